Source: an optimization exercise on an open RTL-to-GDS flow (aim: small area). Production flows keep margins and buffers that such runs may drop.
Only simulation tests tie the RTL to the original design; equivalence was not proved.
The runs stand in the order in which they began. Some may have run side by side, so a run need not build on the results above it, and the first need not be the original design.
Not every run is shown, and edits may drop behaviour that the tests do not exercise.
Power and IR drop assume default switching activity.

==> flow/design.v <==
`timescale 1ns/1ns
`default_nettype none
module rv_alu_execute (
    input  logic                clk,
    input  logic [32-1:0] instr,
    input  logic [32-1:0] rs1,
    input  logic [32-1:0] rs2,
    output logic [32-1:0] value,      
    output logic                illegal
);
    localparam int CUT1 = 11;
    localparam int CUT2 = 22;
    logic [6:0]  opcode;
    logic [2:0]  f3;
    logic [6:0]  f7;
    logic        is_op, is_opi, f7_base, f7_alt;
    logic [31:0] a, b, bb, p, g, sum, sr_in, sr, sll;
    logic [32:0] c;
    logic        inv_b, fill, sltu, slt;
    logic        c1_q, c2_q;
    logic [31:0] alu_val;
    assign opcode  = instr[6:0];
    assign f3      = instr[14:12];
    assign f7      = instr[31:25];
    assign is_op   = (opcode == 7'b0110011);
    assign is_opi  = (opcode == 7'b0010011);
    assign f7_base = (f7 == 7'b0000000);
    assign f7_alt  = (f7 == 7'b0100000);
    always_comb begin
        illegal = !(is_op || is_opi);
        if (is_op && !(f7_base || (f7_alt && (f3 == 3'b000 || f3 == 3'b101))))
            illegal = 1'b1;
        if (is_opi && f3 == 3'b001 && !f7_base)
            illegal = 1'b1;
        if (is_opi && f3 == 3'b101 && !(f7_base || f7_alt))
            illegal = 1'b1;
    end
    assign a = rs1;
    assign b = instr[5] ? rs2 : {{20{instr[31]}}, instr[31:20]};
    assign inv_b = (f3 == 3'b000) ? (instr[5] & instr[30]) : (f3[2:1] == 2'b01);
    assign bb    = b ^ {32{inv_b}};
    assign p     = a ^ bb;
    assign g     = a & bb;
    always_comb begin
        c[0] = inv_b;
        for (int i = 0; i < 32; i++) begin
            if (i + 1 == CUT1)      c[i+1] = c1_q;
            else if (i + 1 == CUT2) c[i+1] = c2_q;
            else                    c[i+1] = g[i] | (p[i] & c[i]);
        end
    end
    always_ff @(posedge clk) begin
        c1_q <= g[CUT1-1] | (p[CUT1-1] & c[CUT1-1]);
        c2_q <= g[CUT2-1] | (p[CUT2-1] & c[CUT2-1]);
    end
    assign sum  = p ^ c[31:0];
    assign sltu = ~c[32];
    assign slt  = (a[31] ^ b[31]) ? a[31] : ~c[32];
    assign fill = f3[2] & instr[30] & a[31];
    always_comb begin
        for (int i = 0; i < 32; i++) sr_in[i] = f3[2] ? a[i] : a[31-i];
    end
    assign sr = $unsigned($signed({fill, sr_in}) >>> b[4:0]) ;
    always_comb begin
        for (int i = 0; i < 32; i++) sll[i] = sr[31-i];
    end
    always_comb begin
        case (f3)
            3'b000:  alu_val = sum;
            3'b001:  alu_val = sll;
            3'b010:  alu_val = {31'd0, slt};
            3'b011:  alu_val = {31'd0, sltu};
            3'b100:  alu_val = p;
            3'b101:  alu_val = sr;
            3'b110:  alu_val = p | g;
            default: alu_val = g;
        endcase
    end
    assign value = illegal ? '0 : alu_val;
endmodule
`default_nettype wire
`timescale 1ns/1ns
`default_nettype none
module rv_alu_top (
    input  logic                   clk,
    input  logic                   arst_n,
    input  logic [5-1:0] awaddr,
    input  logic                   awvalid,
    output logic                   awready,
    input  logic [32-1:0]    wdata,
    input  logic [3:0]             wstrb,
    input  logic                   wvalid,
    output logic                   wready,
    output logic [1:0]             bresp,
    output logic                   bvalid,
    input  logic                   bready,
    input  logic [5-1:0] araddr,
    input  logic                   arvalid,
    output logic                   arready,
    output logic [32-1:0]    rdata,
    output logic [1:0]             rresp,
    output logic                   rvalid,
    input  logic                   rready
);
    logic                wr_rdy_q;       
    logic                wr_fire, wr_en, rd_fire;
    logic [32-1:0] rs1, rs2, instr;
    logic                s1_q, s2_q, s3_q;   
    logic [32-1:0] alu_value;
    logic                alu_illegal;
    logic [32-1:0] result_q;       
    logic                res_ok_q;       
    logic                illegal_flag;
    logic [15:0]         done_count;
    logic [16:0]         inc_c;
    logic [32-1:0] rd_data;
    assign awready = wr_rdy_q;
    assign wready  = wr_rdy_q;
    assign bresp   = 2'b00;
    assign rresp   = 2'b00;
    assign wr_fire = awvalid && wr_rdy_q && wvalid;
    assign rd_fire = arvalid && arready;
    assign wr_en   = wr_fire && (awaddr[1:0] == 2'b00) && (&wstrb);
    always_ff @(posedge clk or negedge arst_n) begin
        if (!arst_n) begin
            wr_rdy_q <= 1'b0;
            bvalid   <= 1'b0;
            arready  <= 1'b0;
            rvalid   <= 1'b0;
            s1_q     <= 1'b0;
            s2_q     <= 1'b0;
            s3_q     <= 1'b0;
        end else begin
            wr_rdy_q <= awvalid && wvalid && !wr_rdy_q && !bvalid;
            arready  <= arvalid && !arready && !rvalid;
            s1_q     <= wr_en && (awaddr[4:2] == 3'd2);
            s2_q     <= s1_q;
            s3_q     <= s2_q;
            if (wr_fire)     bvalid <= 1'b1;
            else if (bready) bvalid <= 1'b0;
            if (rd_fire)     rvalid <= 1'b1;
            else if (rready) rvalid <= 1'b0;
        end
    end
    always_ff @(posedge clk) begin
        if (wr_en && awaddr[4:2] == 3'd0) rs1   <= wdata;
        if (wr_en && awaddr[4:2] == 3'd1) rs2   <= wdata;
        if (wr_en && awaddr[4:2] == 3'd2) instr <= wdata;
    end
    rv_alu_execute i_execute (
        .clk, .instr, .rs1, .rs2, .value(alu_value), .illegal(alu_illegal)
    );
    always_ff @(posedge clk) begin
        if (s3_q) result_q <= alu_value;
    end
    always_comb begin
        inc_c[0] = s3_q;
        for (int i = 0; i < 16; i++) inc_c[i+1] = inc_c[i] & done_count[i];
    end
    always_ff @(posedge clk or negedge arst_n) begin
        if (!arst_n) begin
            res_ok_q     <= 1'b0;
            illegal_flag <= 1'b0;
            done_count   <= '0;
        end else begin
            done_count <= done_count ^ inc_c[15:0];
            if (s3_q) begin
                res_ok_q     <= 1'b1;
                illegal_flag <= illegal_flag | alu_illegal;
            end
        end
    end
    always_comb begin
        rd_data = '0;
        if (araddr[1:0] == 2'b00) begin
            case (araddr[4:2])
                3'd0:    rd_data = rs1;
                3'd1:    rd_data = rs2;
                3'd2:    rd_data = instr;
                3'd3:    rd_data = res_ok_q ? result_q : '0;
                3'd4:    rd_data = {done_count, 15'd0, illegal_flag};
                default: rd_data = '0;
            endcase
        end
    end
    always_ff @(posedge clk) begin
        if (!rvalid) rdata <= rd_data;
    end
endmodule
`default_nettype wire
==> flow/run.sh <==
#!/bin/bash
# synth_recipe.tcl (not shown) runs the flow's synth.tcl, then flattens the netlist and writes it again
# the make line also repeats each setting of config.mk as NAME=value (left out here)
make -C /OpenROAD-flow-scripts/flow DESIGN_CONFIG=/design/flow/config.mk WORK_HOME=/design/flow/orfs CLKGATE_MAP_FILE= SYNTH_SCRIPT=/design/flow/synth_recipe.tcl finish
==> flow/config.mk <==
export PLATFORM = sky130hd
export DESIGN_NAME = rv_alu_top
export DESIGN_NICKNAME = rv_alu_top
export VERILOG_FILES = /design/flow/design.v
export SDC_FILE = /design/flow/constraint.sdc
export NUM_CORES = 4
export LEC_CHECK = 0
export CAP_MARGIN = 20
export CORE_MARGIN = 2
export CORE_UTILIZATION = 40
export SLEW_MARGIN = 20
==> flow/constraint.sdc <==
create_clock -name core_clock -period 5.0 [get_ports {clk}]
set_input_delay 1.0000 -clock core_clock [delete_from_list [all_inputs] [get_ports {clk}]]
set_output_delay 1.0000 -clock core_clock [all_outputs]
set_load 0.01 [all_outputs]
==> impl_summary.log, run 1 <==
INFO  metric worstSetupStartpoint = instr[5]$_DFFE_PP_
INFO  metric power.density = approximately 210 nW/um2
INFO  metric setup_viol_count_final = 10
INFO  metric vdd_ir_drop_max = 268 uV
INFO  metric drt_first_pass_iters = 6
INFO  metric crit_required = 5.33 ns
INFO  metric tritoncts = built
INFO  metric endpoint_of_the_worst_hold_timing_path = s2_q$_DFF_PN0_
INFO  metric first_global_vias = 10826
INFO  metric critical_path_cell_list = buf_6 > buf_6 > a21oi_4 > xnor2_4 > inv_2 > buf_6 > fa_2 > inv_2 > fa_2 > fa_2 > fa_2 > fa_2 > fa_2 > fa_2 > fa_2 > fa_2 > inv_2 > fa_2 > nor2_2 > a21oi_1 > o221ai_1 > o221a_1
INFO  metric syn_area_per_cell = ~11 um2
INFO  metric netlist_top_cells_count = edfxtp_1 (160), a21oi_1 (115), ha_1 (79)
INFO  metric synth_enable_flop_cells = 160
INFO  metric final_design_utilization = 0.493
INFO  metric switching_share = 0.241
INFO  metric setup.worst_path.end_class = flop
INFO  metric fp.dieH = about 180 um
INFO  metric yosys_register_bits = 187
INFO  metric yosys-top-cells-area = edfxtp_1 (38%), ha_1 (7.8%), mux4_2 (5.1%)
INFO  metric post-route-cell-area = 15500 um2
INFO  metric clock_sinks = approximately 190
INFO  metric clock_tree.buffer_depth = 2
INFO  metric synth_top_cell_by_area = edfxtp_1
INFO  metric die-width = 182 um
INFO  metric i_o_pin_total = 94
INFO  metric h-tree-depth = 4
INFO  metric maxSlewHeadroom = 0.234
INFO  metric synth_warnings = 2
INFO  metric intPower = approximately 2.5 mW
INFO  metric timing.critical_path.fanout_max = 4
INFO  metric clk_pin_slew_worst_paths = about 0.080 ns
INFO  metric achievable-frequency = 173 MHz
INFO  metric drv.max_cap_violation_count = 0
INFO  metric finalSetupTns = -4.76 ns
INFO  metric detail_route.drc_violations = 0
INFO  metric design.final.nets = 1434
INFO  metric timing_max_transition_violations_final = 0
INFO  metric timing.critical_path.arrival = 6.10 ns
INFO  metric clockPowerShare = 0.406
INFO  metric gr-usage-all-layers = 0.291
INFO  metric slowest_stage_delay_cp = between 0.5 and 0.6 ns
INFO  metric synth_ff_type = edfxtp_1
INFO  metric min_from = s1_q$_DFF_PN0_
INFO  metric holdWs = 0.353 ns
INFO  metric synth_cells = 1128
INFO  metric final_number_of_hold_violating_endpoints = 0
INFO  metric min_path_cells = 0
INFO  metric post-place-ws = -0.816 ns
INFO  metric crit_slowest_cell = edfxtp_1
INFO  metric cell_family_with_most_cp_delay = adder cells
INFO  metric post_synth_num_cell_types = 69
INFO  metric place.port_buffers = 89
INFO  metric final_cells = 1687
INFO  metric floorplan.initialDensity = 0.404
INFO  metric routed-via-count = roughly 11000
INFO  metric period_minus_slack = roughly 5.8 ns
INFO  metric core_region_area = about 31000 um2
INFO  metric power.leakage = 5.87 nW
INFO  metric antenna_found_initial = 1
INFO  metric rr_startpoint = instr[5]$_DFFE_PP_
INFO  metric crit_buf_inv = 6
INFO  metric power.share.sequential = 0.530
INFO  metric timing.final.ws_setup = -0.766 ns
INFO  metric min_path_type = flop to flop
INFO  metric ys_seq_area_frac = 0.431
INFO  metric total_power = 3.28 mW
INFO  metric drt-vias-per-instance = 6.42
INFO  metric layout-drive-gt1-share = 0.205
INFO  metric grt_overflow = 0
INFO  metric largest_net_degree_at_the_start_of_global_routing = 61
INFO  metric outcome = complete, but fails checks
INFO  metric power_switching = 788 uW
INFO  metric area_delta_synth_final = 22.0%
INFO  metric clock_insertion_delay_worst_skew = 0.45 ns
INFO  metric async_flop_share = 0.134
INFO  metric failed_layout_checks = setup timing
INFO  metric share_comb_of_total_power = 0.064
INFO  metric path_common_cell = fa_2
INFO  metric postRouteAntennaNets = 0
INFO  metric place_area = 14400 um2
INFO  metric fin_worst_skew = 0.0129 ns
INFO  metric initialDrtViolationCount = between 1000 and 1500
INFO  metric worst-slew-pin-transition = 1.15 ns
INFO  metric synth.top_cell.area_share = 0.379
INFO  metric core.rowCount = 65
INFO  metric r2r_end = result_q[31]$_SDFFCE_PP0P_
INFO  metric most_repeated_cell_in_the_gate_level_netlist_after_synthesis = edfxtp_1
INFO  metric cp-start-kind = flop
INFO  metric dpl.hpwl = around 33 mm
INFO  metric root_buffer = clkbuf_16
INFO  metric die_area = 33200 um2
INFO  metric n_fill_cell = about 2800
INFO  metric global_route_wire_length_before_repair = 71.0 mm
INFO  metric place_inst = 1615
INFO  metric critical_path_class = flop to flop
INFO  metric cts_inserted_buffers = 17
INFO  metric worst_reg_to_reg_path_cell_count = 22
INFO  metric reg2reg_slack = -0.77 ns
INFO  metric setup_repair_after_global_routing_missed_its_margin = true
INFO  metric gp_congestion = approximately 0.97
INFO  metric post_synth_instance_area = 12700 um2
INFO  metric routedWlPerCell = between 20 and 30 um
INFO  metric detail_route.wirelength = 47.5 mm
INFO  metric timing.final.crit_share = 1.15
-- layer usage --
| layer | wire (um) | up-vias | global-route usage |
|---|---|---|---|
| li1 | - | 4628 | - |
| met1 | 18900 | 5435 | 0.379 |
| met2 | 22500 | 642 | 0.472 |
| met3 | 3750 | 129 | 0.0545 |
| met4 | 2360 | 0 | 0.136 |
| met5 | 0 | - | 0 |
-- cells in the final DEF (no fill, tap or decap), drive strengths merged, types with 8 or more instances in the layout --
cell type / count
nand3: 13
xnor2: 33
o21ai: 43
a211oi: 15
clkdlybuf4s50: 89
clkinv: 8
a222oi: 18
o21bai: 15
buf: 118
nor2: 69
a22oi: 54
edfxtp: 160
mux4: 30
fa: 31
a21oi: 115
o221a: 11
o22ai: 27
nor3: 14
mux2i: 52
a21o: 10
ha: 79
clkbuf: 17
o221ai: 13
a221oi: 9
inv: 83
nand2: 41
a31oi: 8
dfrtp: 25
-- timing repair --
item / in CTS / in global routing
setup endpoints to repair: 11 / 14
setup buffers: 35 / 7
hold buffers: 0 / 0
pin swaps: 33 / 16
resized for setup: 19 / 27
-- worst reg2reg max path, stage by stage, from the launching register on --
cell	delay (ns)
edfxtp_1	0.54
buf_6	0.19
buf_6	0.11
a21oi_4	0.20
xnor2_4	0.11
inv_2	0.08
buf_6	0.09
fa_2	0.18
inv_2	0.04
fa_2	0.38
fa_2	0.40
fa_2	0.36
fa_2	0.40
fa_2	0.35
fa_2	0.36
fa_2	0.42
fa_2	0.35
inv_2	0.07
fa_2	0.43
nor2_2	0.10
a21oi_1	0.07
o221ai_1	0.24
o221a_1	0.19
-- sequential cells by signal, indices dropped and copies added, names as in the netlist, 16 cells and up --
name / count
done_count: 16
instr: 32
rdata: 32
result_q: 32
rs1: 32
rs2: 32
-- worst max-delay path by stage --
stage               slack (ns)  cells after the start                          to
floorplan                -1.15                     26  result_q[21]$_SDFFCE_PP0P_
global placement         -0.71                     21  result_q[21]$_SDFFCE_PP0P_
detailed placement       -0.82                     21  result_q[21]$_SDFFCE_PP0P_
CTS                      -0.70                     22  result_q[21]$_SDFFCE_PP0P_
global route             -0.87                     22  result_q[21]$_SDFFCE_PP0P_
finish                   -0.77                     22  result_q[31]$_SDFFCE_PP0P_
-- cell type report --
cell class              count  area, um2  share of cell area
well taps                 402        503              0.0325
clock buffers              17        425              0.0275
flip-flops and latches    187       5470               0.354
diodes                      1       2.50            0.000162
inverters                  78        293              0.0189
multi-input cells         780       6840               0.442
repair buffers            207       1810               0.117
clock inverters            15        134             0.00865
-- cell families after synthesis --
family | share of synthesized area
buffers and inverters | 0.0538
DFF | 0.431
muxes | 0.101
xor gates and xnor gates | 0.0242
other | 0.000296
AOI/OAI and AO/OA | 0.207
and+or+nand+nor | 0.0550
adders and majority gates | 0.127
-- power by group through the flow --
stage / Combinational [mW] / Sequential, mW / Clock [mW]
after global routing: 0.223 / 1.74 / 1.41
after detailed placement: 0.210 / 1.77 / 0
after global placement: 0.209 / 1.77 / 0
after floorplan: 0.0415 / 1.79 / 0
after CTS: 0.211 / 1.74 / 1.34
final: 0.209 / 1.74 / 1.33
==> run 2, diff against run 1 <==
--- a/flow/design.v
+++ b/flow/design.v
@@ -9,14 +9,13 @@
     output logic                illegal
 );
-    localparam int CUT1 = 11;
-    localparam int CUT2 = 22;
+    localparam int CUT1 = 16;
     logic [6:0]  opcode;
     logic [2:0]  f3;
     logic [6:0]  f7;
     logic        is_op, is_opi, f7_base, f7_alt;
-    logic [31:0] a, b, bb, p, g, sum, sr_in, sr, sll;
+    logic [31:0] a, b, ax, p, sum, sr_in, sr, sll;
     logic [32:0] c;
     logic        inv_b, fill, sltu, slt;
-    logic        c1_q, c2_q;
+    logic        c1_q;
     logic [31:0] alu_val;
     assign opcode  = instr[6:0];
@@ -39,18 +38,15 @@
     assign b = instr[5] ? rs2 : {{20{instr[31]}}, instr[31:20]};
     assign inv_b = (f3 == 3'b000) ? (instr[5] & instr[30]) : (f3[2:1] == 2'b01);
-    assign bb    = b ^ {32{inv_b}};
-    assign p     = a ^ bb;
-    assign g     = a & bb;
+    assign ax    = a ^ {32{inv_b}};
+    assign p     = ax ^ b;              
     always_comb begin
         c[0] = inv_b;
         for (int i = 0; i < 32; i++) begin
-            if (i + 1 == CUT1)      c[i+1] = c1_q;
-            else if (i + 1 == CUT2) c[i+1] = c2_q;
-            else                    c[i+1] = g[i] | (p[i] & c[i]);
+            if (i + 1 == CUT1) c[i+1] = c1_q;
+            else               c[i+1] = p[i] ? c[i] : a[i];
         end
     end
     always_ff @(posedge clk) begin
-        c1_q <= g[CUT1-1] | (p[CUT1-1] & c[CUT1-1]);
-        c2_q <= g[CUT2-1] | (p[CUT2-1] & c[CUT2-1]);
+        c1_q <= p[CUT1-1] ? c[CUT1-1] : a[CUT1-1];
     end
     assign sum  = p ^ c[31:0];
@@ -73,6 +69,6 @@
             3'b100:  alu_val = p;
             3'b101:  alu_val = sr;
-            3'b110:  alu_val = p | g;
-            default: alu_val = g;
+            3'b110:  alu_val = a | b;
+            default: alu_val = a & b;
         endcase
     end
--- a/flow/config.mk
+++ b/flow/config.mk
@@ -6,4 +6,5 @@
 export NUM_CORES = 4
 export LEC_CHECK = 0
+export ABC_AREA = 1
 export CAP_MARGIN = 20
 export CORE_MARGIN = 2
==> run 2 against run 1 <==
Compared with the run above:
- the run now finishes clean
- synthesized cell count up 34%
- synthesized area fell by 3.4%
- worst hold slack worse by 0.0077 ns
- maximum frequency is 31% higher
- critical path depth increased by 17
==> impl_summary.log, run 2 <==
INFO  metric syn_area_per_cell = 8.08 um2
INFO  metric yosys.area_share.adder = 0.0194
INFO  metric first_global_vias = between 10000 and 15000
INFO  metric gp_congestion = 0.971
INFO  metric crit_required = 5.20 ns
INFO  metric drv.max_cap_violation_count = 0
INFO  metric detail_route.drc_violations = 0
INFO  metric crit_slowest_cell = edfxtp_1
INFO  metric power.leakage = 5.68 nW
INFO  metric synth_top_cell_by_area = edfxtp_1
INFO  metric drt_first_pass_iters = 6
INFO  metric setup_viol_count_final = 0
INFO  metric path_common_cell = nand2_2
INFO  metric synth-simple-area-share = 0.230
INFO  metric timing.final.crit_share = 0.882
INFO  metric h-tree-depth = 4
INFO  metric routed-via-count = 11534
INFO  metric final_common_cell = nand2_1
INFO  metric holdBufCountCts = 0
INFO  metric detail_route.wirelength = 43.5 mm
INFO  metric switching_share = 0.239
INFO  metric holdWs = 0.346 ns
INFO  metric core.rowCount = between 60 and 70
INFO  metric synth_cells = 1516
INFO  metric worst_reg_to_reg_path_cell_count = 39
INFO  metric root_buffer = clkbuf_16
INFO  metric synth_compound_area_frac = 0.193
INFO  metric clock_sinks = around 190
INFO  metric finalSetupTns = 0 ns
INFO  metric ys_seq_area_frac = 0.445
INFO  metric synth_enable_flop_cells = 160
INFO  metric period_minus_slack = between 4 and 5 ns
INFO  metric die_area = around 32000 um2
INFO  metric yosys_register_bits = 186
INFO  metric final_number_of_hold_violating_endpoints = 0
INFO  metric ctsResizeCount = 0
INFO  metric slowest_stage_delay_cp = 0.57 ns
INFO  metric timing_max_transition_violations_final = 0
INFO  metric dpl.hpwl = 31.3 mm
INFO  metric clock_insertion_delay_worst_skew = 0.45 ns
INFO  metric outcome = finished clean
INFO  metric fp.dieH = between 150 and 200 um
INFO  metric critical_path_class = flop to flop
INFO  metric power.share.sequential = 0.531
INFO  metric main_combinational_cell_family_by_area_after_synthesis = simple AND/OR/NAND/NOR gates
INFO  metric post_synth_num_cell_types = 57
INFO  metric post-route-cell-area = 14100 um2
INFO  metric timing.critical_path.fanout_max = 16
INFO  metric synth.top_cell.area_share = 0.392
INFO  metric clockPowerShare = 0.402
INFO  metric min_path_type = flop to flop
INFO  metric design.final.nets = 1652
INFO  metric min_path_cells = 0
INFO  metric intPower = 2.48 mW
INFO  metric n_fill_cell = 2932
INFO  metric most_repeated_cell_in_the_gate_level_netlist_after_synthesis = nand2_1
INFO  metric cp-start-kind = flop
INFO  metric routedWlPerCell = ~22 um
INFO  metric area_delta_synth_final = 15.0%
INFO  metric tritoncts = built
INFO  metric antenna_found_initial = 2
INFO  metric initialDrtViolationCount = 1352
INFO  metric async_flop_share = 0.134
INFO  metric grt_overflow = 0
INFO  metric timing.critical_path.arrival = 4.60 ns
INFO  metric postCtsSetupRepairBufs = 0
INFO  metric setup_repair_after_global_routing_missed_its_margin = false
INFO  metric postRouteAntennaNets = 0
INFO  metric achievable-frequency = around 230 MHz
INFO  metric share_comb_of_total_power = 0.066
INFO  metric power_switching = just under 800 uW
INFO  metric post_synth_mux_area_share = 0.00408
INFO  metric worst-slew-pin-transition = 0.947 ns
INFO  metric yosys-top-cells-area = edfxtp_1 (39%), nand2_1 (11%), o21ai_0 (7.4%)
INFO  metric cts_inserted_buffers = 17
INFO  metric synth_ff_type = edfxtp_1
INFO  metric core_region_area = around 30000 um2
INFO  metric vdd_ir_drop_max = 209 uV
INFO  metric i_o_pin_total = 94
INFO  metric drt-vias-per-instance = 5.79
INFO  metric synth_warnings = 2
INFO  metric power.density = 231 nW/um2
INFO  metric post-place-ws = roughly 0.63 ns
INFO  metric fin_worst_skew = approximately 0.015 ns
INFO  metric post_synth_instance_area = 12300 um2
INFO  metric clk_pin_slew_worst_paths = 0.08 ns
INFO  metric floorplan.initialDensity = 0.404
INFO  metric global_route_wire_length_before_repair = ~65 mm
INFO  metric netlist_top_cells_count = nand2_1 (366), o21ai_0 (180), inv_1 (161)
INFO  metric die-width = 179 um
INFO  metric layout_common_cells = nand2_1 (366), o21ai_0 (180), inv_1 (161)
INFO  metric place.port_buffers = 89
INFO  metric setup.worst_path.end_class = flop
INFO  metric maxSlewHeadroom = 0.366
INFO  metric place_area = 13500 um2
INFO  metric clock_tree.buffer_depth = 2
INFO  metric synth_xor_xnor_area_share = 0.0204
INFO  metric timing.final.ws_setup = 0.591 ns
INFO  metric layout-drive-gt1-share = 0.110
INFO  metric gr-usage-all-layers = 0.276
INFO  metric largest_net_degree_at_the_start_of_global_routing = 38
-- run 2: power groups by stage --
stage	clock, mW	sequential (mW)	combinational [mW]
finish	1.31	1.73	0.216
global route	1.38	1.73	0.233
CTS	1.34	1.73	0.219
floorplan	0	1.79	0.0495
global placement	0	1.76	0.216
detailed placement	0	1.77	0.217
-- run 2: worst paths after layout --
| check | from | end | slack [ns] |
|---|---|---|---|
| worst max-delay path | instr[5]$_DFFE_PP_ | result_q[0]$_SDFFCE_PP0P_ | 0.59 |
| min in group asynchronous | arst_n | done_count[3]$_DFF_PN0_ | 0.90 |
| worst min register to register | s1_q$_DFF_PN0_ | s2_q$_DFF_PN0_ | 0.35 |
| worst max register to register | instr[5]$_DFFE_PP_ | result_q[0]$_SDFFCE_PP0P_ | 0.59 |
| max in group asynchronous | arst_n | done_count[0]$_DFF_PN0_ | 3.84 |
| worst min-delay path | s1_q$_DFF_PN0_ | s2_q$_DFF_PN0_ | 0.35 |
-- run 2: area by class of cell --
type / count / area (um2) / area share
multi-input cells: 1075 / 5760 / 0.409
well taps: 396 / 495 / 0.0352
clock inverters: 14 / 111 / 0.00790
inverters: 170 / 641 / 0.0455
repair buffers: 130 / 1200 / 0.0850
flip-flops and latches: 186 / 5450 / 0.387
diodes: 2 / 5.00 / 0.000355
clock buffers: 18 / 429 / 0.0305
-- run 2: metrics by stage --
| step | cells | util | total power, mW |
|---|---|---|---|
| 2_1_floorplan | 1519 | - | 1.83 |
| 3_3_place_gp | 1957 | 0.446 | 1.98 |
| 3_5_place_dp | 1957 | 0.446 | 1.98 |
| 4_1_cts | 1989 | 0.464 | 3.28 |
| 5_1_grt | 1989 | 0.464 | 3.35 |
| 6_report | 1991 | 0.464 | 3.26 |
-- run 2: worst max-delay path, delay by kind of cell (launching register included) --
kind	cells	cell delay, ns
simple gates	36	2.81
buf+inv	2	0.67
flops	1	0.57
compound gates	1	0.08
-- run 2: per-layer routing --
layer	track usage	wire [um]	vias to the layer above
li1	-	-	5355
met1	0.404	19200	5459
met2	0.405	18500	650
met3	0.0585	4610	70
met4	0.0942	1200	0
met5	0	0	-
-- run 2: kinds of logic after synthesis --
kind of cell / after synthesis
XOR/XNOR: 26
adder cells (fa/ha/maj): 19
buffers and inverters: 258
AO/OA/AOI/OAI: 385
other: 1
flip-flops: 186
AND/OR/NAND/NOR: 636
multiplexers: 5
==> run 3, diff against run 2 <==
--- a/flow/config.mk
+++ b/flow/config.mk
@@ -7,6 +7,6 @@
 export LEC_CHECK = 0
 export ABC_AREA = 1
-export CAP_MARGIN = 20
+export CAP_MARGIN = 0
 export CORE_MARGIN = 2
-export CORE_UTILIZATION = 40
-export SLEW_MARGIN = 20
+export CORE_UTILIZATION = 65
+export SLEW_MARGIN = 0
==> run 3 against run 2 <==
Compared with the run above:
- sequential power about the same
- via count increased by 3.7%
- first-iteration DRC count increased by 28%
- combinational power about the same
- synthesized cell count unchanged
==> impl_summary.log, run 3 <==
INFO  metric fp.dieH = 141 um
INFO  metric synth_enable_flop_cells = 160
INFO  metric switching_share = 0.243
INFO  metric layout_common_cells = nand2_1 (366), o21ai_0 (180), inv_1 (161)
INFO  metric initialDrtViolationCount = roughly 1700
INFO  metric timing.critical_path.arrival = 4.72 ns
INFO  metric clock_sinks = 186
INFO  metric final_cells = between 1500 and 2000
INFO  metric post_synth_num_cell_types = 57
INFO  metric post_synth_instance_area = 12300 um2
INFO  metric vdd_ir_drop_max = 270 uV
INFO  metric holdBufCountCts = 0
INFO  metric fin_worst_skew = roughly 0.013 ns
INFO  metric syn_area_per_cell = 8.08 um2
INFO  metric drv.max_cap_violation_count = 0
INFO  metric min_from = s2_q$_DFF_PN0_
INFO  metric floorplan.initialDensity = 0.659
INFO  metric outcome = finished clean
INFO  metric clk_pin_slew_worst_paths = 0.08 ns
INFO  metric power_switching = 819 uW
INFO  metric routedWlPerCell = 22.6 um
INFO  metric grt_overflow = 0
INFO  metric die_area = 20000 um2
INFO  metric critical_path_class = flop to flop
INFO  metric reg2reg_slack = 0.47 ns
INFO  metric rr_startpoint = instr[5]$_DFFE_PP_
INFO  metric ctsResizeCount = 0
INFO  metric timing_max_transition_violations_final = 0
INFO  metric root_buffer = clkbuf_16
INFO  metric finalSetupTns = 0 ns
INFO  metric place_area = 13300 um2
INFO  metric clock_insertion_delay_worst_skew = 0.45 ns
INFO  metric cts_inserted_buffers = 17
INFO  metric achievable-frequency = approximately 220 MHz
INFO  metric maxSlewHeadroom = 0.186
INFO  metric area_delta_synth_final = 13.4%
INFO  metric setup_viol_count_final = 0
INFO  metric place.port_buffers = 89
INFO  metric die-width = 141 um
INFO  metric path_common_cell = nand2_2
INFO  metric share_comb_of_total_power = 0.064
INFO  metric antenna_found_initial = 0
INFO  metric min_path_cells = 0
INFO  metric postCtsSetupRepairBufs = 0
INFO  metric period_minus_slack = 4.53 ns
INFO  metric first_global_vias = roughly 11000
INFO  metric synth_cells = 1516
INFO  metric place_inst = about 1800
INFO  metric timing.critical_path.fanout_max = 36
INFO  metric synth.top_cell.area_share = 0.392
INFO  metric final_number_of_hold_violating_endpoints = 0
INFO  metric h-tree-depth = 4
INFO  metric setup.worst_path.end_class = flop
INFO  metric min_path_type = flop to flop
INFO  metric postRouteAntennaNets = 0
INFO  metric drt-vias-per-instance = ~6.6
INFO  metric clock_tree.buffer_depth = 2
INFO  metric r2r_end = result_q[15]$_SDFFCE_PP0P_
INFO  metric worst_reg_to_reg_path_cell_count = 30
INFO  metric routed-via-count = 11965
INFO  metric i_o_pin_total = between 90 and 100
INFO  metric power.leakage = around 5.7 nW
INFO  metric timing.final.crit_share = 0.907
INFO  metric detail_route.drc_violations = 0
INFO  metric dpl.hpwl = 29.3 mm
INFO  metric post-route-cell-area = between 10000 and 15000 um2
INFO  metric netlist_top_cells_count = nand2_1 (366), o21ai_0 (180), inv_1 (161)
INFO  metric async_flop_share = 0.134
INFO  metric gr-usage-all-layers = 0.414
INFO  metric yosys_register_bits = 186
INFO  metric synth_top_cell_by_area = edfxtp_1
INFO  metric yosys-top-cells-area = edfxtp_1 (39%), nand2_1 (11%), o21ai_0 (7.4%)
INFO  metric detail_route.wirelength = 41.0 mm
INFO  metric crit_required = 5.19 ns
INFO  metric endpoint_of_the_worst_hold_timing_path = s3_q$_DFF_PN0_
INFO  metric worst-slew-pin-transition = 1.22 ns
INFO  metric intPower = 2.56 mW
INFO  metric cp-start-kind = flop
INFO  metric power.density = approximately 240 nW/um2
INFO  metric crit_slowest_cell = edfxtp_1
INFO  metric largest_net_degree_at_the_start_of_global_routing = 52
INFO  metric final_common_cell = nand2_1
INFO  metric gp_congestion = 1.01
INFO  metric drt_first_pass_iters = 6
INFO  metric tritoncts = built
INFO  metric core.rowCount = 50
INFO  metric global_route_wire_length_before_repair = 62.5 mm
INFO  metric slowest_stage_delay_cp = 0.63 ns
INFO  metric setup_repair_after_global_routing_missed_its_margin = false
INFO  metric ys_seq_area_frac = 0.445
INFO  metric design.final.nets = 1641
INFO  metric power.share.sequential = 0.513
INFO  metric n_diodes = 0
INFO  metric clockPowerShare = 0.423
INFO  metric synth_ff_type = edfxtp_1
INFO  metric synth_warnings = 2
INFO  metric layout-drive-gt1-share = 0.104
INFO  metric most_repeated_cell_in_the_gate_level_netlist_after_synthesis = nand2_1
INFO  metric core_region_area = 18600 um2
==> run 3: cell counts after synthesis <==
No cell type changed its count.
==> run 3: cell type report <==
class / instances / area [um2]
clock buffers: 17 / 425
clock inverters: 15 / 191
well taps: 234 / 293
flip-flops and latches: 186 / 5450
inverters: 170 / 641
multi-input cells: 1075 / 5760
repair buffers: 119 / 1130
fillers: 1344 / 4690
==> run 3: cells by family (layout without fill, tap and decap cells) <==
group                      after synthesis  after routing  synth area share
and+or+nand+nor                        636            636             0.230
AOI/OAI and AO/OA                      385            385             0.193
buffers and inverters                  258            321            0.0883
DFF                                    186            186             0.445
xor gates and xnor gates                26             26            0.0204
adders and majority gates               19             19            0.0194
muxes                                    5              5           0.00409
other                                    1              4          0.000306
==> run 3: stage by stage <==
step                utilization  setup WS [ns]  power [mW]  hold WS, ns
floorplan                     -          0.658        1.83        0.331
global placement          0.714          0.740        1.97        0.336
detailed placement        0.714          0.577        1.98        0.343
CTS                       0.748          0.573        3.38        0.361
global route              0.748        0.00732        3.44        0.362
finish                    0.748          0.466        3.38        0.358
==> run 3: worst max-delay path by stage <==
stage                                            end  slack (ns)  cells after the start               start
final                     result_q[15]$_SDFFCE_PP0P_        0.47                     30  instr[5]$_DFFE_PP_
after global routing      result_q[15]$_SDFFCE_PP0P_       0.007                     30  instr[5]$_DFFE_PP_
after CTS                 result_q[15]$_SDFFCE_PP0P_        0.57                     30  instr[5]$_DFFE_PP_
after detailed placement  result_q[15]$_SDFFCE_PP0P_        0.58                     30  instr[5]$_DFFE_PP_
after global placement    result_q[15]$_SDFFCE_PP0P_        0.74                     30  instr[5]$_DFFE_PP_
after floorplan                     rs2[0]$_DFFE_PP_        0.66                      4              wvalid
==> run 3: layer usage <==
| layer | wire [um] | track usage |
|---|---|---|
| met1 | 15200 | 0.556 |
| met2 | 17700 | 0.615 |
| met3 | 5960 | 0.131 |
| met4 | 2140 | 0.201 |
| met5 | 0 | 0 |
==> run 3: power groups by stage <==
stage                     logic (mW)  registers [mW]  clock network, mW
after floorplan               0.0495            1.79                  0
after global placement         0.204            1.76                  0
after detailed placement       0.212            1.77                  0
after CTS                      0.215            1.73               1.43
after global routing           0.228            1.73               1.48
final                          0.216            1.73               1.43
==> run 3: worst max-delay path, delay by kind of cell, from the launching register on <==
family	cells	cell delay, ns
simple gates	22	2.25
buf+inv	2	0.71
compound gates	6	0.68
flops	1	0.63
==> run 4, diff against run 3 <==
==> flow/flow/run.sh (new file) <==
#!/bin/bash
set -euo pipefail
export BUFFER_PORTS_ARGS="-buffer_cell sky130_fd_sc_hd__buf_1"
export CTS_ARGS="-sink_clustering_enable -repair_clock_nets -buf_list sky130_fd_sc_hd__clkbuf_8 -root_buf sky130_fd_sc_hd__clkbuf_16 -dont_use_dummy_load"
bash standard.sh > standard_make.log 2>&1
==> flow/standard.sh (new file) <==
#!/bin/bash
# synth_recipe.tcl (not shown) runs the flow's synth.tcl, then flattens the netlist and writes it again
# the make line also repeats each setting of config.mk as NAME=value (left out here)
make -C /OpenROAD-flow-scripts/flow DESIGN_CONFIG=/design/flow/config.mk WORK_HOME=/design/flow/orfs CLKGATE_MAP_FILE= SYNTH_SCRIPT=/design/flow/synth_recipe.tcl "${@:-finish}"
--- a/flow/config.mk
+++ b/flow/config.mk
@@ -7,6 +7,6 @@
 export LEC_CHECK = 0
 export ABC_AREA = 1
-export CAP_MARGIN = 0
+export CAP_MARGIN = 20
 export CORE_MARGIN = 2
-export CORE_UTILIZATION = 65
-export SLEW_MARGIN = 0
+export CORE_UTILIZATION = 40
+export SLEW_MARGIN = 20
removed: flow/run.sh
==> run 4 against run 3 <==
Compared with the run above:
- sequential share of layout area increased by 2.1 points
- routed wire length is 3.1% higher
- synthesized area unchanged
- via count fell by 5.5%
- register-to-register slack improved by 0.05 ns
==> impl_summary.log, run 4 <==
INFO  metric layout_common_cells = nand2_1 (366), o21ai_0 (180), inv_1 (161)
INFO  metric netlist_top_cells_count = nand2_1 (366), o21ai_0 (180), inv_1 (161)
INFO  metric core.rowCount = 64
INFO  metric syn_area_per_cell = a little over 8 um2
INFO  metric multi_input_area = 5760 um2
INFO  metric min_path_cells = 0
INFO  metric h-tree-depth = 4
INFO  metric holdWs = about 0.36 ns
INFO  metric path_common_cell = nand2_2
INFO  metric fp.dieH = between 150 and 200 um
INFO  metric largest_net_degree_at_the_start_of_global_routing = 42
INFO  metric dpl.hpwl = 30.3 mm
INFO  metric worst_reg_to_reg_path_cell_count = 31
INFO  metric cp-start-kind = flop
INFO  metric drv.max_cap_violation_count = 0
INFO  metric timing.critical_path.arrival = 4.63 ns
INFO  metric outcome = finished clean
INFO  metric synth_ff_type = edfxtp_1
INFO  metric setup.worst_path.end_class = flop
INFO  metric timing.final.crit_share = 0.897
INFO  metric setup_viol_count_final = 0
INFO  metric slowest_stage_delay_cp = 0.77 ns
INFO  metric finalSetupTns = 0 ns
INFO  metric synth_warnings = 2
INFO  metric seq_area = 5450 um2
INFO  metric synth_top_cell_by_area = edfxtp_1
INFO  metric timing_max_transition_violations_final = 0
INFO  metric initialDrtViolationCount = 1222
INFO  metric most_repeated_cell_in_the_gate_level_netlist_after_synthesis = nand2_1
INFO  metric min_path_type = flop to flop
INFO  metric n_fill_cell = between 3000 and 4000
INFO  metric synth-simple-area-share = 0.230
INFO  metric antenna_found_initial = 0
INFO  metric gr-usage-all-layers = 0.268
INFO  metric area_delta_synth_final = 7.61%
INFO  metric post-place-ws = 0.545 ns
INFO  metric timing.critical_path.fanout_max = 37
INFO  metric clk_pin_slew_worst_paths = 0.09 ns
INFO  metric yosys_register_bits = about 190
INFO  metric worstSetupStartpoint = instr[5]$_DFFE_PP_
INFO  metric die-width = around 180 um
INFO  metric crit_required = 5.15 ns
INFO  metric power.density = ~210 nW/um2
INFO  metric core_region_area = 30300 um2
INFO  metric place.port_buffers = between 80 and 90
INFO  metric detail_route.wirelength = 42.3 mm
INFO  metric main_combinational_cell_family_by_area_after_synthesis = simple AND/OR/NAND/NOR gates
INFO  metric root_buffer = clkbuf_16
INFO  metric critical_path_class = flop to flop
INFO  metric timing.final.ws_setup = a little over 0.5 ns
INFO  metric maxSlewHeadroom = 0.367
INFO  metric synth_cells = 1516
INFO  metric postCtsSetupRepairBufs = 0
INFO  metric setup_repair_after_global_routing_missed_its_margin = false
INFO  metric design.final.nets = 1645
INFO  metric postRouteAntennaNets = 0
INFO  metric worst-slew-pin-transition = 0.950 ns
INFO  metric period_minus_slack = 4.49 ns
INFO  metric holdBufCountCts = 0
INFO  metric rr_startpoint = instr[5]$_DFFE_PP_
INFO  metric clock_sinks = 186
INFO  metric crit_slowest_cell = o21ai_4
INFO  metric power.leakage = 5.27 nW
INFO  metric vdd_ir_drop_max = 193 uV
INFO  metric ctsResizeCount = 0
INFO  metric gp_congestion = 0.934
INFO  metric ys_seq_area_frac = 0.445
INFO  metric tritoncts = built
INFO  metric grt_overflow = 0
INFO  metric final_common_cell = nand2_1
INFO  metric routed-via-count = 11309
INFO  metric fin_worst_skew = approximately 0.035 ns
INFO  metric first_global_vias = between 10000 and 15000
INFO  metric clock_insertion_delay_worst_skew = between 0.4 and 0.5 ns
INFO  metric die_area = ~32000 um2
INFO  metric routedWlPerCell = 21.5 um
INFO  metric post_synth_mux_area_share = 0.00408
INFO  metric final_number_of_hold_violating_endpoints = 0
INFO  metric drt_first_pass_iters = 5
INFO  metric async_flop_share = 0.134
INFO  metric layout-drive-gt1-share = 0.0980
INFO  metric synth_enable_flop_cells = between 150 and 200
INFO  metric i_o_pin_total = 94
INFO  metric yosys-top-cells-area = edfxtp_1 (39%), nand2_1 (11%), o21ai_0 (7.4%)
INFO  metric post_synth_instance_area = 12300 um2
INFO  metric floorplan.initialDensity = 0.404
INFO  metric achievable-frequency = 223 MHz
INFO  metric synth_xor_xnor_area_share = 0.0204
INFO  metric n_diodes = 0
INFO  metric synth_compound_area_frac = 0.193
INFO  metric cts_inserted_buffers = 17
INFO  metric global_route_wire_length_before_repair = between 60 and 70 mm
INFO  metric detail_route.drc_violations = 0
INFO  metric clock_tree.buffer_depth = 2
INFO  metric yosys.area_share.adder = 0.0194
INFO  metric drt-vias-per-instance = 5.75
INFO  metric post_synth_num_cell_types = 57
INFO  metric synth.top_cell.area_share = 0.392
INFO  metric min_from = s1_q$_DFF_PN0_
run 4: worst paths after layout:
path | to | slack [ns]
max | result_q[15]$_SDFFCE_PP0P_ | 0.51
min | s2_q$_DFF_PN0_ | 0.36
max reg2reg | result_q[15]$_SDFFCE_PP0P_ | 0.51
min reg2reg | s2_q$_DFF_PN0_ | 0.36
max in group asynchronous | done_count[7]$_DFF_PN0_ | 4.15
min in group asynchronous | res_ok_q$_DFFE_PN0P_ | 0.56
run 4: cell type report:
type | count | area share
clock buffer | 17 | 0.0186
inverter | 170 | 0.0486
multi-input combinational | 1075 | 0.437
sequential | 186 | 0.413
tap | 396 | 0.0376
timing repair buffer | 123 | 0.0447
run 4: power breakdown:
part | switching, mW | internal [mW] | total [mW] | leakage [nW]
clock | 0.508 | 0.323 | 0.832 | 0.127
combinational | 0.104 | 0.0398 | 0.144 | 3.35
sequential | 0.0110 | 1.72 | 1.73 | 1.80
total | 0.624 | 2.08 | 2.71 | 5.27
run 4: routing by layer:
metal,up-vias,track usage,part of all wire
li1,5318,-,-
met1,5365,0.393,0.44
met2,562,0.403,0.43
met3,64,0.0437,0.10
met4,0,0.0840,0.024
met5,-,0,0
run 4: cells by family (layout without fill, tap and decap cells):
kind of cell               after synthesis  in the layout
and+or+nand+nor                        636            636
adders and majority gates               19             19
AOI/OAI and AO/OA                      385            385
buffers and inverters                  258            310
muxes                                    5              5
xor gates and xnor gates                26             26
DFF                                    186            186
other                                    1              4
run 4: per-stage QoR:
stage	cell area (um2)	utilization	instances	total power [mW]
detailed placement	12900	0.426	1950	1.91
CTS	13200	0.434	1967	2.72
finish	13200	0.434	1967	2.71
global placement	12900	0.426	1950	1.91
floorplan	12300	-	1519	1.83
global route	13200	0.434	1967	2.79
run 4: worst max-delay path: cells and delay by family (launching register included):
kind	cells	cell delay, ns
flip-flops	1	0.69
AO/OA/AOI/OAI	7	1.25
AND/OR/NAND/NOR	23	1.92
buffers and inverters	1	0.35
==> run 5, diff against run 4 <==
--- a/flow/design.v
+++ b/flow/design.v
@@ -9,14 +9,13 @@
     output logic                illegal
 );
-    localparam int CUT1 = 16;
+    localparam int CUT = 16;
     logic [6:0]  opcode;
     logic [2:0]  f3;
     logic [6:0]  f7;
     logic        is_op, is_opi, f7_base, f7_alt;
-    logic [31:0] a, b, ax, p, sum, sr_in, sr, sll;
+    logic [31:0] a, b, ax, p, sr_in, sr, x1, x0;
     logic [32:0] c;
-    logic        inv_b, fill, sltu, slt;
-    logic        c1_q;
-    logic [31:0] alu_val;
+    logic        sub, fill, slt_bit, c_cut_q;
+    logic        en_add, en_xo, en_ao, en_srl, en_sll, en_slt, en_sltu;
     assign opcode  = instr[6:0];
     assign f3      = instr[14:12];
@@ -35,43 +34,52 @@
             illegal = 1'b1;
     end
+    assign en_add  = !illegal && (f3 == 3'b000);
+    assign en_sll  = !illegal && (f3 == 3'b001);
+    assign en_slt  = !illegal && (f3 == 3'b010);
+    assign en_sltu = !illegal && (f3 == 3'b011);
+    assign en_xo   = !illegal && (f3 == 3'b100 || f3 == 3'b110);    
+    assign en_srl  = !illegal && (f3 == 3'b101);
+    assign en_ao   = !illegal && (f3 == 3'b110 || f3 == 3'b111);    
     assign a = rs1;
     assign b = instr[5] ? rs2 : {{20{instr[31]}}, instr[31:20]};
-    assign inv_b = (f3 == 3'b000) ? (instr[5] & instr[30]) : (f3[2:1] == 2'b01);
-    assign ax    = a ^ {32{inv_b}};
-    assign p     = ax ^ b;              
+    assign sub = (f3 == 3'b000) ? (instr[5] & instr[30]) : (f3[2:1] == 2'b01);
+    assign ax  = a ^ {32{sub}};
+    assign p   = ax ^ b;                
     always_comb begin
-        c[0] = inv_b;
+        c[0] = sub;
         for (int i = 0; i < 32; i++) begin
-            if (i + 1 == CUT1) c[i+1] = c1_q;
-            else               c[i+1] = p[i] ? c[i] : a[i];
+            if (i + 1 == CUT) c[i+1] = c_cut_q;
+            else              c[i+1] = p[i] ? c[i] : a[i];
         end
     end
     always_ff @(posedge clk) begin
-        c1_q <= p[CUT1-1] ? c[CUT1-1] : a[CUT1-1];
+        c_cut_q <= p[CUT-1] ? c[CUT-1] : a[CUT-1];
     end
-    assign sum  = p ^ c[31:0];
-    assign sltu = ~c[32];
-    assign slt  = (a[31] ^ b[31]) ? a[31] : ~c[32];
+    assign slt_bit = (en_sltu & ~c[32]) | (en_slt & ((a[31] ^ b[31]) ? a[31] : ~c[32]));
     assign fill = f3[2] & instr[30] & a[31];
     always_comb begin
         for (int i = 0; i < 32; i++) sr_in[i] = f3[2] ? a[i] : a[31-i];
     end
-    assign sr = $unsigned($signed({fill, sr_in}) >>> b[4:0]) ;
+    logic [31:0] lv [0:5];
+    assign lv[0] = sr_in;
+    for (genvar k = 0; k < 5; k++) begin : g_lvl
+        localparam int SB = 4 - k;
+        localparam int SH = 1 << SB;
+        for (genvar i = 0; i < 32; i++) begin : g_bit
+            if (i + SH < 32) assign lv[k+1][i] = b[SB] ? lv[k][i+SH] : lv[k][i];
+            else             assign lv[k+1][i] = b[SB] ? fill : lv[k][i];
+        end
+    end
+    assign sr = lv[5];
+    assign x1 = ({32{en_add}} & ~c[31:0]) | {32{en_xo}};
+    assign x0 = ({32{en_add}} &  c[31:0]) | ({32{en_ao}} & a);
     always_comb begin
-        for (int i = 0; i < 32; i++) sll[i] = sr[31-i];
+        for (int i = 0; i < 32; i++) begin
+            value[i] = (p[i] ? x1[i] : x0[i])
+                     | (en_srl & sr[i])
+                     | (en_sll & sr[31-i]);
+        end
+        value[0] = value[0] | slt_bit;
     end
-    always_comb begin
-        case (f3)
-            3'b000:  alu_val = sum;
-            3'b001:  alu_val = sll;
-            3'b010:  alu_val = {31'd0, slt};
-            3'b011:  alu_val = {31'd0, sltu};
-            3'b100:  alu_val = p;
-            3'b101:  alu_val = sr;
-            3'b110:  alu_val = a | b;
-            default: alu_val = a & b;
-        endcase
-    end
-    assign value = illegal ? '0 : alu_val;
 endmodule
 `default_nettype wire
==> flow/flow/run.sh (replaced) <==
#!/bin/bash
set -euo pipefail
export BUFFER_PORTS_ARGS="-buffer_cell sky130_fd_sc_hd__buf_1"
export CTS_ARGS="-sink_clustering_enable -repair_clock_nets -buf_list sky130_fd_sc_hd__clkbuf_8 -root_buf sky130_fd_sc_hd__clkbuf_16 -sink_clustering_size 25 -sink_clustering_max_diameter 120 -dont_use_dummy_load"
bash standard.sh > standard_make.log 2>&1
--- a/flow/config.mk
+++ b/flow/config.mk
@@ -7,6 +7,6 @@
 export LEC_CHECK = 0
 export ABC_AREA = 1
-export CAP_MARGIN = 20
+export CAP_MARGIN = 0
 export CORE_MARGIN = 2
-export CORE_UTILIZATION = 40
-export SLEW_MARGIN = 20
+export CORE_UTILIZATION = 55
+export SLEW_MARGIN = 0
==> run 5 against run 4 <==
Compared with the run above:
- still clean on timing, DRC and antenna
- synthesized cell count fell by 11%
- sequential share of layout area rose by 2.6 points
- synthesized area fell by 5.8%
==> impl_summary.log, run 5 <==
INFO  metric endpoint_of_the_worst_hold_timing_path = s3_q$_DFF_PN0_
INFO  metric n_diodes = 0
INFO  metric r2r_end = result_q[31]$_DFFE_PP_
INFO  metric clk_pin_slew_worst_paths = 0.11 ns
INFO  metric cell_family_with_most_cp_delay = simple AND/OR/NAND/NOR gates
INFO  metric min_from = s2_q$_DFF_PN0_
INFO  metric worst-slew-pin-transition = 0.887 ns
INFO  metric yosys-top-cells-area = edfxtp_1 (42%), nand2_1 (9.2%), o21ai_0 (6.9%)
INFO  metric period_minus_slack = 4.04 ns
INFO  metric fin_worst_skew = around 0.053 ns
INFO  metric timing.final.crit_share = 0.808
INFO  metric synth_warnings = 3
INFO  metric vdd_ir_drop_max = ~170 uV
INFO  metric critical_path_class = flop to flop
INFO  metric ctsResizeCount = 0
INFO  metric yosys_register_bits = 186
INFO  metric post_synth_instance_area = roughly 12000 um2
INFO  metric h-tree-depth = 4
INFO  metric final_number_of_hold_violating_endpoints = 0
INFO  metric crit_required = 5.12 ns
INFO  metric synth_cells = 1345
INFO  metric root_buffer = clkbuf_16
INFO  metric power.density = 217 nW/um2
INFO  metric critical_path_cell_list = buf_4 > a21oi_1 > nand2_2 > nand3_1 > nand2_2 > nand2_1 > nand3_1 > nand3_1 > nand3_1 > nand3_1 > nand3_2 > nand3_2 > nand3_2 > nand3_2 > nand3_2 > nand3_2 > nand3_2 > nand3_2 > nand3_2 > nand2_1 > nand2_2 > nand2_1 > a21oi_1 > nand2_1
INFO  metric dpl.hpwl = 27.8 mm
INFO  metric achievable-frequency = 248 MHz
INFO  metric multi_input_area = 5260 um2
INFO  metric drt_first_pass_iters = 5
INFO  metric min_path_cells = 0
INFO  metric gp_congestion = approximately 1.1
INFO  metric holdBufCountCts = 0
INFO  metric n_fill_cell = about 1800
INFO  metric timing.critical_path.fanout_max = 31
INFO  metric fp.dieH = roughly 150 um
INFO  metric crit_slowest_cell = edfxtp_1
INFO  metric floorplan.initialDensity = 0.565
INFO  metric postCtsSetupRepairBufs = 0
INFO  metric maxSlewHeadroom = 0.408
INFO  metric die_area = 22200 um2
INFO  metric antenna_found_initial = 0
INFO  metric postRouteAntennaNets = 0
INFO  metric outcome = finished clean
INFO  metric detail_route.wirelength = 37.3 mm
INFO  metric design.final.nets = approximately 1500
INFO  metric initialDrtViolationCount = 1143
INFO  metric setup.worst_path.end_class = flop
INFO  metric rr_startpoint = instr[14]$_DFFE_PP_
INFO  metric cts_inserted_buffers = 17
INFO  metric gr-usage-all-layers = 0.342
INFO  metric clock_tree.buffer_depth = 2
INFO  metric wl_met3 = 2.99 mm
INFO  metric total_power = about 2.7 mW
INFO  metric netlist_top_cells_count = nand2_1 (284), edfxtp_1 (160), o21ai_0 (158)
INFO  metric clock_insertion_delay_worst_skew = 0.41 ns
INFO  metric synth.top_cell.area_share = 0.416
INFO  metric synth_top_cell_by_area = edfxtp_1
INFO  metric area_delta_synth_final = 7.47%
INFO  metric cp-start-kind = flop
INFO  metric setup_repair_after_global_routing_missed_its_margin = false
INFO  metric path_common_cell = nand3_2
INFO  metric wl_met1 = 15.1 mm
INFO  metric layout-drive-gt1-share = 0.0783
INFO  metric routedWlPerCell = 22.3 um
INFO  metric grt_overflow = 0
INFO  metric post_synth_num_cell_types = 55
INFO  metric most_repeated_cell_in_the_gate_level_netlist_after_synthesis = nand2_1
INFO  metric global_route_wire_length_before_repair = 56.6 mm
INFO  metric min_path_type = flop to flop
INFO  metric drt-vias-per-instance = 6.22
INFO  metric layout_common_cells = nand2_1 (284), edfxtp_1 (160), o21ai_0 (158)
INFO  metric largest_net_degree_at_the_start_of_global_routing = 36
INFO  metric final_common_cell = nand2_1
INFO  metric core.rowCount = 52
INFO  metric core_region_area = 20400 um2
INFO  metric worst_reg_to_reg_path_cell_count = 24
INFO  metric place.port_buffers = 89
INFO  metric timing.critical_path.arrival = 4.16 ns
INFO  metric die-width = 149 um
INFO  metric crit_buf_inv = 1
INFO  metric drv.max_cap_violation_count = 0
INFO  metric detail_route.drc_violations = 0
INFO  metric async_flop_share = 0.134
INFO  metric setup_viol_count_final = 0
INFO  metric routed-via-count = 10414
INFO  metric met2RoutedLength = 17.5 mm
INFO  metric timing_max_transition_violations_final = 0
INFO  metric ys_seq_area_frac = 0.472
INFO  metric seq_area = 5450 um2
INFO  metric clock_sinks = 186
INFO  metric finalSetupTns = 0 ns
INFO  metric power.leakage = 5.06 nW
INFO  metric synth_enable_flop_cells = 160
INFO  metric synth_ff_type = edfxtp_1
INFO  metric tritoncts = built
INFO  metric topRoutingLayerUsed = met4
INFO  metric slowest_stage_delay_cp = ~0.69 ns
INFO  metric i_o_pin_total = between 90 and 100
INFO  metric reg2reg_slack = 0.96 ns
INFO  metric syn_area_per_cell = 8.58 um2
INFO  metric first_global_vias = around 10000
-- run 5: changes by cell type after synthesis, sizes merged, moves of 18 or more --
cell / change
inv: -27
clkbuf: -18
xor2: +28
o21ai: -28
nand3: -27
mux2i: +22
nand2: -115
-- run 5: stage by stage --
step	setup slack, ns	cell area (um2)	util	std cells	hold WS, ns
3_5_place_dp	1.08	12200	0.595	1658	0.338
5_1_grt	0.623	12400	0.607	1675	0.368
4_1_cts	1.05	12400	0.607	1675	0.364
6_report	0.961	12400	0.607	1675	0.363
2_1_floorplan	0.658	11600	-	1348	0.331
3_3_place_gp	1.12	12200	0.595	1658	0.337
-- run 5: kinds of logic after synthesis --
group	after synthesis	synth area share
compound gates	357	0.189
flops	186	0.472
mux	27	0.0234
other cells	1	0.000325
buf+inv	225	0.0771
xor+xnor	54	0.0423
fa+ha+maj	15	0.0163
simple gates	480	0.180
-- run 5: area by class of cell --
cell class	instances	share of cell area
Timing Repair Buffer	121	0.0463
Sequential cell	186	0.439
Clock buffer	17	0.0198
Inverter	144	0.0436
Tap cell	270	0.0272
Multi-Input combinational cell	937	0.424
-- run 5: layer usage --
| metal | up-vias | global-route usage |
|---|---|---|
| met5 | - | 0 |
| met4 | 0 | 0.140 |
| met3 | 107 | 0.0535 |
| met2 | 581 | 0.569 |
| met1 | 4911 | 0.450 |
| li1 | 4815 | - |
-- run 5: worst max-delay path by stage --
stage	depth (start not counted)	startpoint	end	slack (ns)
after floorplan	4	wvalid	rs2[0]$_DFFE_PP_	0.66
after global placement	22	instr[14]$_DFFE_PP_	result_q[31]$_DFFE_PP_	1.12
after detailed placement	28	instr[5]$_DFFE_PP_	result_q[15]$_DFFE_PP_	1.08
after CTS	22	instr[14]$_DFFE_PP_	result_q[31]$_DFFE_PP_	1.05
after global routing	28	instr[14]$_DFFE_PP_	result_q[15]$_DFFE_PP_	0.62
final	24	instr[14]$_DFFE_PP_	result_q[31]$_DFFE_PP_	0.96
-- run 5: power by group --
group          internal (mW)  total, mW  switching [mW]
clock network          0.324      0.818           0.495
registers               1.72       1.73         0.00972
logic                 0.0410      0.146           0.105
==> run 6, diff against run 5 <==
--- a/flow/design.v
+++ b/flow/design.v
@@ -9,5 +9,6 @@
     output logic                illegal
 );
-    localparam int CUT = 16;
+    localparam int CUT1 = 11;
+    localparam int CUT2 = 22;
     logic [6:0]  opcode;
     logic [2:0]  f3;
@@ -16,5 +17,5 @@
     logic [31:0] a, b, ax, p, sr_in, sr, x1, x0;
     logic [32:0] c;
-    logic        sub, fill, slt_bit, c_cut_q;
+    logic        sub, fill, slt_bit, c1_q, c2_q;
     logic        en_add, en_xo, en_ao, en_srl, en_sll, en_slt, en_sltu;
     assign opcode  = instr[6:0];
@@ -49,10 +50,12 @@
         c[0] = sub;
         for (int i = 0; i < 32; i++) begin
-            if (i + 1 == CUT) c[i+1] = c_cut_q;
-            else              c[i+1] = p[i] ? c[i] : a[i];
+            if (i + 1 == CUT1)      c[i+1] = c1_q;
+            else if (i + 1 == CUT2) c[i+1] = c2_q;
+            else                    c[i+1] = p[i] ? c[i] : a[i];
         end
     end
     always_ff @(posedge clk) begin
-        c_cut_q <= p[CUT-1] ? c[CUT-1] : a[CUT-1];
+        c1_q <= p[CUT1-1] ? c[CUT1-1] : a[CUT1-1];
+        c2_q <= p[CUT2-1] ? c[CUT2-1] : a[CUT2-1];
     end
     assign slt_bit = (en_sltu & ~c[32]) | (en_slt & ((a[31] ^ b[31]) ? a[31] : ~c[32]));
==> flow/flow/run.sh (replaced) <==
#!/bin/bash
set -euo pipefail
rm -rf scripts_mod
cp -r "$FLOW_HOME/scripts" scripts_mod
printf 'strash\ndch -f\namap\ntopo\n' > scripts_mod/abc_area.script
export SCRIPTS_DIR="$PWD/scripts_mod"
export BUFFER_PORTS_ARGS="-buffer_cell sky130_fd_sc_hd__buf_1"
export CTS_ARGS="-sink_clustering_enable -repair_clock_nets -buf_list sky130_fd_sc_hd__clkbuf_8 -root_buf sky130_fd_sc_hd__clkbuf_16 -sink_clustering_size 20 -dont_use_dummy_load"
bash standard.sh > standard_make.log 2>&1
==> run 6 against run 5 <==
Compared with the run above:
- largest power group unchanged
- synthesized cell count decreased by 23%
- final area decreased by 4.8%
- clock-buffer cell count unchanged
- utilization increased by 2.6 points
- routed wire length decreased by 0.75%
==> impl_summary.log, run 6 <==
INFO  metric async_flop_share = 0.134
INFO  metric ys_seq_area_frac = 0.525
INFO  metric initialDrtViolationCount = about 1300
INFO  metric clk_pin_slew_worst_paths = 0.11 ns
INFO  metric setup.worst_path.end_class = flop
INFO  metric final_design_utilization = 0.633
INFO  metric h-tree-depth = 4
INFO  metric outcome = finished clean
INFO  metric crit_slowest_cell = edfxtp_1
INFO  metric fin_worst_skew = 0.0416 ns
INFO  metric crit_required = about 5.1 ns
INFO  metric final_common_cell = edfxtp_1
INFO  metric synth_ff_type = edfxtp_1
INFO  metric synth.top_cell.area_share = 0.461
INFO  metric layout_common_cells = edfxtp_1 (160), nor2_1 (145), o22ai_1 (129)
INFO  metric largest_net_degree_at_the_start_of_global_routing = 43
INFO  metric post-place-ws = 0.520 ns
INFO  metric post_synth_num_cell_types = 43
INFO  metric syn_area_per_cell = 10.1 um2
INFO  metric clock_insertion_delay_worst_skew = a little over 0.4 ns
INFO  metric postRouteAntennaNets = 0
INFO  metric power.leakage = 3.87 nW
INFO  metric post_synth_instance_area = 10400 um2
INFO  metric layout-drive-gt1-share = 0.0795
INFO  metric worst-slew-pin-transition = slightly above 0.8 ns
INFO  metric routed-via-count = 9994
INFO  metric clock_sinks = 187
INFO  metric period_minus_slack = 4.54 ns
INFO  metric synth_top_cell_by_area = edfxtp_1
INFO  metric drv.max_cap_violation_count = 0
INFO  metric vdd_ir_drop_max = 177 uV
INFO  metric n_fill_cell = 1565
INFO  metric finalSetupTns = 0 ns
INFO  metric detail_route.drc_violations = 0
INFO  metric final_number_of_hold_violating_endpoints = 0
INFO  metric critical_path_class = flop to flop
INFO  metric path_common_cell = nand2_1
INFO  metric timing.final.ws_setup = 0.461 ns
INFO  metric drt_first_pass_iters = 8
INFO  metric yosys-top-cells-area = edfxtp_1 (46%), o22ai_1 (8.3%), dfrtp_1 (6.0%)
INFO  metric crit_buf_inv = 6
INFO  metric tritoncts = built
INFO  metric i_o_pin_total = 94
INFO  metric dpl.hpwl = 26.4 mm
INFO  metric synth_enable_flop_cells = 160
INFO  metric timing.final.crit_share = 0.908
INFO  metric gr-usage-all-layers = 0.372
INFO  metric root_buffer = clkbuf_16
INFO  metric setup_repair_after_global_routing_missed_its_margin = false
INFO  metric antenna_found_initial = 0
INFO  metric most_repeated_cell_in_the_gate_level_netlist_after_synthesis = edfxtp_1
INFO  metric min_path_type = flop to flop
INFO  metric global_route_wire_length_before_repair = 55.5 mm
INFO  metric design.final.nets = roughly 1300
INFO  metric slowest_stage_delay_cp = 0.41 ns
INFO  metric floorplan.initialDensity = 0.559
INFO  metric timing.critical_path.fanout_max = 15
INFO  metric cell_family_with_most_cp_delay = compound AO/OA/AOI/OAI gates
INFO  metric n_diodes = 0
INFO  metric routedWlPerCell = 26.1 um
INFO  metric netlist_top_cells_count = edfxtp_1 (160), nor2_1 (146), o22ai_1 (138)
INFO  metric cts_inserted_buffers = 17
INFO  metric die_area = 20100 um2
INFO  metric timing_max_transition_violations_final = 0
INFO  metric maxSlewHeadroom = 0.440
INFO  metric cp-start-kind = flop
INFO  metric timing.critical_path.arrival = 4.64 ns
INFO  metric reg2reg_slack = 0.46 ns
INFO  metric setup_viol_count_final = 0
INFO  metric fp.dieH = about 140 um
INFO  metric synth_warnings = 3
INFO  metric core.rowCount = 50
INFO  metric grt_overflow = 0
INFO  metric area_delta_synth_final = 13.3%
INFO  metric die-width = 142 um
INFO  metric core_region_area = 18600 um2
INFO  metric place.port_buffers = 89
INFO  metric power.density = 229 nW/um2
INFO  metric first_global_vias = roughly 9500
INFO  metric clock_tree.buffer_depth = 2
INFO  metric gp_congestion = 1.00
INFO  metric synth_cells = 1029
INFO  metric detail_route.wirelength = 37.0 mm
INFO  metric yosys_register_bits = 187
INFO  metric drt-vias-per-instance = 7.05
INFO  metric achievable-frequency = approximately 220 MHz
[run 6: cell types whose count changed in the layout (fill, tap and decap cells not counted), moves of 53 or more]
cell / previous run / this run
o22a_1: 0 / 58
inv_1: 133 / 0
nor2_1: 92 / 145
o22ai_1: 44 / 129
clkinv_1: 2 / 101
o21ai_0: 158 / 76
nand2_1: 284 / 42
[run 6: layout make-up]
| class | count | area, um2 | share of cell area |
|---|---|---|---|
| repair buffers | 139 | 709 | 0.0601 |
| flip-flops and latches | 187 | 5470 | 0.463 |
| multi-input cells | 730 | 4660 | 0.395 |
| clock buffers | 17 | 245 | 0.0208 |
| inverters | 110 | 432 | 0.0366 |
| well taps | 234 | 293 | 0.0248 |
[run 6: path summary, 6_finish.rpt]
path / end / cells past startpoint / startpoint
max: result_q[21]$_DFFE_PP_ / 29 / instr[14]$_DFFE_PP_
min in group asynchronous: wr_rdy_q$_DFF_PN0_ / 2 / arst_n
max in group asynchronous: done_count[5]$_DFF_PN0_ / 2 / arst_n
max reg2reg: result_q[21]$_DFFE_PP_ / 29 / instr[14]$_DFFE_PP_
min reg2reg: s2_q$_DFF_PN0_ / 0 / s1_q$_DFF_PN0_
min: s2_q$_DFF_PN0_ / 0 / s1_q$_DFF_PN0_
[run 6: kinds of logic after synthesis]
group | after synthesis | synth area share
AO/OA/AOI/OAI | 467 | 0.308
XOR/XNOR | 20 | 0.0168
adder cells (fa/ha/maj) | 15 | 0.0180
buffers and inverters | 115 | 0.0432
flip-flops | 187 | 0.525
other | 1 | 0.000360
AND/OR/NAND/NOR | 224 | 0.0886
[run 6: per-stage QoR]
| stage | total power [mW] | hold slack [ns] | area, um2 | std cells |
|---|---|---|---|---|
| after floorplan | 1.84 | 0.331 | 10600 | 1032 |
| final | 2.70 | 0.364 | 11800 | 1417 |
| after CTS | 2.71 | 0.365 | 11800 | 1413 |
| after global routing | 2.77 | 0.385 | 11800 | 1417 |
| after detailed placement | 1.92 | 0.336 | 11500 | 1396 |
| after global placement | 1.92 | 0.336 | 11500 | 1396 |
[run 6: layer usage]
metal / vias to the layer above / routed length (um) / GRT usage
li1: 4451 / - / -
met1: 4705 / 14000 / 0.482
met2: 693 / 17300 / 0.598
met3: 145 / 3540 / 0.0695
met4: 0 / 2160 / 0.200
met5: - / 0 / 0
[run 6: power by group]
group | internal, mW | switching, mW | total [mW]
Sequential | 1.73 | 0.0103 | 1.74
Clock | 0.323 | 0.489 | 0.812
Combinational | 0.0410 | 0.109 | 0.150
[run 6: repair_timing]
action | in CTS | in global routing
endpoints found under the setup margin | 0 | 2
setup buffers | 0 | 4
hold buffers | 0 | 0
gates resized for setup | 0 | 1
[run 6: worst reg2reg max path: cells and delay by family, from the launching register on]
family	cells	cell delay (ns)
compound gates	13	1.86
buf+inv	6	0.92
flops	1	0.41
simple gates	9	0.84
xor+xnor	1	0.23
==> run 7, diff against run 6 <==
--- a/flow/design.v
+++ b/flow/design.v
@@ -172,13 +172,11 @@
         end else begin
             done_count <= done_count ^ inc_c[15:0];
-            if (s3_q) begin
-                res_ok_q     <= 1'b1;
-                illegal_flag <= illegal_flag | alu_illegal;
-            end
+            res_ok_q     <= res_ok_q | s3_q;
+            illegal_flag <= illegal_flag | (s3_q & alu_illegal);
         end
     end
     always_comb begin
         rd_data = '0;
-        if (araddr[1:0] == 2'b00) begin
+        if (araddr[1:0] == 2'b00 && !rvalid) begin
             case (araddr[4:2])
                 3'd0:    rd_data = rs1;
@@ -192,5 +190,5 @@
     end
     always_ff @(posedge clk) begin
-        if (!rvalid) rdata <= rd_data;
+        rdata <= rd_data | (rdata & {32{rvalid}});
     end
 endmodule
--- a/flow/flow/run.sh
+++ b/flow/flow/run.sh
@@ -5,4 +5,5 @@
 printf 'strash\ndch -f\namap\ntopo\n' > scripts_mod/abc_area.script
 export SCRIPTS_DIR="$PWD/scripts_mod"
+export REMOVE_ABC_BUFFERS=1
 export BUFFER_PORTS_ARGS="-buffer_cell sky130_fd_sc_hd__buf_1"
 export CTS_ARGS="-sink_clustering_enable -repair_clock_nets -buf_list sky130_fd_sc_hd__clkbuf_8 -root_buf sky130_fd_sc_hd__clkbuf_16 -sink_clustering_size 20 -dont_use_dummy_load"
--- a/flow/config.mk
+++ b/flow/config.mk
@@ -10,3 +10,4 @@
 export CORE_MARGIN = 2
 export CORE_UTILIZATION = 55
+export GPL_TIMING_DRIVEN = 0
 export SLEW_MARGIN = 0
==> run 7 against run 6 <==
Compared with the run above:
- still clean
- synthesized cell count grew 3.5%
- clock skew is essentially flat
- die area shrank 1.3%
- final area grew 1.4%
- clock-buffer cell count is the same
- non-clock buffer count shrank 1
- routed wire length shrank 2.3%
- synthesized area shrank 1.3%
- via count grew 0.12%
- first-iteration DRC count grew 12%
- combinational power shrank 35%
- clock power shrank 2%
- largest cell class unchanged
==> impl_summary.log, run 7 <==
INFO  metric outcome = finished clean
INFO  metric fp.dieH = 141 um
INFO  metric h-tree-depth = 4
INFO  metric timing_max_transition_violations_final = 0
INFO  metric dpl.hpwl = 24.3 mm
INFO  metric largest_net_degree_at_the_start_of_global_routing = 45
INFO  metric fin_worst_skew = between 0.04 and 0.05 ns
INFO  metric core.rowCount = 50
INFO  metric root_buffer = clkbuf_16
INFO  metric routedWlPerCell = 24.9 um
INFO  metric yosys-top-cells-area = edfxtp_1 (37%), o22ai_1 (8.3%), dfxtp_1 (6.6%)
INFO  metric worst-slew-pin-transition = 1.21 ns
INFO  metric netlist_top_cells_count = nor2_1 (139), o22ai_1 (136), edfxtp_1 (128)
INFO  metric achievable-frequency = 210 MHz
INFO  metric n_fill_cell = 1536
INFO  metric post-place-ws = -3.91 ns
INFO  metric place_area = 11300 um2
INFO  metric timing.final.ws_setup = around 0.24 ns
INFO  metric postRouteAntennaNets = 0
INFO  metric cts_inserted_buffers = 17
INFO  metric crit_slowest_cell = edfxtp_1
INFO  metric synth_top_cell_by_area = edfxtp_1
INFO  metric clock_sinks = 187
INFO  metric die_area = between 15000 and 20000 um2
INFO  metric post_synth_instance_area = 10300 um2
INFO  metric post_synth_num_cell_types = 40
INFO  metric i_o_pin_total = 94
INFO  metric n_diodes = 0
INFO  metric final_number_of_hold_violating_endpoints = 0
INFO  metric period_minus_slack = 4.76 ns
INFO  metric setup_viol_count_final = 0
INFO  metric floorplan.initialDensity = 0.555
INFO  metric place.port_buffers = between 80 and 90
INFO  metric tritoncts = built
INFO  metric synth_ff_type = edfxtp_1
INFO  metric gr-usage-all-layers = 0.364
INFO  metric timing.critical_path.fanout_max = 15
INFO  metric antenna_found_initial = 0
INFO  metric syn_area_per_cell = 9.66 um2
INFO  metric most_repeated_cell_in_the_gate_level_netlist_after_synthesis = nor2_1
INFO  metric area_delta_synth_final = 16.4%
INFO  metric clock_tree.buffer_depth = 2
INFO  metric timing.critical_path.arrival = 4.88 ns
INFO  metric crit_required = 5.12 ns
INFO  metric drt-vias-per-instance = 6.89
INFO  metric grt_overflow = 0
INFO  metric initialDrtViolationCount = ~1400
INFO  metric detail_route.drc_violations = 0
INFO  metric design.final.nets = between 1000 and 1500
INFO  metric clock_insertion_delay_worst_skew = 0.41 ns
INFO  metric post-route-cell-area = 12000 um2
INFO  metric die-width = 141 um
INFO  metric timing.final.crit_share = 0.952
INFO  metric slowest_stage_delay_cp = 0.33 ns
INFO  metric final_common_cell = nor2_1
INFO  metric gp_congestion = between 1 and 1.5
INFO  metric min_path_type = flop to flop
INFO  metric synth_enable_flop_cells = 128
INFO  metric setup.worst_path.end_class = flop
INFO  metric yosys_register_bits = 187
INFO  metric synth_cells = 1065
INFO  metric async_flop_share = 0.134
INFO  metric power.leakage = 3.91 nW
INFO  metric power.density = 215 nW/um2
INFO  metric critical_path_class = flop to flop
INFO  metric cp-start-kind = flop
INFO  metric layout_common_cells = nor2_1 (132), edfxtp_1 (128), o22ai_1 (127)
INFO  metric detail_route.wirelength = 36.2 mm
INFO  metric routed-via-count = 10006
INFO  metric maxSlewHeadroom = 0.194
INFO  metric vdd_ir_drop_max = 247 uV
INFO  metric first_global_vias = 9256
INFO  metric clk_pin_slew_worst_paths = 0.11 ns
INFO  metric synth.top_cell.area_share = 0.374
INFO  metric ys_seq_area_frac = 0.501
INFO  metric synth_warnings = 3
INFO  metric layout-drive-gt1-share = 0.0935
INFO  metric drt_first_pass_iters = 7
INFO  metric core_region_area = 18500 um2
INFO  metric drv.max_cap_violation_count = 0
INFO  metric global_route_wire_length_before_repair = 53.9 mm
==> run 7: cell types whose count changed after synthesis, sizes merged, moves of 16 or more <==
cell    change
a22oi      -17
a31oi      -16
dfxtp      +32
edfxtp     -32
nand2      +34
o21ai      +33
==> run 7: worst max-delay path, delay by kind of cell, from the launching register on <==
family	cells	cell delay, ns
flops	1	0.33
simple gates	13	1.45
buf+inv	6	0.87
compound gates	10	1.83
==> run 7: per-layer routing <==
| layer | routed length (um) | up-vias | track usage |
|---|---|---|---|
| li1 | - | 4554 | - |
| met1 | 14700 | 4698 | 0.496 |
| met2 | 16100 | 653 | 0.552 |
| met3 | 3990 | 101 | 0.0927 |
| met4 | 1410 | 0 | 0.161 |
| met5 | 0 | - | 0 |
==> run 7: area by class of cell <==
cell class              count  area (um2)  area share
flip-flops and latches    187        5150       0.430
multi-input cells         772        4930       0.412
repair buffers            138         887      0.0741
inverters                 104         452      0.0377
well taps                 234         293      0.0245
clock buffers              17         245      0.0205
repair inverters            1        8.76    0.000732
==> run 7: path summary, 6_finish.rpt <==
path | cells after the start | start | end | slack (ns)
max in group asynchronous | 1 | arst_n | rvalid$_DFFE_PN0P_ | 3.83
setup / recovery | 29 | instr[14]$_DFFE_PP_ | result_q[10]$_DFFE_PP_ | 0.24
hold reg to reg | 0 | s2_q$_DFF_PN0_ | s3_q$_DFF_PN0_ | 0.36
min in group asynchronous | 1 | arst_n | arready$_DFF_PN0_ | 0.63
hold / removal | 0 | s2_q$_DFF_PN0_ | s3_q$_DFF_PN0_ | 0.36
setup reg to reg | 29 | instr[14]$_DFFE_PP_ | result_q[10]$_DFFE_PP_ | 0.24
==> run 7: where the power goes <==
part           total (mW)  internal [mW]  switching [mW]
Clock               0.796          0.322           0.474
Sequential           1.68           1.66          0.0198
Combinational      0.0973         0.0305          0.0668
Total                2.57           2.01           0.560
==> run 7: cell families (layout without fill, tap and decap cells) <==
logic type               after synthesis  in the layout  share of synthesized area
AO/OA/AOI/OAI                        482            482                      0.322
AND/OR/NAND/NOR                      251            251                     0.0996
flip-flops                           187            187                      0.501
buffers and inverters                109            260                     0.0416
XOR/XNOR                              20             20                     0.0170
adder cells (fa/ha/maj)               15             15                     0.0182
other                                  1              4                   0.000365
==> run 7: stage by stage <==
step	hold WS [ns]	total power, mW	setup TNS (ns)	std cells	util
floorplan	0.331	1.75	-76.50	1063	-
global placement	0.336	1.80	-445.29	1386	0.588
detailed placement	0.340	1.81	-90.28	1408	0.609
CTS	0.365	2.58	-0.00531	1440	0.636
global route	0.368	2.64	-0.0417	1453	0.647
finish	0.363	2.57	0	1453	0.647
==> run 7: timing repair <==
action                                  in CTS  in global routing
gates cloned                                 1                  0
setup buffers                               14                 13
pin swaps                                    4                  5
endpoints found under the setup margin      34                 10
endpoints found under the hold margin        0                  0
resized for setup                           29                 27
hold buffers                                 0                  0
==> run 8, diff against run 7 <==
--- a/flow/flow/run.sh
+++ b/flow/flow/run.sh
@@ -5,5 +5,4 @@
 printf 'strash\ndch -f\namap\ntopo\n' > scripts_mod/abc_area.script
 export SCRIPTS_DIR="$PWD/scripts_mod"
-export REMOVE_ABC_BUFFERS=1
 export BUFFER_PORTS_ARGS="-buffer_cell sky130_fd_sc_hd__buf_1"
 export CTS_ARGS="-sink_clustering_enable -repair_clock_nets -buf_list sky130_fd_sc_hd__clkbuf_8 -root_buf sky130_fd_sc_hd__clkbuf_16 -sink_clustering_size 20 -dont_use_dummy_load"
--- a/flow/config.mk
+++ b/flow/config.mk
@@ -10,4 +10,3 @@
 export CORE_MARGIN = 2
 export CORE_UTILIZATION = 55
-export GPL_TIMING_DRIVEN = 0
 export SLEW_MARGIN = 0
==> run 8 against run 7 <==
Compared with the run above:
- still clean on timing, DRC and antenna
- die area did not move
- largest cell class unchanged
- cell count is 0.48% lower
- critical path type unchanged
- sequential power about the same
==> impl_summary.log, run 8 <==
INFO  metric antenna_found_initial = 1
INFO  metric place_inst = 1425
INFO  metric maxSlewHeadroom = 0.277
INFO  metric routedWlPerCell = 24.6 um
INFO  metric synth_enable_flop_cells = between 100 and 150
INFO  metric routed-via-count = 10019
INFO  metric final_cells = 1446
INFO  metric floorplan.initialDensity = 0.555
INFO  metric syn_area_per_cell = 9.66 um2
INFO  metric global_route_wire_length_before_repair = 53.5 mm
INFO  metric switching_share = 0.223
INFO  metric netlist_top_cells_count = nor2_1 (139), o22ai_1 (136), edfxtp_1 (128)
INFO  metric min_path_cells = 0
INFO  metric clock_insertion_delay_worst_skew = slightly above 0.4 ns
INFO  metric core_region_area = approximately 19000 um2
INFO  metric reg2reg_slack = about 0.43 ns
INFO  metric core.rowCount = 50
INFO  metric synth_cells = 1065
INFO  metric post_synth_instance_area = 10300 um2
INFO  metric timing.critical_path.arrival = 4.80 ns
INFO  metric h-tree-depth = 4
INFO  metric timing.final.ws_setup = 0.427 ns
INFO  metric final_number_of_hold_violating_endpoints = 0
INFO  metric power.share.sequential = 0.646
INFO  metric worst-slew-pin-transition = 1.08 ns
INFO  metric synth_warnings = 3
INFO  metric power.leakage = 3.81 nW
INFO  metric gr-usage-all-layers = 0.355
INFO  metric most_repeated_cell_in_the_gate_level_netlist_after_synthesis = nor2_1
INFO  metric detail_route.drc_violations = 0
INFO  metric post-place-ws = 0.591 ns
INFO  metric period_minus_slack = 4.57 ns
INFO  metric yosys_register_bits = 187
INFO  metric clockPowerShare = 0.312
INFO  metric cts_inserted_buffers = 17
INFO  metric holdWs = 0.336 ns
INFO  metric synth.top_cell.area_share = 0.374
INFO  metric initialDrtViolationCount = 1733
INFO  metric layout-drive-gt1-share = 0.0734
INFO  metric setup.worst_path.end_class = flop
INFO  metric n_diodes = 0
INFO  metric clock_sinks = about 190
INFO  metric grt_overflow = 0
INFO  metric critical_path_class = flop to flop
INFO  metric power.density = 222 nW/um2
INFO  metric fp.dieH = roughly 140 um
INFO  metric postRouteAntennaNets = 0
INFO  metric detail_route.wirelength = about 36 mm
INFO  metric n_fill_cell = 1624
INFO  metric worst_reg_to_reg_path_cell_count = 27
INFO  metric synth_top_cell_by_area = edfxtp_1
INFO  metric fin_worst_skew = 0.0432 ns
INFO  metric final_common_cell = nor2_1
INFO  metric timing_max_transition_violations_final = 0
INFO  metric largest_net_degree_at_the_start_of_global_routing = 39
INFO  metric vdd_ir_drop_max = about 200 uV
INFO  metric place_area = roughly 11000 um2
INFO  metric drt-vias-per-instance = 6.93
INFO  metric i_o_pin_total = 94
INFO  metric cp-start-kind = flop
INFO  metric share_comb_of_total_power = 0.042
INFO  metric tritoncts = built
INFO  metric dpl.hpwl = 24.9 mm
INFO  metric synth_ff_type = edfxtp_1
INFO  metric die_area = 19800 um2
INFO  metric achievable-frequency = 219 MHz
INFO  metric timing.final.crit_share = 0.915
INFO  metric min_path_type = flop to flop
INFO  metric timing.critical_path.fanout_max = 21
INFO  metric area_delta_synth_final = 13.3%
INFO  metric ys_seq_area_frac = 0.501
INFO  metric post_synth_num_cell_types = 40
INFO  metric yosys-top-cells-area = edfxtp_1 (37%), o22ai_1 (8.3%), dfxtp_1 (6.6%)
INFO  metric gp_congestion = 1.00
INFO  metric clock_tree.buffer_depth = 2
INFO  metric place.port_buffers = 89
INFO  metric root_buffer = clkbuf_16
INFO  metric post-route-cell-area = between 10000 and 15000 um2
INFO  metric drv.max_cap_violation_count = 0
INFO  metric async_flop_share = 0.134
INFO  metric finalSetupTns = 0 ns
INFO  metric die-width = 141 um
INFO  metric outcome = finished clean
INFO  metric clk_pin_slew_worst_paths = 0.09 ns
INFO  metric layout_common_cells = nor2_1 (139), edfxtp_1 (128), o22ai_1 (127)
INFO  metric setup_viol_count_final = 0
INFO  metric power_switching = 577 uW
INFO  metric crit_required = 5.22 ns
INFO  metric intPower = approximately 2.0 mW
INFO  metric first_global_vias = 9102
INFO  metric drt_first_pass_iters = 13
INFO  metric design.final.nets = 1282
[run 8: cell counts after synthesis]
No cell type changed its count.
[run 8: path summary, 6_finish.rpt]
check                                     from                  endpoint
min reg2reg                     s2_q$_DFF_PN0_            s3_q$_DFF_PN0_
min in group asynchronous               arst_n         arready$_DFF_PN0_
min                             s2_q$_DFF_PN0_            s3_q$_DFF_PN0_
max reg2reg                instr[13]$_DFFE_PP_     result_q[0]$_DFFE_PP_
max in group asynchronous               arst_n  done_count[11]$_DFF_PN0_
max                        instr[13]$_DFFE_PP_     result_q[0]$_DFFE_PP_
[run 8: logic make-up after synthesis]
kind of cell | after synthesis | share of synthesized area
AO/OA/AOI/OAI | 482 | 0.322
AND/OR/NAND/NOR | 251 | 0.0996
flip-flops | 187 | 0.501
buffers and inverters | 109 | 0.0416
XOR/XNOR | 20 | 0.0170
adder cells (fa/ha/maj) | 15 | 0.0182
other | 1 | 0.000365
[run 8: power groups by stage]
stage | clock network (mW) | logic, mW | registers [mW]
after floorplan | 0 | 0.0359 | 1.71
after global placement | 0 | 0.107 | 1.71
after detailed placement | 0 | 0.108 | 1.71
after CTS | 0.812 | 0.109 | 1.67
after global routing | 0.861 | 0.120 | 1.68
final | 0.808 | 0.109 | 1.67
[run 8: area by class of cell]
| cell class | count | area, um2 | area share |
|---|---|---|---|
| clock buffers | 17 | 245 | 0.0210 |
| inverters | 104 | 410 | 0.0352 |
| multi-input cells | 772 | 4880 | 0.419 |
| flip-flops and latches | 187 | 5150 | 0.442 |
| well taps | 234 | 293 | 0.0251 |
| repair buffers | 131 | 667 | 0.0572 |
| repair inverters | 1 | 5.00 | 0.000429 |
[run 8: timing repair]
| action | 4_1_cts | 5_1_grt |
|---|---|---|
| gates resized for setup | 0 | 1 |
| setup buffers | 0 | 3 |
| setup endpoints to repair | 0 | 1 |
| hold buffers | 0 | 0 |
[run 8: per-stage QoR]
step	utilization	power (mW)
after detailed placement	0.614	1.82
final	0.629	2.59
after global placement	0.614	1.81
after global routing	0.629	2.66
after floorplan	-	1.75
after CTS	0.627	2.59
[run 8: layer usage]
layer | track usage | routed length, um
met3 | 0.0751 | 4040
met5 | 0 | 0
met2 | 0.525 | 15600
met4 | 0.0979 | 771
met1 | 0.533 | 15200
[run 8: worst max-delay path: stages (launching register included)]
cell and delay (ns):
edfxtp_1 0.43, clkinv_1 0.12, nor2_1 0.08, a41oi_4 0.30, buf_6 0.30, o22ai_1 0.12, xor2_1 0.26, clkinv_1 0.15
a21oi_1 0.23, nand2_1 0.10, o21ai_0 0.17, nor2_1 0.10, nor2_1 0.15, nand2_1 0.08, o21ai_0 0.12, nand2_1 0.09
o21ai_0 0.11, nand2_1 0.09, o21ai_0 0.16, nor2_1 0.10, nor2_1 0.22, nand2_1 0.10, o21ai_0 0.14, nand2_1 0.11
o21ai_0 0.15, nand2_1 0.13, o221a_1 0.14, o221ai_1 0.17
==> run 9, diff against run 8 <==
--- a/flow/config.mk
+++ b/flow/config.mk
@@ -9,4 +9,4 @@
 export CAP_MARGIN = 0
 export CORE_MARGIN = 2
-export CORE_UTILIZATION = 55
+export CORE_UTILIZATION = 70
 export SLEW_MARGIN = 0
==> run 9 against run 8 <==
Compared with the run above:
- still clean on timing, DRC and antenna
- register-to-register slack worse by 0.07 ns
- combinational power increased by 4%
- global-route usage grew 9.5 points
- non-clock buffer count unchanged
- clock power increased by 0.5%
- synthesized cell count is the same
==> impl_summary.log, run 9 <==
INFO  metric cp-start-kind = flop
INFO  metric synth_cells = 1065
INFO  metric gr-usage-all-layers = 0.451
INFO  metric worst-slew-pin-transition = 1.26 ns
INFO  metric yosys-top-cells-area = edfxtp_1 (37%), o22ai_1 (8.3%), dfxtp_1 (6.6%)
INFO  metric achievable-frequency = roughly 220 MHz
INFO  metric outcome = finished clean
INFO  metric n_diodes = 0
INFO  metric floorplan.initialDensity = 0.713
INFO  metric tritoncts = built
INFO  metric power.density = 224 nW/um2
INFO  metric async_flop_share = 0.134
INFO  metric timing.critical_path.fanout_max = 14
INFO  metric synth_enable_flop_cells = 128
INFO  metric most_repeated_cell_in_the_gate_level_netlist_after_synthesis = nor2_1
INFO  metric post_synth_num_cell_types = 40
INFO  metric detail_route.drc_violations = 0
INFO  metric synth_top_cell_by_area = edfxtp_1
INFO  metric layout_common_cells = nor2_1 (139), edfxtp_1 (128), o22ai_1 (127)
INFO  metric dpl.hpwl = 24.4 mm
INFO  metric core.rowCount = 44
INFO  metric vdd_ir_drop_max = roughly 430 uV
INFO  metric setup.worst_path.end_class = flop
INFO  metric clk_pin_slew_worst_paths = 0.10 ns
INFO  metric grt_overflow = 0
INFO  metric post-route-cell-area = about 12000 um2
INFO  metric die_area = around 16000 um2
INFO  metric yosys_register_bits = ~190
INFO  metric holdBufCountCts = 0
INFO  metric drv.max_cap_violation_count = 0
INFO  metric critical_path_class = flop to flop
INFO  metric postRouteAntennaNets = 0
INFO  metric maxSlewHeadroom = 0.157
INFO  metric h-tree-depth = 4
INFO  metric netlist_top_cells_count = nor2_1 (139), o22ai_1 (136), edfxtp_1 (128)
INFO  metric holdWs = 0.365 ns
INFO  metric drt_first_pass_iters = 10
INFO  metric design.final.nets = around 1300
INFO  metric area_delta_synth_final = 12.7%
INFO  metric first_global_vias = 9846
INFO  metric global_route_wire_length_before_repair = 54.4 mm
INFO  metric synth_ff_type = edfxtp_1
INFO  metric synth.top_cell.area_share = 0.374
INFO  metric timing_max_transition_violations_final = 0
INFO  metric largest_net_degree_at_the_start_of_global_routing = 39
INFO  metric ys_seq_area_frac = 0.501
INFO  metric crit_required = 5.14 ns
INFO  metric clock_tree.buffer_depth = 2
INFO  metric min_path_cells = 0
INFO  metric total_power = ~2.6 mW
INFO  metric worst_reg_to_reg_path_cell_count = 26
INFO  metric period_minus_slack = 4.65 ns
INFO  metric timing.critical_path.arrival = 4.79 ns
INFO  metric min_path_type = flop to flop
INFO  metric routedWlPerCell = 25.4 um
INFO  metric post_synth_instance_area = 10300 um2
INFO  metric i_o_pin_total = 94
INFO  metric place_inst = 1373
INFO  metric syn_area_per_cell = 9.66 um2
INFO  metric drt-vias-per-instance = 7.58
INFO  metric root_buffer = clkbuf_16
INFO  metric die-width = 125 um
INFO  metric layout-drive-gt1-share = 0.0735
INFO  metric fin_worst_skew = 0.0408 ns
INFO  metric setup_viol_count_final = 0
INFO  metric setup_repair_after_global_routing_missed_its_margin = false
INFO  metric detail_route.wirelength = 35.4 mm
INFO  metric initialDrtViolationCount = about 2200
INFO  metric place.port_buffers = 89
INFO  metric power.leakage = between 3 and 4 nW
INFO  metric core_region_area = 14400 um2
INFO  metric final_cells = around 1400
INFO  metric fp.dieH = 125 um
INFO  metric place_area = around 11000 um2
INFO  metric gp_congestion = between 1 and 1.5
INFO  metric antenna_found_initial = 1
INFO  metric clock_sinks = 187
INFO  metric routed-via-count = 10568
INFO  metric post-place-ws = 0.522 ns
INFO  metric seq_area = 5150 um2
INFO  metric final_number_of_hold_violating_endpoints = 0
INFO  metric synth_warnings = 3
INFO  metric timing.final.crit_share = 0.929
INFO  metric timing.final.ws_setup = 0.353 ns
INFO  metric clock_insertion_delay_worst_skew = 0.41 ns
INFO  metric cts_inserted_buffers = 17
INFO  metric n_fill_cell = 937
INFO  metric multi_input_area = 4880 um2
INFO  metric final_common_cell = nor2_1
-- run 9: changes by cell type in the layout (fill, tap and decap cells not counted), sizes merged --
| cell | change |
|---|---|
| buf | +1 |
| clkbuf | -1 |
| clkinv | -1 |
-- run 9: final timing paths --
kind	start	end	slack, ns
max	instr[12]$_DFFE_PP_	result_q[10]$_DFFE_PP_	0.35
min	s2_q$_DFF_PN0_	s3_q$_DFF_PN0_	0.36
max reg2reg	instr[12]$_DFFE_PP_	result_q[10]$_DFFE_PP_	0.35
min reg2reg	s2_q$_DFF_PN0_	s3_q$_DFF_PN0_	0.36
max in group asynchronous	arst_n	done_count[2]$_DFF_PN0_	4.01
min in group asynchronous	arst_n	done_count[12]$_DFF_PN0_	0.64
-- run 9: kinds of logic (layout without fill, tap and decap cells) --
group | after synthesis | count (layout) | share of synthesized area
xor gates and xnor gates | 20 | 20 | 0.0170
and+or+nand+nor | 251 | 251 | 0.0996
adders and majority gates | 15 | 15 | 0.0182
AOI/OAI and AO/OA | 482 | 482 | 0.322
other | 1 | 4 | 0.000365
buffers and inverters | 109 | 252 | 0.0416
DFF | 187 | 187 | 0.501
-- run 9: through the flow --
| stage | TNS (ns) | util |
|---|---|---|
| floorplan | -0.928 | - |
| global placement | 0 | 0.782 |
| detailed placement | 0 | 0.782 |
| CTS | 0 | 0.799 |
| global route | 0 | 0.804 |
| finish | 0 | 0.804 |
-- run 9: cell type report --
cell class                      count  area share
Timing Repair Buffer              131      0.0585
Sequential cell                   187       0.444
Clock buffer                       17      0.0212
Inverter                          104      0.0354
Multi-Input combinational cell    772       0.421
Tap cell                          184      0.0199
-- run 9: power by group --
part / internal, mW / leakage [nW] / switching [mW] / total, mW
combinational: 0.0323 / 1.97 / 0.0804 / 0.113
clock: 0.323 / 0.127 / 0.489 / 0.812
sequential: 1.66 / 1.71 / 0.0138 / 1.67
-- run 9: critical path: stages (launching register included) --
cell and delay (ns):
edfxtp_1 0.45, clkinv_1 0.20, a41oi_4 0.24, clkinv_4 0.14, buf_4 0.22, o22ai_1 0.20
nor2_1 0.06, a21oi_1 0.19, nand2_1 0.10, o21ai_0 0.11, nand2_1 0.10, o21ai_0 0.16
o22ai_1 0.21, a21oi_2 0.18, nor2b_1 0.08, nor2_1 0.14, nor2b_1 0.08, nor2_1 0.14
nor2b_1 0.07, nor2_1 0.25, nor2b_1 0.13, nor2_1 0.19, nand2_1 0.10, o21ai_0 0.19
clkinv_1 0.14, a31oi_1 0.18, o21ai_0 0.12
-- run 9: metal layers --
metal	global-route usage	share of wire	vias to the layer above	wire, um
met5	0	0.00034	-	12
met4	0.199	0.051	2	1790
met3	0.144	0.16	187	5730
met2	0.679	0.43	1037	15300
met1	0.605	0.35	4823	12600
li1	-	-	4519	-
-- run 9: timing repair --
| action | 4_1_cts | 5_1_grt |
|---|---|---|
| resized for setup | 0 | 3 |
| endpoints found under the setup margin | 0 | 2 |
| setup buffers | 0 | 5 |
==> run 10, diff against run 9 <==
--- a/flow/design.v
+++ b/flow/design.v
@@ -4,4 +4,5 @@
     input  logic                clk,
     input  logic [32-1:0] instr,
+    input  logic                sub,        
     input  logic [32-1:0] rs1,
     input  logic [32-1:0] rs2,
@@ -17,5 +18,5 @@
     logic [31:0] a, b, ax, p, sr_in, sr, x1, x0;
     logic [32:0] c;
-    logic        sub, fill, slt_bit, c1_q, c2_q;
+    logic        fill, slt_bit, c1_q, c2_q;
     logic        en_add, en_xo, en_ao, en_srl, en_sll, en_slt, en_sltu;
     assign opcode  = instr[6:0];
@@ -44,5 +45,4 @@
     assign a = rs1;
     assign b = instr[5] ? rs2 : {{20{instr[31]}}, instr[31:20]};
-    assign sub = (f3 == 3'b000) ? (instr[5] & instr[30]) : (f3[2:1] == 2'b01);
     assign ax  = a ^ {32{sub}};
     assign p   = ax ^ b;                
@@ -155,6 +155,11 @@
         if (wr_en && awaddr[4:2] == 3'd2) instr <= wdata;
     end
+    logic sub_q;
+    always_ff @(posedge clk) begin
+        if (wr_en && awaddr[4:2] == 3'd2)
+            sub_q <= (wdata[14:12] == 3'b000) ? (wdata[5] & wdata[30]) : (wdata[14:13] == 2'b01);
+    end
     rv_alu_execute i_execute (
-        .clk, .instr, .rs1, .rs2, .value(alu_value), .illegal(alu_illegal)
+        .clk, .instr, .sub(sub_q), .rs1, .rs2, .value(alu_value), .illegal(alu_illegal)
     );
     always_ff @(posedge clk) begin
--- a/flow/config.mk
+++ b/flow/config.mk
@@ -9,4 +9,4 @@
 export CAP_MARGIN = 0
 export CORE_MARGIN = 2
-export CORE_UTILIZATION = 70
+export CORE_UTILIZATION = 55
 export SLEW_MARGIN = 0
==> run 10 against run 9 <==
Compared with the run above:
- non-clock buffer count is 6 lower
- synthesized cell count increased by 2.4%
- critical path depth is 1 lower
- combinational power shrank 4%
- largest cell class unchanged
==> impl_summary.log, run 10 <==
INFO  metric timing.critical_path.fanout_max = 13
INFO  metric clock_insertion_delay_worst_skew = a little over 0.4 ns
INFO  metric most_repeated_cell_in_the_gate_level_netlist_after_synthesis = nor2_1
INFO  metric power.density = 226 nW/um2
INFO  metric place.port_buffers = 89
INFO  metric path_common_cell = o21ai_0
INFO  metric final_number_of_hold_violating_endpoints = 0
INFO  metric grt_overflow = 0
INFO  metric synth_xor_xnor_area_share = 0.000849
INFO  metric outcome = finished clean
INFO  metric postRouteAntennaNets = 0
INFO  metric min_path_type = flop to flop
INFO  metric grtUsageMet1 = 0.524
INFO  metric vdd_ir_drop_max = 172 uV
INFO  metric fin_worst_skew = 0.0454 ns
INFO  metric initialDrtViolationCount = roughly 1900
INFO  metric design.final.nets = 1301
INFO  metric syn_area_per_cell = 9.46 um2
INFO  metric critical_path_class = flop to flop
INFO  metric cell_family_with_most_cp_delay = compound AO/OA/AOI/OAI gates
INFO  metric area_delta_synth_final = 11.7%
INFO  metric yosys.area_share.adder = 0.0182
INFO  metric crit_required = 5.14 ns
INFO  metric first_global_vias = 9125
INFO  metric place_inst = around 1400
INFO  metric routedWlPerCell = 24.1 um
INFO  metric crit_slowest_cell = edfxtp_1
INFO  metric layout_common_cells = nor2_1 (178), edfxtp_1 (129), o22ai_1 (128)
INFO  metric setup_repair_after_global_routing_missed_its_margin = false
INFO  metric setup_viol_count_final = 0
INFO  metric slowest_stage_delay_cp = 0.40 ns
INFO  metric detail_route.wirelength = roughly 35 mm
INFO  metric gp_congestion = 1.05
INFO  metric holdBufCountCts = 0
INFO  metric root_buffer = clkbuf_16
INFO  metric largest_net_degree_at_the_start_of_global_routing = 48
INFO  metric antenna_found_initial = 0
INFO  metric die-width = roughly 140 um
INFO  metric i_o_pin_total = 94
INFO  metric post_synth_instance_area = ~10000 um2
INFO  metric crit_buf_inv = 2
INFO  metric drt-vias-per-instance = 6.90
INFO  metric fp.dieH = 141 um
INFO  metric seq_area = just over 5000 um2
INFO  metric synth_enable_flop_cells = 129
INFO  metric holdWs = between 0.3 and 0.4 ns
INFO  metric core_region_area = 18600 um2
INFO  metric synth-simple-area-share = 0.119
INFO  metric die_area = between 15000 and 20000 um2
INFO  metric grt.busiest_layer = met2
INFO  metric synth_compound_area_frac = 0.323
INFO  metric timing_max_transition_violations_final = 0
INFO  metric ys_seq_area_frac = 0.502
INFO  metric main_combinational_cell_family_by_area_after_synthesis = compound AO/OA/AOI/OAI gates
INFO  metric dpl.hpwl = 24.6 mm
INFO  metric clock_tree.buffer_depth = 2
INFO  metric setup.worst_path.end_class = flop
INFO  metric h-tree-depth = 4
INFO  metric post-place-ws = 0.593 ns
INFO  metric post_synth_mux_area_share = 0
INFO  metric yosys-top-cells-area = edfxtp_1 (38%), o22ai_1 (8.0%), dfxtp_1 (6.6%)
INFO  metric core.rowCount = 50
INFO  metric floorplan.initialDensity = 0.555
INFO  metric synth_warnings = 3
INFO  metric tritoncts = built
INFO  metric netlist_top_cells_count = nor2_1 (180), o22ai_1 (132), edfxtp_1 (129)
INFO  metric layout-drive-gt1-share = 0.0552
INFO  metric drt_first_pass_iters = 10
INFO  metric groute.layer.met3.usage = 0.100
INFO  metric final_common_cell = nor2_1
INFO  metric timing.critical_path.arrival = 4.64 ns
INFO  metric synth_top_cell_by_area = edfxtp_1
INFO  metric power.leakage = roughly 3.8 nW
INFO  metric maxSlewHeadroom = 0.351
INFO  metric final_cells = 1465
INFO  metric multi_input_area = 4850 um2
INFO  metric yosys_register_bits = about 190
INFO  metric async_flop_share = 0.133
INFO  metric drv.max_cap_violation_count = 0
INFO  metric synth_cells = around 1100
INFO  metric timing.final.crit_share = 0.900
INFO  metric clock_sinks = 188
INFO  metric globalRouteMet2Util = 0.529
INFO  metric detail_route.drc_violations = 0
INFO  metric n_diodes = 0
INFO  metric final_design_utilization = 0.620
INFO  metric cts_inserted_buffers = 17
INFO  metric timing.final.ws_setup = approximately 0.50 ns
INFO  metric cp-start-kind = flop
INFO  metric post_synth_num_cell_types = 40
INFO  metric worst-slew-pin-transition = ~0.97 ns
INFO  metric achievable-frequency = 222 MHz
INFO  metric period_minus_slack = ~4.5 ns
INFO  metric gr-usage-all-layers = 0.357
INFO  metric synth.top_cell.area_share = 0.375
INFO  metric synth_ff_type = edfxtp_1
INFO  metric n_fill_cell = 1648
INFO  metric routed-via-count = 10106
INFO  metric clk_pin_slew_worst_paths = 0.12 ns
INFO  metric global_route_wire_length_before_repair = 53.8 mm
## run 10: cell types whose count changed after synthesis, sizes merged, moves of 4 or more
cell and change:
o21ai +10, o22ai -4, a21oi +12, xor2 -9, a222oi +4, nor2b +7
o21a -4, clkinv -13, o221ai -13, xnor2 -10, nor2 +41
## run 10: area by class of cell
type,instances,area share
inverters,91,0.0301
repair buffers,125,0.0526
multi-input cells,810,0.421
flip-flops and latches,188,0.450
clock buffers,17,0.0213
well taps,234,0.0254
## run 10: stage by stage
| step | power (mW) | area [um2] | TNS (ns) |
|---|---|---|---|
| 2_1_floorplan | 1.76 | 10400 | -0.393 |
| 6_report | 2.61 | 11500 | 0 |
| 5_1_grt | 2.68 | 11500 | 0 |
| 3_5_place_dp | 1.82 | 11300 | 0 |
| 3_3_place_gp | 1.82 | 11300 | 0 |
| 4_1_cts | 2.62 | 11500 | 0 |
## run 10: repair_timing
action                     4_1_cts  5_1_grt
resized for setup                0        1
setup buffers                    0        0
setup endpoints to repair        0        1
## run 10: final timing paths
path                                     from                      end  slack (ns)  cells after the start
hold / removal                 s1_q$_DFF_PN0_           s2_q$_DFF_PN0_        0.36                      0
setup reg to reg           instr[5]$_DFFE_PP_   result_q[21]$_DFFE_PP_        0.50                     25
min in group asynchronous              arst_n  done_count[8]$_DFF_PN0_        0.60                      1
max in group asynchronous              arst_n   illegal_flag$_DFF_PN0_        3.94                      1
setup / recovery           instr[5]$_DFFE_PP_   result_q[21]$_DFFE_PP_        0.50                     25
hold reg to reg                s1_q$_DFF_PN0_           s2_q$_DFF_PN0_        0.36                      0
## run 10: worst reg2reg max path: stages (launching register included)
cell        delay, ns
edfxtp_1         0.40
clkinvlp_4       0.28
nand2_1          0.30
buf_4            0.25
o21ai_0          0.14
a21oi_1          0.27
o21ai_0          0.21
nand2_1          0.09
o21ai_0          0.14
nand2_1          0.09
o21ai_0          0.17
a21oi_1          0.23
nand2_1          0.09
o21ai_0          0.13
nand2_1          0.10
o21ai_0          0.12
nand2_1          0.10
o21ai_0          0.17
nand2_1          0.12
o21ai_0          0.12
nor2b_1          0.09
nor2_1           0.19
nor2_1           0.07
nor2_1           0.17
o31a_1           0.15
o21ai_0          0.08
## run 10: power breakdown
part	internal, mW	switching, mW
combinational	0.0328	0.0765
sequential	1.67	0.0117
clock	0.323	0.496
total	2.02	0.584
## run 10: cell families (layout without fill, tap and decap cells)
group | after synthesis | in the layout
adder cells (fa/ha/maj) | 15 | 15
AO/OA/AOI/OAI | 492 | 492
AND/OR/NAND/NOR | 298 | 298
XOR/XNOR | 1 | 1
other | 1 | 4
buffers and inverters | 96 | 233
flip-flops | 188 | 188
## run 10: per-layer routing
layer | wire length (um) | vias to the layer above
met2 | 15300 | 725
met3 | 4530 | 54
li1 | - | 4603
met5 | 0 | -
met4 | 611 | 0
met1 | 14900 | 4724
==> run 11, diff against run 10 <==
==> flow/flow/run.sh (replaced) <==
#!/bin/bash
set -euo pipefail
rm -rf scripts_mod
cp -r "$FLOW_HOME/scripts" scripts_mod
printf 'strash\ndch -f\namap\ntopo\n' > scripts_mod/abc_area.script
export SCRIPTS_DIR="$PWD/scripts_mod"
export BUFFER_PORTS_ARGS="-buffer_cell sky130_fd_sc_hd__buf_1"
export CTS_ARGS="-sink_clustering_enable -repair_clock_nets -buf_list sky130_fd_sc_hd__clkbuf_8 -root_buf sky130_fd_sc_hd__clkbuf_8 -sink_clustering_size 20 -dont_use_dummy_load"
bash standard.sh > standard_make.log 2>&1
==> run 11 against run 10 <==
Compared with the run above:
- sequential share of layout area hardly changed
- die area stayed put
- utilization is 0.061 points lower
- flip-flop and latch count stayed put
- synthesized area stayed put
- maximum frequency is 0.63% higher
==> impl_summary.log, run 11 <==
INFO  metric post_synth_instance_area = a little over 10000 um2
INFO  metric n_diodes = 0
INFO  metric root_buffer = clkbuf_8
INFO  metric period_minus_slack = 4.47 ns
INFO  metric postRouteAntennaNets = 0
INFO  metric core_region_area = around 19000 um2
INFO  metric synth_cells = 1091
INFO  metric timing.critical_path.arrival = 4.70 ns
INFO  metric vdd_ir_drop_max = 172 uV
INFO  metric worst-slew-pin-transition = 0.981 ns
INFO  metric post_synth_num_cell_types = 40
INFO  metric drt_first_pass_iters = 10
INFO  metric holdWs = 0.360 ns
INFO  metric place_inst = 1448
INFO  metric holdBufCountCts = 0
INFO  metric place.port_buffers = 89
INFO  metric synth.top_cell.area_share = 0.375
INFO  metric h-tree-depth = 4
INFO  metric total_power = 2.60 mW
INFO  metric clk_pin_slew_worst_paths = about 0.11 ns
INFO  metric floorplan.initialDensity = 0.555
INFO  metric setup_viol_count_final = 0
INFO  metric first_global_vias = 9129
INFO  metric layout-drive-gt1-share = 0.0552
INFO  metric initialDrtViolationCount = roughly 1800
INFO  metric die-width = about 140 um
INFO  metric cp-start-kind = flop
INFO  metric layout_common_cells = nor2_1 (178), edfxtp_1 (129), o22ai_1 (128)
INFO  metric maxSlewHeadroom = 0.345
INFO  metric netlist_top_cells_count = nor2_1 (180), o22ai_1 (132), edfxtp_1 (129)
INFO  metric synth_top_cell_by_area = edfxtp_1
INFO  metric gp_congestion = 1.05
INFO  metric outcome = finished clean
INFO  metric clock_insertion_delay_worst_skew = 0.50 ns
INFO  metric detail_route.drc_violations = 0
INFO  metric power.leakage = 3.76 nW
INFO  metric clock_sinks = 188
INFO  metric tritoncts = built
INFO  metric timing.final.ws_setup = around 0.53 ns
INFO  metric synth_warnings = 3
INFO  metric synth_enable_flop_cells = 129
INFO  metric area_delta_synth_final = 11.5%
INFO  metric setup.worst_path.end_class = flop
INFO  metric setup_repair_after_global_routing_missed_its_margin = false
INFO  metric final_design_utilization = 0.620
INFO  metric timing_max_transition_violations_final = 0
INFO  metric fp.dieH = 141 um
INFO  metric final_common_cell = nor2_1
INFO  metric i_o_pin_total = 94
INFO  metric min_path_type = flop to flop
INFO  metric detail_route.wirelength = between 30 and 40 mm
INFO  metric core.rowCount = 50
INFO  metric fin_worst_skew = between 0.04 and 0.05 ns
INFO  metric post-place-ws = 0.593 ns
INFO  metric antenna_found_initial = 0
INFO  metric yosys_register_bits = 188
INFO  metric power.density = 225 nW/um2
INFO  metric crit_required = approximately 5.2 ns
INFO  metric most_repeated_cell_in_the_gate_level_netlist_after_synthesis = nor2_1
INFO  metric final_cells = 1465
INFO  metric largest_net_degree_at_the_start_of_global_routing = 48
INFO  metric synth_ff_type = edfxtp_1
INFO  metric critical_path_class = flop to flop
INFO  metric clock_tree.buffer_depth = 2
INFO  metric die_area = between 15000 and 20000 um2
INFO  metric dpl.hpwl = 24.6 mm
INFO  metric timing.critical_path.fanout_max = 13
INFO  metric syn_area_per_cell = 9.46 um2
INFO  metric design.final.nets = between 1000 and 1500
INFO  metric async_flop_share = 0.133
INFO  metric grt_overflow = 0
INFO  metric n_fill_cell = ~1700
INFO  metric drv.max_cap_violation_count = 0
INFO  metric seq_area = 5180 um2
INFO  metric ys_seq_area_frac = 0.502
INFO  metric achievable-frequency = 224 MHz
INFO  metric routed-via-count = ~10000
INFO  metric routedWlPerCell = 24.2 um
INFO  metric final_number_of_hold_violating_endpoints = 0
INFO  metric yosys-top-cells-area = edfxtp_1 (38%), o22ai_1 (8.0%), dfxtp_1 (6.6%)
INFO  metric drt-vias-per-instance = 6.90
INFO  metric gr-usage-all-layers = 0.358
INFO  metric cts_inserted_buffers = 17
INFO  metric timing.final.crit_share = 0.894
INFO  metric multi_input_area = 4850 um2
INFO  metric global_route_wire_length_before_repair = about 54 mm
==> run 11: area by class of cell <==
| type | count | area share |
|---|---|---|
| clock buffers | 17 | 0.0203 |
| inverters | 91 | 0.0301 |
| multi-input cells | 810 | 0.422 |
| repair buffers | 125 | 0.0526 |
| well taps | 234 | 0.0254 |
| flip-flops and latches | 188 | 0.450 |
==> run 11: repair_timing <==
action,in CTS,in global routing
resized for setup,0,1
setup endpoints to repair,0,1
setup buffers,0,0
==> run 11: worst max-delay path, cell delays in order, from the launching register on <==
cell and delay, ns:
edfxtp_1 0.40, clkinvlp_4 0.28, nand2_1 0.30, buf_4 0.25, o21ai_0 0.13, a21oi_1 0.27, o21ai_0 0.20, nand2_1 0.09
o21ai_0 0.14, nand2_1 0.08, o21ai_0 0.17, a21oi_1 0.22, nand2_1 0.09, o21ai_0 0.13, nand2_1 0.10, o21ai_0 0.13
nand2_1 0.10, o21ai_0 0.16, nand2_1 0.11, o21ai_0 0.12, nor2b_1 0.09, nor2_1 0.19, nor2_1 0.07, nor2_1 0.18
o31a_1 0.15, o21ai_0 0.08
==> run 11: routing by layer <==
layer | global-route usage | up-vias | wire length, um
li1 | - | 4592 | -
met1 | 0.528 | 4731 | 14800
met2 | 0.529 | 720 | 15300
met3 | 0.0914 | 59 | 4640
met4 | 0.0911 | 0 | 757
met5 | 0 | - | 0
==> run 11: stage by stage <==
step | instance area [um2] | TNS (ns)
after floorplan | 10400 | -0.393
final | 11500 | 0
after detailed placement | 11300 | 0
after CTS | 11500 | 0
after global placement | 11300 | 0
after global routing | 11500 | 0
==> run 11: kinds of logic after synthesis <==
| group | synth area share |
|---|---|
| compound gates | 0.323 |
| xor+xnor | 0.000849 |
| fa+ha+maj | 0.0182 |
| buf+inv | 0.0367 |
| flops | 0.502 |
| other cells | 0.000363 |
| simple gates | 0.119 |
==> run 11: path summary, 6_finish.rpt <==
kind                                          from                       end  slack, ns  cells after the start
worst max-delay path            instr[5]$_DFFE_PP_    result_q[21]$_DFFE_PP_       0.53                     25
worst min-delay path                s1_q$_DFF_PN0_            s2_q$_DFF_PN0_       0.36                      0
worst max register to register  instr[5]$_DFFE_PP_    result_q[21]$_DFFE_PP_       0.53                     25
worst min register to register      s1_q$_DFF_PN0_            s2_q$_DFF_PN0_       0.36                      0
max in group asynchronous                   arst_n    illegal_flag$_DFF_PN0_       4.03                      1
min in group asynchronous                   arst_n  done_count[11]$_DFF_PN0_       0.52                      1
==> run 11: power by group <==
part           internal (mW)  total, mW  switching (mW)
logic                 0.0328      0.110          0.0769
clock network          0.301      0.806           0.504
registers               1.67       1.68          0.0118
==> run 12, diff against run 11 <==
--- a/flow/flow/run.sh
+++ b/flow/flow/run.sh
@@ -5,4 +5,5 @@
 printf 'strash\ndch -f\namap\ntopo\n' > scripts_mod/abc_area.script
 export SCRIPTS_DIR="$PWD/scripts_mod"
+export REMOVE_ABC_BUFFERS=1
 export BUFFER_PORTS_ARGS="-buffer_cell sky130_fd_sc_hd__buf_1"
 export CTS_ARGS="-sink_clustering_enable -repair_clock_nets -buf_list sky130_fd_sc_hd__clkbuf_8 -root_buf sky130_fd_sc_hd__clkbuf_8 -sink_clustering_size 20 -dont_use_dummy_load"
==> run 12 against run 11 <==
Compared with the run above:
- combinational power about the same
- clock power is 2% lower
- first-iteration DRC count shrank 15%
- register-to-register slack lost 0.06 ns
- clock skew down 0.010 ns
- sequential power about the same
- critical path depth down 1
- via count increased by 0.44%
- power shrank 0.59%
- non-clock buffer count down 2
- worst setup slack worse by 0.059 ns
- synthesized area is the same
==> impl_summary.log, run 12 <==
INFO  metric timing_max_transition_violations_final = 0
INFO  metric achievable-frequency = 221 MHz
INFO  metric layout_common_cells = nor2_1 (178), edfxtp_1 (129), o22ai_1 (128)
INFO  metric clock_insertion_delay_worst_skew = 0.48 ns
INFO  metric core.rowCount = 50
INFO  metric final_design_utilization = 0.618
INFO  metric place_area = between 10000 and 15000 um2
INFO  metric syn_area_per_cell = 9.46 um2
INFO  metric synth.top_cell.area_share = 0.375
INFO  metric clock_tree.buffer_depth = 2
INFO  metric ys_seq_area_frac = 0.502
INFO  metric root_buffer = clkbuf_8
INFO  metric period_minus_slack = 4.53 ns
INFO  metric synth_cells = ~1100
INFO  metric postCtsSetupRepairBufs = 0
INFO  metric finalSetupTns = 0 ns
INFO  metric fin_worst_skew = 0.0327 ns
INFO  metric final_common_cell = nor2_1
INFO  metric crit_required = approximately 5.2 ns
INFO  metric global_route_wire_length_before_repair = 54.7 mm
INFO  metric power.leakage = 3.74 nW
INFO  metric worst_reg_to_reg_path_cell_count = 24
INFO  metric fp.dieH = ~140 um
INFO  metric die_area = about 20000 um2
INFO  metric yosys_register_bits = 188
INFO  metric timing.final.crit_share = 0.906
INFO  metric first_global_vias = roughly 9000
INFO  metric setup_viol_count_final = 0
INFO  metric h-tree-depth = 4
INFO  metric die-width = 141 um
INFO  metric routedWlPerCell = between 20 and 25 um
INFO  metric post-route-cell-area = 11500 um2
INFO  metric outcome = finished clean
INFO  metric min_path_cells = 0
INFO  metric design.final.nets = 1299
INFO  metric clk_pin_slew_worst_paths = around 0.1 ns
INFO  metric cts_inserted_buffers = 17
INFO  metric maxSlewHeadroom = 0.309
INFO  metric crit_slowest_cell = edfxtp_1
INFO  metric grt_overflow = 0
INFO  metric place.port_buffers = 89
INFO  metric vdd_ir_drop_max = between 200 and 250 uV
INFO  metric holdBufCountCts = 0
INFO  metric seq_area = 5180 um2
INFO  metric cell_family_with_most_cp_delay = compound AO/OA/AOI/OAI gates
INFO  metric min_path_type = flop to flop
INFO  metric detail_route.wirelength = 36.5 mm
INFO  metric floorplan.initialDensity = 0.555
INFO  metric multi_input_area = about 4800 um2
INFO  metric cp_depth = 24
INFO  metric initialDrtViolationCount = 1564
INFO  metric cp-start-kind = flop
INFO  metric post_synth_instance_area = 10300 um2
INFO  metric gp_congestion = 1.00
INFO  metric final_number_of_hold_violating_endpoints = 0
INFO  metric dpl.hpwl = 25.1 mm
INFO  metric netlist_top_cells_count = nor2_1 (180), o22ai_1 (132), edfxtp_1 (129)
INFO  metric drt_first_pass_iters = 9
INFO  metric yosys-top-cells-area = edfxtp_1 (38%), o22ai_1 (8.0%), dfxtp_1 (6.6%)
INFO  metric timing.critical_path.arrival = 4.74 ns
INFO  metric synth_warnings = 3
INFO  metric postRouteAntennaNets = 0
INFO  metric n_diodes = 0
INFO  metric power.density = 225 nW/um2
INFO  metric post_synth_num_cell_types = 40
INFO  metric core_region_area = 18600 um2
INFO  metric synth_enable_flop_cells = between 100 and 150
INFO  metric async_flop_share = 0.133
INFO  metric ctsResizeCount = 0
INFO  metric most_repeated_cell_in_the_gate_level_netlist_after_synthesis = nor2_1
INFO  metric largest_net_degree_at_the_start_of_global_routing = 37
INFO  metric n_fill_cell = 1595
INFO  metric antenna_found_initial = 0
INFO  metric drv.max_cap_violation_count = 0
INFO  metric area_delta_synth_final = 11.2%
INFO  metric critical_path_cell_list = nand2_1 > buf_4 > o21ai_0 > a21oi_1 > o21ai_0 > nand2_1 > o21ai_0 > nand2_1 > o21ai_0 > a21oi_1 > nand2_1 > o21ai_0 > nand2_1 > o21ai_0 > nand2_1 > o21ai_0 > nand2_1 > o21ai_0 > nor2b_1 > nor2_1 > nor2_1 > nor2_1 > o31a_1 > o21ai_0
INFO  metric layout-drive-gt1-share = 0.0521
INFO  metric path_common_cell = o21ai_0
INFO  metric timing.critical_path.fanout_max = 19
INFO  metric detail_route.drc_violations = 0
INFO  metric i_o_pin_total = 94
INFO  metric tritoncts = built
INFO  metric setup.worst_path.end_class = flop
INFO  metric worst-slew-pin-transition = 1.03 ns
INFO  metric slowest_stage_delay_cp = 0.58 ns
INFO  metric synth_top_cell_by_area = edfxtp_1
INFO  metric crit_buf_inv = 1
INFO  metric critical_path_class = flop to flop
INFO  metric routed-via-count = between 10000 and 15000
INFO  metric synth_ff_type = edfxtp_1
INFO  metric clock_sinks = about 190
INFO  metric setup_repair_after_global_routing_missed_its_margin = false
INFO  metric gr-usage-all-layers = 0.368
INFO  metric drt-vias-per-instance = 6.94
run 12: cell counts after synthesis:
Identical to the previous run, type by type.
run 12: area by class of cell:
class | count | area share
inverter | 91 | 0.0298
sequential | 188 | 0.451
multi-input combinational | 810 | 0.422
clock buffer | 17 | 0.0204
timing repair buffer | 123 | 0.0515
tap | 234 | 0.0255
run 12: where the power goes:
| group | leakage [nW] | switching [mW] | internal (mW) |
|---|---|---|---|
| sequential | 1.73 | 0.0145 | 1.67 |
| clock | 0.122 | 0.486 | 0.301 |
| combinational | 1.90 | 0.0777 | 0.0325 |
run 12: stage by stage:
step                      power [mW]  setup WS [ns]  hold WS [ns]  std cells
after detailed placement        1.83          0.642         0.337       1446
after floorplan                 1.76          -1.31         0.331       1089
after global placement          1.82          0.773         0.335       1446
after global routing            2.66         0.0845         0.379       1463
after CTS                       2.59          0.612         0.369       1463
final                           2.58          0.472         0.366       1463
run 12: cell families after synthesis:
kind of cell	after synthesis	synth area share
DFF	188	0.502
other	1	0.000363
and+or+nand+nor	298	0.119
buffers and inverters	96	0.0367
adders and majority gates	15	0.0182
xor gates and xnor gates	1	0.000849
AOI/OAI and AO/OA	492	0.323
run 12: path summary, 6_finish.rpt:
| kind | start | to | slack [ns] |
|---|---|---|---|
| max | instr[31]$_DFFE_PP_ | result_q[21]$_DFFE_PP_ | 0.47 |
| min in group asynchronous | arst_n | done_count[9]$_DFF_PN0_ | 0.52 |
| min reg2reg | s2_q$_DFF_PN0_ | s3_q$_DFF_PN0_ | 0.37 |
| max reg2reg | instr[31]$_DFFE_PP_ | result_q[21]$_DFFE_PP_ | 0.47 |
| max in group asynchronous | arst_n | done_count[15]$_DFF_PN0_ | 4.02 |
| min | s2_q$_DFF_PN0_ | s3_q$_DFF_PN0_ | 0.37 |
run 12: layer usage:
layer / vias up / part of all wire / track usage
met5: - / 0 / 0
met4: 0 / 0.034 / 0.155
met3: 77 / 0.13 / 0.0829
met2: 680 / 0.44 / 0.553
met1: 4792 / 0.40 / 0.519
li1: 4597 / - / -
==> run 13, diff against run 12 <==
--- a/flow/flow/run.sh
+++ b/flow/flow/run.sh
@@ -5,5 +5,4 @@
 printf 'strash\ndch -f\namap\ntopo\n' > scripts_mod/abc_area.script
 export SCRIPTS_DIR="$PWD/scripts_mod"
-export REMOVE_ABC_BUFFERS=1
 export BUFFER_PORTS_ARGS="-buffer_cell sky130_fd_sc_hd__buf_1"
 export CTS_ARGS="-sink_clustering_enable -repair_clock_nets -buf_list sky130_fd_sc_hd__clkbuf_8 -root_buf sky130_fd_sc_hd__clkbuf_8 -sink_clustering_size 20 -dont_use_dummy_load"
--- a/flow/config.mk
+++ b/flow/config.mk
@@ -10,3 +10,4 @@
 export CORE_MARGIN = 2
 export CORE_UTILIZATION = 55
+export GPL_TIMING_DRIVEN = 0
 export SLEW_MARGIN = 0
==> run 13 against run 12 <==
Compared with the run above:
- still clean
- non-clock buffer count decreased by 1
- worst hold slack got worse by 0.0028 ns
- synthesized area unchanged
- sequential power about the same
- power decreased by 0.22%
- utilization increased by 1.7 points
- routed wire length decreased by 0.52%
- maximum frequency decreased by 3.9%
- cell count increased by 0.14%
- sequential share of layout area decreased by 1.2 points
- global-route usage decreased by 0.64 points
- final area increased by 2.8%
==> impl_summary.log, run 13 <==
INFO  metric synth_top_cell_by_area = edfxtp_1
INFO  metric setup_repair_after_global_routing_missed_its_margin = true
INFO  metric yosys-top-cells-area = edfxtp_1 (38%), o22ai_1 (8.0%), dfxtp_1 (6.6%)
INFO  metric power.leakage = 3.84 nW
INFO  metric drt_first_pass_iters = 9
INFO  metric detail_route.drc_violations = 0
INFO  metric clock_sinks = 188
INFO  metric most_repeated_cell_in_the_gate_level_netlist_after_synthesis = nor2_1
INFO  metric root_buffer = clkbuf_8
INFO  metric fp.dieH = ~140 um
INFO  metric layout_common_cells = nor2_1 (173), edfxtp_1 (129), o22ai_1 (126)
INFO  metric drv.max_cap_violation_count = 0
INFO  metric synth_ff_type = edfxtp_1
INFO  metric rr_startpoint = instr[5]$_DFFE_PP_
INFO  metric ys_seq_area_frac = 0.502
INFO  metric postRouteAntennaNets = 0
INFO  metric timing.final.ws_setup = 0.286 ns
INFO  metric maxSlewHeadroom = 0.162
INFO  metric vdd_ir_drop_max = 177 uV
INFO  metric clock_insertion_delay_worst_skew = 0.48 ns
INFO  metric worstSetupStartpoint = instr[5]$_DFFE_PP_
INFO  metric clock_tree.buffer_depth = 2
INFO  metric floorplan.initialDensity = 0.555
INFO  metric finalSetupTns = 0 ns
INFO  metric core.rowCount = 50
INFO  metric final_common_cell = nor2_1
INFO  metric synth_cells = 1091
INFO  metric crit_required = 5.31 ns
INFO  metric h-tree-depth = 4
INFO  metric drt-vias-per-instance = 7.01
INFO  metric layout-drive-gt1-share = 0.0707
INFO  metric final_number_of_hold_violating_endpoints = 0
INFO  metric total_power = approximately 2.6 mW
INFO  metric grt.busiest_layer = met2
INFO  metric syn_area_per_cell = 9.46 um2
INFO  metric n_diodes = 0
INFO  metric global_route_wire_length_before_repair = between 50 and 60 mm
INFO  metric achievable-frequency = 212 MHz
INFO  metric timing.critical_path.fanout_max = 20
INFO  metric timing_max_transition_violations_final = 0
INFO  metric cp-start-kind = flop
INFO  metric dpl.hpwl = 23.9 mm
INFO  metric min_from = s2_q$_DFF_PN0_
INFO  metric fin_worst_skew = 0.0291 ns
INFO  metric post-place-ws = -2.85 ns
INFO  metric grt_overflow = 0
INFO  metric timing.critical_path.arrival = ~5 ns
INFO  metric timing.final.crit_share = 0.943
INFO  metric final_cells = 1465
INFO  metric area_delta_synth_final = 14.3%
INFO  metric outcome = finished clean
INFO  metric die_area = 19900 um2
INFO  metric routed-via-count = just over 10000
INFO  metric setup.worst_path.end_class = flop
INFO  metric synth_warnings = 3
INFO  metric tritoncts = built
INFO  metric core_region_area = 18600 um2
INFO  metric period_minus_slack = 4.71 ns
INFO  metric first_global_vias = 9217
INFO  metric i_o_pin_total = 94
INFO  metric detail_route.wirelength = 36.4 mm
INFO  metric critical_path_class = flop to flop
INFO  metric antenna_found_initial = 0
INFO  metric min_path_cells = 0
INFO  metric design.final.nets = between 1000 and 1500
INFO  metric post-route-cell-area = 11800 um2
INFO  metric power.density = between 200 and 250 nW/um2
INFO  metric async_flop_share = 0.133
INFO  metric n_fill_cell = ~1600
INFO  metric worst-slew-pin-transition = between 1 and 1.5 ns
INFO  metric netlist_top_cells_count = nor2_1 (180), o22ai_1 (132), edfxtp_1 (129)
INFO  metric largest_net_degree_at_the_start_of_global_routing = 48
INFO  metric yosys_register_bits = about 190
INFO  metric post_synth_num_cell_types = 40
INFO  metric synth.top_cell.area_share = 0.375
INFO  metric cts_inserted_buffers = 17
INFO  metric globalRouteMet2Util = 0.533
INFO  metric gr-usage-all-layers = 0.362
INFO  metric clk_pin_slew_worst_paths = 0.09 ns
INFO  metric initialDrtViolationCount = between 1000 and 1500
INFO  metric synth_enable_flop_cells = around 130
INFO  metric place.port_buffers = 89
INFO  metric holdBufCountCts = 0
INFO  metric place_area = 11300 um2
INFO  metric grtUsageMet1 = 0.502
INFO  metric worst_reg_to_reg_path_cell_count = 26
INFO  metric place_inst = 1435
INFO  metric groute.layer.met3.usage = 0.110
INFO  metric setup_viol_count_final = 0
INFO  metric die-width = 141 um
INFO  metric min_path_type = flop to flop
INFO  metric post_synth_instance_area = 10300 um2
INFO  metric routedWlPerCell = ~25 um
INFO  metric gp_congestion = 0.962
==> run 13: cell type report <==
| type | instances | area (um2) | area share |
|---|---|---|---|
| repair inverters | 1 | 8.76 | 0.000742 |
| inverters | 91 | 389 | 0.0330 |
| multi-input cells | 812 | 4960 | 0.421 |
| plain buffers | 5 | 37.5 | 0.00318 |
| clock buffers | 17 | 234 | 0.0198 |
| well taps | 234 | 293 | 0.0248 |
| flip-flops and latches | 188 | 5180 | 0.439 |
| repair buffers | 117 | 688 | 0.0583 |
==> run 13: logic make-up after synthesis <==
logic type | after synthesis | share of synthesized area
DFF | 188 | 0.502
xor gates and xnor gates | 1 | 0.000849
and+or+nand+nor | 298 | 0.119
AOI/OAI and AO/OA | 492 | 0.323
buffers and inverters | 96 | 0.0367
other | 1 | 0.000363
adders and majority gates | 15 | 0.0182
==> run 13: path summary, 6_finish.rpt <==
path                       slack (ns)                  endpoint
max                              0.29     result_q[0]$_DFFE_PP_
min reg2reg                      0.36            s3_q$_DFF_PN0_
max reg2reg                      0.29     result_q[0]$_DFFE_PP_
max in group asynchronous        3.91            s3_q$_DFF_PN0_
min                              0.36            s3_q$_DFF_PN0_
min in group asynchronous        0.57  done_count[11]$_DFF_PN0_
==> run 13: metrics by stage <==
step,hold slack (ns),util
floorplan,0.331,-
global placement,0.335,0.592
global route,0.376,0.635
CTS,0.366,0.629
detailed placement,0.353,0.610
finish,0.363,0.635
==> run 13: what timing repair did <==
item                                    CTS  global route
setup buffers                             5             5
endpoints found under the hold margin     0             0
gates cloned                              1             2
pin swaps                                 1             2
endpoints found under the setup margin   34            29
resized for setup                        16            13
==> run 13: where the power goes <==
| part | switching, mW | internal, mW |
|---|---|---|
| combinational | 0.0693 | 0.0335 |
| clock | 0.483 | 0.301 |
| sequential | 0.0197 | 1.67 |
==> run 13: routing by layer <==
| layer | wire length (um) | part of all wire |
|---|---|---|
| met3 | 4600 | 0.13 |
| met4 | 1370 | 0.038 |
| met5 | 0 | 0 |
| met1 | 14700 | 0.40 |
| met2 | 15700 | 0.43 |
==> run 13: worst max-delay path: stages (launching register included) <==
cell and delay (ns):
edfxtp_1 0.50, bufinv_16 0.33, nand2_8 0.17, o21ai_2 0.13, nor2_1 0.08, a21oi_2 0.24
nor2_1 0.11, a21oi_2 0.23, nor2_1 0.09, nor2_1 0.13, nor2_1 0.08, nor2_2 0.19
nor2b_1 0.09, nor2_1 0.16, nor2b_1 0.09, nor2_1 0.15, nor2b_1 0.08, nor2_1 0.19
nor2b_1 0.10, nor2_2 0.23, nor2b_1 0.10, nor2_1 0.16, nor2b_1 0.09, nor2_2 0.17
nor2_1 0.08, a2111o_1 0.41, o21ai_0 0.14

## re-timing with driven ports
In the flow no input, the clock included, has a driving cell. The finished layouts below were timed again as built, in two steps.
Step 1 sets driving cells, clkbuf_16 on the clock port and buf_2 on the other inputs (assumed; they add their load-dependent delay and slew).
Step 2 also shifts input and output timing later by t, the mid clock arrival at the registers, as if the neighbouring blocks saw the same clock.
Slacks: ideal / step 1 / step 2; pairs: ideal / step 1.
run | shift t [ns] | slack for setup (ns) | worst data-port slew with drivers (ns)
run 1 | 0.496 | -0.766 / -0.766 / -0.766 | 0.04
run 2 | 0.495 | 0.591 / 0.591 / 0.591 | 0.04
run 3 | 0.491 | 0.466 / 0.466 / 0.466 | 0.05
run 4 | 0.440 | 0.514 / 0.514 / 0.514 | 0.05
run 5 | 0.427 | 0.961 / 0.961 / 0.961 | 0.03
run 6 | 0.434 | 0.461 / 0.461 / 0.461 | 0.04
run 7 | 0.440 | 0.239 / 0.239 / 0.239 | 0.04
run 8 | 0.442 | 0.427 / 0.427 / 0.427 | 0.04
run 9 | 0.430 | 0.353 / 0.353 / 0.353 | 0.04
run 10 | 0.429 | 0.502 / 0.502 / 0.502 | 0.04
run 11 | 0.516 | 0.530 / 0.530 / 0.530 | 0.04
run 12 | 0.508 | 0.472 / 0.472 / 0.472 | 0.03
run 13 | 0.514 | 0.286 / 0.286 / 0.286 | 0.04
